Background: an optimization exercise with open tools, aiming at small area. Do not read the settings as production practice.
RTL that was checked went through simulation tests only; none was proved equivalent to the original.
Runs are listed by start time; runs that overlapped did not see each other's results, and the first one shown may already differ from the original design.
The series may have gaps, and a smaller design here may also do less where the tests do not look.
For run 1, only the layout was checked, not whether the RTL still works.
Power figures rest on the tool's default switching activity, not on a simulated workload.

<file path="config.mk">
export PLATFORM = sky130hd
export DESIGN_NAME = csr_top
export DESIGN_NICKNAME = csr_top
export VERILOG_FILES = /design/flow/design.v
export SDC_FILE = /design/flow/constraint.sdc
export NUM_CORES = 4
export LEC_CHECK = 0
export CAP_MARGIN = 20
export CORE_MARGIN = 2
export CORE_UTILIZATION = 40
export SLEW_MARGIN = 20
</file>
<file path="constraint.sdc">
create_clock -name core_clock -period 6.5 [get_ports {clk}]
set_input_delay 1.3000 -clock core_clock [delete_from_list [all_inputs] [get_ports {clk}]]
set_output_delay 1.3000 -clock core_clock [all_outputs]
set_load 0.01 [all_outputs]
</file>
<file path="design.v">
package csr_pkg;
    parameter int xlen = 32;
    typedef logic [xlen-1:0] word_t;
    typedef logic [11:0] csr_addr_t;
    typedef enum logic [1:0] {
        priv_u = 2'b00,
        priv_m = 2'b11
    } priv_t;
    localparam csr_addr_t csr_cycle         = 12'hC00;
    localparam csr_addr_t csr_instret       = 12'hC02;
    localparam csr_addr_t csr_cycleh        = 12'hC80;
    localparam csr_addr_t csr_instreth      = 12'hC82;
    localparam csr_addr_t csr_mvendorid     = 12'hF11;
    localparam csr_addr_t csr_marchid       = 12'hF12;
    localparam csr_addr_t csr_mimpid        = 12'hF13;
    localparam csr_addr_t csr_mhartid       = 12'hF14;
    localparam csr_addr_t csr_mconfigptr    = 12'hF15;
    localparam csr_addr_t csr_mstatus       = 12'h300;
    localparam csr_addr_t csr_misa          = 12'h301;
    localparam csr_addr_t csr_mie           = 12'h304;
    localparam csr_addr_t csr_mtvec         = 12'h305;
    localparam csr_addr_t csr_mstatush      = 12'h310;
    localparam csr_addr_t csr_mcountinhibit = 12'h320;
    localparam csr_addr_t csr_mscratch      = 12'h340;
    localparam csr_addr_t csr_mepc          = 12'h341;
    localparam csr_addr_t csr_mcause        = 12'h342;
    localparam csr_addr_t csr_mtval         = 12'h343;
    localparam csr_addr_t csr_mip           = 12'h344;
    localparam csr_addr_t csr_mcycle        = 12'hB00;
    localparam csr_addr_t csr_minstret      = 12'hB02;
    localparam csr_addr_t csr_mcycleh       = 12'hB80;
    localparam csr_addr_t csr_minstreth     = 12'hB82;
    localparam word_t misa_value = 32'h4000_0100;
    localparam word_t impl_id    = 32'h0000_0002;
    localparam logic [1:0] mtvec_mode_direct   = 2'd0;
    localparam logic [1:0] mtvec_mode_vectored = 2'd1;
    localparam int mtvec_align_bits = 7;
    localparam int mti_bit = 7;
    typedef struct packed {
        logic [15:0] platform;
        logic [3:0]  rsvd15_12;
        logic        mei;
        logic [2:0]  rsvd10_8;
        logic        mti;
        logic [2:0]  rsvd6_4;
        logic        msi;
        logic [2:0]  rsvd2_0;
    } irq_fields_t;
    typedef union packed {
        word_t       raw;
        irq_fields_t f;
    } irq_word_u;
endpackage
`timescale 1ns/1ns
module csr_top #(
    parameter int hart_id = 0
) (
    input  logic        clk,
    input  logic        rst_n,
    input  logic [11:0] rd_addr,
    input  logic [11:0] wr_addr,
    input  logic        wr_en,
    input  logic [31:0] wr_data,
    input  logic        stall_exec,
    input  logic        bubble_exec,
    input  logic        trap_insert,
    input  logic        trap_is_mret,
    input  logic [31:0] trap_epc,
    input  logic [31:0] trap_cause,
    input  logic [31:0] trap_val,
    input  logic        mtime_interrupt,
    input  logic [31:0] int_sources,
    output logic [31:0] rd_data,
    output logic        rd_illegal,
    output logic [31:0] mepc,
    output logic [31:0] mtvec,
    output logic [31:0] interrupts,
    output logic        endianness
);
    logic        priv_m;      
    logic        mprv, mpp_m, mpie, ube, mie_b, mbe;
    logic [31:0] mscratch, mcause, mtval;
    logic [63:0] mcycle, minstret;
    logic        cy_inh, ir_inh;
    logic [15:0] pend, en;
    logic        mtie;
    logic retire, wc;
    assign retire = !stall_exec && !bubble_exec;
    assign wc     = wr_en && retire && priv_m;
    logic w_mstatus, w_mstatush, w_mtvec, w_mepc, w_mscratch, w_mcause, w_mtval;
    logic w_minh, w_mip, w_mie, w_cyl, w_cyh, w_irl, w_irh;
    assign w_mstatus  = wc && wr_addr == 12'h300;
    assign w_mstatush = wc && wr_addr == 12'h310;
    assign w_mtvec    = wc && wr_addr == 12'h305;
    assign w_mepc     = wc && wr_addr == 12'h341;
    assign w_mscratch = wc && wr_addr == 12'h340;
    assign w_mcause   = wc && wr_addr == 12'h342;
    assign w_mtval    = wc && wr_addr == 12'h343;
    assign w_minh     = wc && wr_addr == 12'h320;
    assign w_mip      = wc && wr_addr == 12'h344;
    assign w_mie      = wc && wr_addr == 12'h304;
    assign w_cyl      = wc && wr_addr == 12'hB00;
    assign w_cyh      = wc && wr_addr == 12'hB80;
    assign w_irl      = wc && wr_addr == 12'hB02;
    assign w_irh      = wc && wr_addr == 12'hB82;
    logic t_entry, t_mret;
    assign t_entry = trap_insert && !trap_is_mret;
    assign t_mret  = trap_insert && trap_is_mret;
    always_ff @(posedge clk) begin
        if (!rst_n) begin
            priv_m <= 1'b1;
            mprv   <= 1'b0;
            mpp_m  <= 1'b0;
            mpie   <= 1'b1;
            ube    <= 1'b0;
            mie_b  <= 1'b1;
            mbe    <= 1'b0;
            mtvec  <= '0;
            mepc   <= '0;
        end else begin
            if (w_mstatus) begin
                mprv  <= wr_data[17];
                mpp_m <= &wr_data[12:11];
                mpie  <= wr_data[7];
                ube   <= wr_data[6];
                mie_b <= wr_data[3];
            end
            if (w_mstatush) mbe <= wr_data[5];
            if (w_mtvec) begin
                if (wr_data[1:0] == 2'b01) mtvec <= {wr_data[31:7], 7'b0000001};
                else                       mtvec <= {wr_data[31:2], 2'b00};
            end
            if (w_mepc) mepc <= {wr_data[31:2], 2'b00};
            if (t_mret) begin
                priv_m <= mpp_m;
                mie_b  <= mpie;
                mpie   <= 1'b1;
                mpp_m  <= 1'b0;
                if (!mpp_m) mprv <= 1'b0;
            end
            if (t_entry) begin
                priv_m <= 1'b1;
                mpie   <= mie_b;
                mie_b  <= 1'b0;
                mpp_m  <= priv_m;
                mepc   <= trap_epc;
            end
        end
    end
    always_ff @(posedge clk) begin
        if (w_mscratch) mscratch <= wr_data;
        if (t_entry) begin
            mcause <= trap_cause;
            mtval  <= trap_val;
        end else begin
            if (w_mcause) mcause <= wr_data;
            if (w_mtval)  mtval  <= wr_data;
        end
    end
    logic cy_inc, ir_inc;
    assign cy_inc = !cy_inh && !w_cyl && !w_cyh;
    assign ir_inc = retire && !ir_inh && !w_irl && !w_irh;
    always_ff @(posedge clk) begin
        if (!rst_n) begin
            mcycle   <= '0;
            minstret <= '0;
            cy_inh   <= 1'b0;
            ir_inh   <= 1'b0;
        end else begin
            if (w_cyl)       mcycle[31:0]  <= wr_data;
            else if (w_cyh)  mcycle[63:32] <= wr_data;
            else if (cy_inc) mcycle        <= mcycle + 64'd1;
            if (w_irl)       minstret[31:0]  <= wr_data;
            else if (w_irh)  minstret[63:32] <= wr_data;
            else if (ir_inc) minstret        <= minstret + 64'd1;
            if (w_minh) begin
                cy_inh <= wr_data[0];
                ir_inh <= wr_data[2];
            end
        end
    end
    always_ff @(posedge clk) begin
        if (!rst_n) begin
            pend <= '0;
            en   <= '0;
            mtie <= 1'b0;
        end else begin
            pend <= (w_mip ? wr_data[31:16] : pend) | int_sources[31:16];
            if (w_mie) begin
                en   <= wr_data[31:16];
                mtie <= wr_data[7];
            end
        end
    end
    logic [31:0] mip_rd, mie_rd;
    assign mip_rd = {pend, 8'b0, mtime_interrupt, 7'b0};
    assign mie_rd = {en, 8'b0, mtie, 7'b0};
    assign interrupts = (priv_m && !mie_b) ? 32'b0 : (mip_rd & mie_rd);
    assign endianness = priv_m ? ((mprv && !mpp_m) ? ube : mbe) : ube;
    logic [31:0] mstatus_rd;
    assign mstatus_rd = {14'b0, mprv, 4'b0, {2{mpp_m}}, 3'b0, mpie, ube, 1'b1,
                         1'b0, mie_b, 1'b0, 1'b1, 1'b0};
    always_comb begin
        rd_data    = '0;
        rd_illegal = 1'b0;
        case (rd_addr)
            12'hC00: rd_data = mcycle[31:0];
            12'hC80: rd_data = mcycle[63:32];
            12'hC02: rd_data = minstret[31:0];
            12'hC82: rd_data = minstret[63:32];
            default: begin
                if (!priv_m) begin
                    rd_illegal = 1'b1;
                end else begin
                    case (rd_addr)
                        12'h301: rd_data = 32'h4000_0100;
                        12'hF11, 12'hF12, 12'hF15: rd_data = '0;
                        12'hF13: rd_data = 32'h0000_0002;
                        12'hF14: rd_data = 32'(hart_id);
                        12'h300: rd_data = mstatus_rd;
                        12'h310: rd_data = {26'b0, mbe, 5'b0};
                        12'h305: rd_data = mtvec;
                        12'h344: rd_data = mip_rd;
                        12'h304: rd_data = mie_rd;
                        12'hB00: rd_data = mcycle[31:0];
                        12'hB80: rd_data = mcycle[63:32];
                        12'hB02: rd_data = minstret[31:0];
                        12'hB82: rd_data = minstret[63:32];
                        12'h320: rd_data = {29'b0, ir_inh, 1'b0, cy_inh};
                        12'h340: rd_data = mscratch;
                        12'h341: rd_data = mepc;
                        12'h342: rd_data = mcause;
                        12'h343: rd_data = mtval;
                        default: rd_illegal = 1'b1;
                    endcase
                end
            end
        endcase
    end
endmodule
</file>
<file path="flow/abc_area.script">
&get -n
&st
&syn2
&dch
&nf -R 1000
&put
</file>
<file path="flow/run.sh">
#!/bin/bash
# Own layout flow: the standard flow, with
#  - synthesis: synth_recipe.tcl unchanged except for an area-oriented ABC
#    mapping script (synth_area.tcl, abc_area.script);
#  - port buffers: every input and output port still gets a buffer, of the
#    smallest buffer cell (buf_1) instead of the one buffer_ports picks;
#  - CTS: small clock buffers and no dummy loads.
# Each tool's output goes to a log file of its own in the work folder.
set -euo pipefail
W=$(pwd)
F="$W/flow"
export FLOW_SYNTH_TCL="$W/synth_recipe.tcl"
export AREA_ABC_SCRIPT="$F/abc_area.script"

# synthesis: standard.sh's own make command, with our synthesis script
sed -e "s#SYNTH_SCRIPT=[^ ]*synth_recipe.tcl#SYNTH_SCRIPT=$F/synth_area.tcl#" standard.sh > standard_area.sh
grep -q "SYNTH_SCRIPT=$F/synth_area.tcl" standard_area.sh
bash standard_area.sh synth > "$W/synth.log" 2>&1

# the rest of the standard flow
export BUFFER_PORTS_ARGS="-buffer_cell sky130_fd_sc_hd__buf_1"
export CTS_ARGS="-sink_clustering_enable -repair_clock_nets -dont_use_dummy_load -buf_list {sky130_fd_sc_hd__clkbuf_4 sky130_fd_sc_hd__clkbuf_8}"
bash standard.sh finish > "$W/layout.log" 2>&1
test -f "$W/out/final.def"
</file>
<file path="standard.sh">
#!/bin/bash
# synth_recipe.tcl (not shown) runs the flow's synth.tcl, then flattens the netlist and writes it again
# the make line also repeats each setting of config.mk as NAME=value (left out here)
make -C /OpenROAD-flow-scripts/flow DESIGN_CONFIG=/design/flow/config.mk WORK_HOME=/design/flow/orfs CLKGATE_MAP_FILE= SYNTH_SCRIPT=/design/flow/synth_recipe.tcl "${@:-finish}"
</file>
<file path="flow/synth_area.tcl">
# The standard synthesis (synth_recipe.tcl), with one change: the final ABC
# technology mapping uses an area-oriented script (abc_area.script beside this
# file) instead of ORFS's delay-oriented one. Registers are mapped before ABC
# runs, so they are the same as the standard synthesis's.
proc abc {args} {
  set i [lsearch -exact $args -script]
  if {$i >= 0} {
    set args [lreplace $args [expr {$i + 1}] [expr {$i + 1}] $::env(AREA_ABC_SCRIPT)]
  }
  yosys abc {*}$args
}
source $::env(FLOW_SYNTH_TCL)
</file>
==> summary.txt, run 1 <==
outcome -> complete, no violations
Achievable Freq -> 162.9 MHz
initial DRC count -> 2480
Critical Path AT -> 6.73 ns
Root Buffer -> clkbuf_8
ys async rst share -> 0%
RSZ-0062 raised after global routing -> false
Critical Path RT -> 7.09 ns
setup TNS -> 0 ns
Post-synth EDFFs -> 96
P per Cell Area -> 200.6 nW/µm²
Max Cap Violations -> 0
first-pass GRT wire length -> 116.3 mm
CTS buffer count -> 61
CP Max Fanout -> 5
Rows -> 76
vias in the first global route -> 18280
GRT Total Usage -> 34.67%
effective utilization at floorplan -> 40.34%
sequential fraction of the synthesis area -> 43.62%
Area contributors post-synth -> dfxtp_1 27%, edfxtp_1 17%, nand2_1 7.4%, a22oi_1 6.3%, o21ai_0 5.3%
post-synth top area share -> 26.96%
DRT Pass-1 Iters -> 8
grt ovf -> 0
worst vdd ir -> 0.1372 mV
dpl hpwl -> 53.41 mm
drt via density -> 6.361
top-count cell post-synth -> nand2_1
Final Hold Fails -> 0
Post-Route WL -> 79.76 mm
DIE AREA -> 44930 µm²
CP most frequent cell -> and3_1
crit path kind -> register to register
Fin Clk Skew -> 0.03664 ns
Worst Setup End Kind -> register
Tcrit/Tclk final -> 94.42%
Max Slew Vio Count -> 0
Post-Syn Area per Cell -> 8.383 µm²
Area Growth Syn to Fin -> 20.08%
die height -> 212.0 µm
Worst Hold Class -> register to register
post-synthesis cell count -> 2064
initial antenna violation count -> 0
IO Port Bufs -> 289
Post-DRT Antenna Nets -> 0
final core utilization -> 48.45%
Post-Syn Area -> 17300 µm²
P_leak -> 7.324 nW
Worst setup SP type -> register
CTS max path bufs -> 3
cell taking the most area after synthesis -> dfxtp_1
Clock transition at path regs -> 0.06 ns
Core Footprint -> 42890 µm²
hold buffers post-CTS -> 0
Critical Path Max Stage Delay -> 0.33 ns
Slew @ Worst Pin -> 1.131 ns
CP max-delay cell -> dfxtp_1
Synthesis Warnings -> 1
htree depth -> 2
GPL Wtd Cong -> 0.9651
routed len/inst -> 25.83 µm
CP delay by family, top -> simple AND/OR/NAND/NOR gates
layout net count -> 2699
worst skew pair latency -> 0.68 ns
Setup Viol. Count Final -> 0
die width -> 212.0 µm
DRC viols -> 0
layout cell share with drive strength beyond 1 -> 7.831%
CTS sink cnt -> 329
Yosys cell types -> 58
minimum clock period -> 6.137 ns
DR vias -> 19640
Layout fillers -> 4324
I/O Pins -> 322
Synth top cells by count -> 342 x nand2_1, 233 x dfxtp_1, 207 x nor2_1, 183 x o21ai_0, 178 x a21oi_1
largest net degree at the start of global routing -> 162
Critical path buffers and inverters -> 0
CTS tree -> built
FF+latch count, synth -> 329
Ant. Diodes -> 0
Worst slew margin -> 24.16%
Synth Flop Type -> dfxtp_1
-- sequential cells by signal, indices dropped and copies added, names as in the netlist, 16 cells and up --
signal    count
en           16
mtvec        31
mtval        32
minstret     64
mcause       32
mcycle       64
mepc         32
pend         16
mscratch     32
-- where the power goes --
group	switching (mW)	total, mW	internal (mW)
Sequential	0.0361	2.21	2.17
Combinational	0.206	0.292	0.0862
Clock	0.846	1.66	0.818
Total	1.09	4.17	3.08
-- logic make-up (layout without fill, tap and decap cells) --
family,Yosys count,after routing,share of synthesized area [%]
flops,329,329,43.62
buf+inv,32,456,1.041
mux,4,4,0.2386
fa+ha+maj,2,2,0.1446
xor+xnor,33,33,1.670
simple gates,891,891,23.28
compound gates,772,772,29.98
other cells,1,16,0.02167
-- path summary, 6_finish.rpt --
path / start / endpoint / slack (ns) / depth (start not counted)
min: pend[5] / pend[5] / 0.48 / 2
min reg2reg: pend[5] / pend[5] / 0.48 / 2
max reg2reg: minstret[18] / minstret[63] / 0.36 / 30
max: minstret[18] / minstret[63] / 0.36 / 30
-- worst reg2reg max path: cells and delay by family, from the launching register on --
| family | cells | cell delay (ns) |
|---|---|---|
| compound gates | 3 | 0.43 |
| flops | 1 | 0.33 |
| simple gates | 27 | 5.30 |
-- metal layers --
layer	routed length [µm]	track usage [%]	vias to the layer above
li1	-	-	8801
met1	32720	46.78	9483
met2	36190	55.33	1180
met3	8194	6.248	179
met4	2655	13.14	0
met5	0	0	-
-- timing repair --
item,CTS,global route
endpoints found under the setup margin,0,8
gates resized for setup,0,12
setup buffers,0,0
-- per-stage QoR --
stage / worst slack, ns / power (mW) / instance area (µm²) / hold WS, ns / instances
floorplan: 0.3165 / 2.374 / 17360 / 0.4491 / 2079
detailed placement: 0.3295 / 2.539 / 19900 / 0.4698 / 3027
global placement: 0.4374 / 2.533 / 19900 / 0.4635 / 3027
finish: 0.3627 / 4.167 / 20780 / 0.4774 / 3088
CTS: 0.2638 / 4.182 / 20740 / 0.4779 / 3088
global route: 0.003822 / 4.291 / 20780 / 0.5098 / 3088
-- placed cells by master, fill, tap and decap left out, types with 32 or more instances in the layout --
| master | n |
|---|---|
| a22oi_1 | 145 |
| o21ai_0 | 180 |
| nor2_1 | 187 |
| dfxtp_1 | 232 |
| nand3_1 | 125 |
| buf_4 | 89 |
| nor3_1 | 37 |
| nand2_1 | 340 |
| a21oi_1 | 175 |
| edfxtp_1 | 96 |
| o211a_1 | 38 |
| a41o_1 | 32 |
| clkbuf_8 | 61 |
| and3_1 | 66 |
| buf_1 | 288 |
-- final cells by class --
cell class	count	area (µm²)	area share [%]
multi-input combinational	1718	9819	47.26
sequential	329	7548	36.33
timing repair buffer	379	1777	8.552
clock buffer	61	839.6	4.041
tap	585	732.0	3.523
inverter	16	60.06	0.2891
==> inputs of run 2 (changes only) <==
--- a/design.v
+++ b/design.v
@@ -116,6 +116,4 @@
             mie_b  <= 1'b1;
             mbe    <= 1'b0;
-            mtvec  <= '0;
-            mepc   <= '0;
         end else begin
             if (w_mstatus) begin
@@ -127,9 +125,4 @@
             end
             if (w_mstatush) mbe <= wr_data[5];
-            if (w_mtvec) begin
-                if (wr_data[1:0] == 2'b01) mtvec <= {wr_data[31:7], 7'b0000001};
-                else                       mtvec <= {wr_data[31:2], 2'b00};
-            end
-            if (w_mepc) mepc <= {wr_data[31:2], 2'b00};
             if (t_mret) begin
                 priv_m <= mpp_m;
@@ -144,97 +137,177 @@
                 mie_b  <= 1'b0;
                 mpp_m  <= priv_m;
-                mepc   <= trap_epc;
             end
         end
     end
-    always_ff @(posedge clk) begin
-        if (w_mscratch) mscratch <= wr_data;
-        if (t_entry) begin
-            mcause <= trap_cause;
-            mtval  <= trap_val;
-        end else begin
-            if (w_mcause) mcause <= wr_data;
-            if (w_mtval)  mtval  <= wr_data;
-        end
+    logic s_tv_w, s_tv_h, vec;
+    assign vec    = !wr_data[1] && wr_data[0];
+    assign s_tv_w = rst_n && w_mtvec;
+    assign s_tv_h = rst_n && !w_mtvec;
+    always_ff @(posedge clk) begin
+        mtvec[31:7] <= ({25{s_tv_w}} & wr_data[31:7]) | ({25{s_tv_h}} & mtvec[31:7]);
+        mtvec[6:2]  <= ({5{s_tv_w && !vec}} & wr_data[6:2]) | ({5{s_tv_h}} & mtvec[6:2]);
+        mtvec[0]    <= (s_tv_w && vec) | (s_tv_h && mtvec[0]);
+    end
+    assign mtvec[1] = 1'b0;
+    logic s_ep_t, s_ep_w, s_ep_h;
+    assign s_ep_t = rst_n && t_entry;
+    assign s_ep_w = rst_n && !t_entry && w_mepc;
+    assign s_ep_h = rst_n && !t_entry && !w_mepc;
+    always_ff @(posedge clk) begin
+        mepc[31:2] <= ({30{s_ep_t}} & trap_epc[31:2]) | ({30{s_ep_w}} & wr_data[31:2])
+                    | ({30{s_ep_h}} & mepc[31:2]);
+        mepc[1:0]  <= ({2{s_ep_t}} & trap_epc[1:0]) | ({2{s_ep_h}} & mepc[1:0]);
+    end
+    logic s_sc_w, s_sc_h;
+    assign s_sc_w = rst_n && w_mscratch;
+    assign s_sc_h = rst_n && !w_mscratch;
+    always_ff @(posedge clk) begin
+        mscratch <= ({32{s_sc_w}} & wr_data) | ({32{s_sc_h}} & mscratch);
+    end
+    logic s_ca_w, s_ca_h, s_tl_w, s_tl_h;
+    assign s_ca_w = !t_entry && w_mcause;
+    assign s_ca_h = !t_entry && !w_mcause;
+    assign s_tl_w = !t_entry && w_mtval;
+    assign s_tl_h = !t_entry && !w_mtval;
+    always_ff @(posedge clk) begin
+        mcause <= ({32{t_entry}} & trap_cause) | ({32{s_ca_w}} & wr_data) | ({32{s_ca_h}} & mcause);
+        mtval  <= ({32{t_entry}} & trap_val)   | ({32{s_tl_w}} & wr_data) | ({32{s_tl_h}} & mtval);
     end
     logic cy_inc, ir_inc;
     assign cy_inc = !cy_inh && !w_cyl && !w_cyh;
     assign ir_inc = retire && !ir_inh && !w_irl && !w_irh;
+    function automatic logic [63:0] carries(input logic [63:0] q, input logic inc);
+        logic [7:0] blk;
+        logic       t;
+        carries = '0;
+        t = inc;
+        for (int k = 0; k < 8; k++) begin
+            logic c;
+            c = t;
+            for (int i = 0; i < 8; i++) begin
+                carries[8*k+i] = c;
+                c = c & q[8*k+i];
+            end
+            t = t & (&q[8*k +: 8]);
+        end
+    endfunction
+    logic [63:0] cy_t, ir_t;
+    assign cy_t = carries(mcycle, cy_inc);
+    assign ir_t = carries(minstret, ir_inc);
+    logic s_cyl_w, s_cyl_h, s_cyh_w, s_cyh_h, s_irl_w, s_irl_h, s_irh_w, s_irh_h;
+    assign s_cyl_w = rst_n && w_cyl;
+    assign s_cyl_h = rst_n && !w_cyl;
+    assign s_cyh_w = rst_n && w_cyh;
+    assign s_cyh_h = rst_n && !w_cyh;
+    assign s_irl_w = rst_n && w_irl;
+    assign s_irl_h = rst_n && !w_irl;
+    assign s_irh_w = rst_n && w_irh;
+    assign s_irh_h = rst_n && !w_irh;
+    always_ff @(posedge clk) begin
+        mcycle[31:0]    <= ({32{s_cyl_w}} & wr_data) | ({32{s_cyl_h}} & (mcycle[31:0] ^ cy_t[31:0]));
+        mcycle[63:32]   <= ({32{s_cyh_w}} & wr_data) | ({32{s_cyh_h}} & (mcycle[63:32] ^ cy_t[63:32]));
+        minstret[31:0]  <= ({32{s_irl_w}} & wr_data) | ({32{s_irl_h}} & (minstret[31:0] ^ ir_t[31:0]));
+        minstret[63:32] <= ({32{s_irh_w}} & wr_data) | ({32{s_irh_h}} & (minstret[63:32] ^ ir_t[63:32]));
+    end
     always_ff @(posedge clk) begin
         if (!rst_n) begin
-            mcycle   <= '0;
-            minstret <= '0;
-            cy_inh   <= 1'b0;
-            ir_inh   <= 1'b0;
-        end else begin
-            if (w_cyl)       mcycle[31:0]  <= wr_data;
-            else if (w_cyh)  mcycle[63:32] <= wr_data;
-            else if (cy_inc) mcycle        <= mcycle + 64'd1;
-            if (w_irl)       minstret[31:0]  <= wr_data;
-            else if (w_irh)  minstret[63:32] <= wr_data;
-            else if (ir_inc) minstret        <= minstret + 64'd1;
-            if (w_minh) begin
-                cy_inh <= wr_data[0];
-                ir_inh <= wr_data[2];
-            end
+            cy_inh <= 1'b0;
+            ir_inh <= 1'b0;
+        end else if (w_minh) begin
+            cy_inh <= wr_data[0];
+            ir_inh <= wr_data[2];
         end
     end
-    always_ff @(posedge clk) begin
-        if (!rst_n) begin
-            pend <= '0;
-            en   <= '0;
-            mtie <= 1'b0;
-        end else begin
-            pend <= (w_mip ? wr_data[31:16] : pend) | int_sources[31:16];
-            if (w_mie) begin
-                en   <= wr_data[31:16];
-                mtie <= wr_data[7];
-            end
-        end
-    end
-    logic [31:0] mip_rd, mie_rd;
+    logic s_ip_w, s_ip_h, s_ie_w, s_ie_h;
+    assign s_ip_w = rst_n && w_mip;
+    assign s_ip_h = rst_n && !w_mip;
+    assign s_ie_w = rst_n && w_mie;
+    assign s_ie_h = rst_n && !w_mie;
+    always_ff @(posedge clk) begin
+        pend <= ({16{s_ip_w}} & wr_data[31:16]) | ({16{s_ip_h}} & pend)
+              | ({16{rst_n}} & int_sources[31:16]);
+        en   <= ({16{s_ie_w}} & wr_data[31:16]) | ({16{s_ie_h}} & en);
+        mtie <= (s_ie_w && wr_data[7]) | (s_ie_h && mtie);
+    end
+    logic irq_open;
+    assign irq_open = !priv_m || mie_b;
+    always_comb begin
+        interrupts        = '0;
+        interrupts[31:16] = {16{irq_open}} & pend & en;
+        interrupts[7]     = irq_open && mtime_interrupt && mtie;
+    end
+    assign endianness = priv_m ? ((mprv && !mpp_m) ? ube : mbe) : ube;
+    logic a_cyl, a_cyh, a_irl, a_irh;       
+    logic m_cyl, m_cyh, m_irl, m_irh;       
+    logic m_sta, m_isa, m_ie, m_tvec, m_stah, m_inh, m_scr, m_epc, m_cau, m_tval, m_ip;
+    logic m_zero, m_impid;
+    assign a_cyl  = rd_addr == 12'hC00;
+    assign a_cyh  = rd_addr == 12'hC80;
+    assign a_irl  = rd_addr == 12'hC02;
+    assign a_irh  = rd_addr == 12'hC82;
+    assign m_cyl  = rd_addr == 12'hB00;
+    assign m_cyh  = rd_addr == 12'hB80;
+    assign m_irl  = rd_addr == 12'hB02;
+    assign m_irh  = rd_addr == 12'hB82;
+    assign m_sta  = rd_addr == 12'h300;
+    assign m_isa  = rd_addr == 12'h301;
+    assign m_ie   = rd_addr == 12'h304;
+    assign m_tvec = rd_addr == 12'h305;
+    assign m_stah = rd_addr == 12'h310;
+    assign m_inh  = rd_addr == 12'h320;
+    assign m_scr  = rd_addr == 12'h340;
+    assign m_epc  = rd_addr == 12'h341;
+    assign m_cau  = rd_addr == 12'h342;
+    assign m_tval = rd_addr == 12'h343;
+    assign m_ip   = rd_addr == 12'h344;
+    assign m_zero = rd_addr == 12'hF11 || rd_addr == 12'hF12 || rd_addr == 12'hF14
+                 || rd_addr == 12'hF15;
+    assign m_impid = rd_addr == 12'hF13;
+    logic any_user, any_mach;
+    assign any_user = a_cyl || a_cyh || a_irl || a_irh;
+    assign any_mach = m_cyl || m_cyh || m_irl || m_irh || m_sta || m_isa || m_ie || m_tvec
+                   || m_stah || m_inh || m_scr || m_epc || m_cau || m_tval || m_ip || m_zero
+                   || m_impid;
+    assign rd_illegal = !(any_user || (any_mach && priv_m));
+    logic r_cyl, r_cyh, r_irl, r_irh;
+    logic r_sta, r_isa, r_ie, r_tvec, r_stah, r_inh, r_scr, r_epc, r_cau, r_tval, r_ip, r_impid;
+    assign r_cyl  = a_cyl || (m_cyl && priv_m);
+    assign r_cyh  = a_cyh || (m_cyh && priv_m);
+    assign r_irl  = a_irl || (m_irl && priv_m);
+    assign r_irh  = a_irh || (m_irh && priv_m);
+    assign r_sta  = m_sta  && priv_m;
+    assign r_isa  = m_isa  && priv_m;
+    assign r_ie   = m_ie   && priv_m;
+    assign r_tvec = m_tvec && priv_m;
+    assign r_stah = m_stah && priv_m;
+    assign r_inh  = m_inh  && priv_m;
+    assign r_scr  = m_scr  && priv_m;
+    assign r_epc  = m_epc  && priv_m;
+    assign r_cau  = m_cau  && priv_m;
+    assign r_tval = m_tval && priv_m;
+    assign r_ip   = m_ip   && priv_m;
+    assign r_impid = m_impid && priv_m;
+    logic [31:0] mstatus_rd, mip_rd, mie_rd, hart_rd;
+    assign mstatus_rd = {14'b0, mprv, 4'b0, {2{mpp_m}}, 3'b0, mpie, ube, 1'b1,
+                         1'b0, mie_b, 1'b0, 1'b1, 1'b0};
     assign mip_rd = {pend, 8'b0, mtime_interrupt, 7'b0};
     assign mie_rd = {en, 8'b0, mtie, 7'b0};
-    assign interrupts = (priv_m && !mie_b) ? 32'b0 : (mip_rd & mie_rd);
-    assign endianness = priv_m ? ((mprv && !mpp_m) ? ube : mbe) : ube;
-    logic [31:0] mstatus_rd;
-    assign mstatus_rd = {14'b0, mprv, 4'b0, {2{mpp_m}}, 3'b0, mpie, ube, 1'b1,
-                         1'b0, mie_b, 1'b0, 1'b1, 1'b0};
-    always_comb begin
-        rd_data    = '0;
-        rd_illegal = 1'b0;
-        case (rd_addr)
-            12'hC00: rd_data = mcycle[31:0];
-            12'hC80: rd_data = mcycle[63:32];
-            12'hC02: rd_data = minstret[31:0];
-            12'hC82: rd_data = minstret[63:32];
-            default: begin
-                if (!priv_m) begin
-                    rd_illegal = 1'b1;
-                end else begin
-                    case (rd_addr)
-                        12'h301: rd_data = 32'h4000_0100;
-                        12'hF11, 12'hF12, 12'hF15: rd_data = '0;
-                        12'hF13: rd_data = 32'h0000_0002;
-                        12'hF14: rd_data = 32'(hart_id);
-                        12'h300: rd_data = mstatus_rd;
-                        12'h310: rd_data = {26'b0, mbe, 5'b0};
-                        12'h305: rd_data = mtvec;
-                        12'h344: rd_data = mip_rd;
-                        12'h304: rd_data = mie_rd;
-                        12'hB00: rd_data = mcycle[31:0];
-                        12'hB80: rd_data = mcycle[63:32];
-                        12'hB02: rd_data = minstret[31:0];
-                        12'hB82: rd_data = minstret[63:32];
-                        12'h320: rd_data = {29'b0, ir_inh, 1'b0, cy_inh};
-                        12'h340: rd_data = mscratch;
-                        12'h341: rd_data = mepc;
-                        12'h342: rd_data = mcause;
-                        12'h343: rd_data = mtval;
-                        default: rd_illegal = 1'b1;
-                    endcase
-                end
-            end
-        endcase
-    end
+    assign hart_rd = 32'(hart_id);
+    assign rd_data = ({32{r_cyl}}  & mcycle[31:0])
+                   | ({32{r_cyh}}  & mcycle[63:32])
+                   | ({32{r_irl}}  & minstret[31:0])
+                   | ({32{r_irh}}  & minstret[63:32])
+                   | ({32{r_sta}}  & mstatus_rd)
+                   | ({32{r_isa}}  & 32'h4000_0100)
+                   | ({32{r_ie}}   & mie_rd)
+                   | ({32{r_tvec}} & mtvec)
+                   | ({32{r_stah}} & {26'b0, mbe, 5'b0})
+                   | ({32{r_inh}}  & {29'b0, ir_inh, 1'b0, cy_inh})
+                   | ({32{r_scr}}  & mscratch)
+                   | ({32{r_epc}}  & mepc)
+                   | ({32{r_cau}}  & mcause)
+                   | ({32{r_tval}} & mtval)
+                   | ({32{r_ip}}   & mip_rd)
+                   | ({32{r_impid}} & 32'h0000_0002)
+                   | ({32{m_zero && rd_addr == 12'hF14 && priv_m}} & hart_rd);
 endmodule
--- a/flow/run.sh
+++ b/flow/run.sh
@@ -20,5 +20,5 @@
 # the rest of the standard flow
 export BUFFER_PORTS_ARGS="-buffer_cell sky130_fd_sc_hd__buf_1"
-export CTS_ARGS="-sink_clustering_enable -repair_clock_nets -dont_use_dummy_load -buf_list {sky130_fd_sc_hd__clkbuf_4 sky130_fd_sc_hd__clkbuf_8}"
+export CTS_ARGS="-sink_clustering_enable -repair_clock_nets -dont_use_dummy_load -buf_list {sky130_fd_sc_hd__clkbuf_4} -sink_clustering_size 8 -sink_clustering_max_diameter 40"
 bash standard.sh finish > "$W/layout.log" 2>&1
 test -f "$W/out/final.def"
==> flow/abc_area.script (replaced) <==
&get -n
&st
&dc2
&nf -R 1000
&put
--- a/config.mk
+++ b/config.mk
@@ -6,6 +6,6 @@
 export NUM_CORES = 4
 export LEC_CHECK = 0
-export CAP_MARGIN = 20
+export CAP_MARGIN = 10
 export CORE_MARGIN = 2
-export CORE_UTILIZATION = 40
-export SLEW_MARGIN = 20
+export CORE_UTILIZATION = 50
+export SLEW_MARGIN = 10
==> summary.txt, run 2 <==
CTS buffer count -> 51
FF+latch count, synth -> 329
CTS max path bufs -> 3
DRT Pass-1 Iters -> 7
P_leak -> 6.848 nW
Worst Hold Class -> register to register
die height -> 173.5 µm
grt ovf -> 0
dpl hpwl -> 36.37 mm
die width -> 173.5 µm
setup repair bufs after CTS -> 0
Final Hold Fails -> 0
Comb pwr share -> 8.5%
top sig layer -> met4
initial DRC count -> 1768
htree depth -> 2
Tcrit/Tclk final -> 88.11%
drt via density -> 6.692
worst vdd ir -> 0.1446 mV
Post-CTS Resized -> 0
DR WL met3 -> 4.952 mm
Post-Syn Area per Cell -> 10.75 µm²
CTS tree -> built
wire length on met1 -> 22.21 mm
Rows -> 62
cell taking the most area after synthesis -> dfxtp_1
Detail Route met2 WL -> 25.24 mm
Yosys cell types -> 40
RSZ-0062 raised after global routing -> false
commonest non-fill, non-tap cells in the layout -> 329 x dfxtp_1, 289 x buf_1, 227 x a22o_1
Achievable Freq -> 174.6 MHz
area of the multi-input gates -> 7426 µm²
Critical Path AT -> 6.33 ns
DR vias -> 14090
minimum clock period -> 5.727 ns
Worst setup SP type -> input port
Area Growth Syn to Fin -> 16.55%
sequential fraction of the synthesis area -> 45.87%
top flop regs -> mcycle (64), minstret (64)
Post-DRT Antenna Nets -> 0
Fin Clk Skew -> 0.09115 ns
layout net count -> 2025
top-count cell post-synth -> dfxtp_1
setup TNS -> 0 ns
commonest non-fill, non-tap cell in the layout -> dfxtp_1
I/O Pins -> 322
sw power -> 0.9387 mW
routed len/inst -> 25.87 µm
P per Cell Area -> 208.2 nW/µm²
Critical Path RT -> 7.10 ns
crit path kind -> input port to register
GPL Wtd Cong -> 0.9091
Clock Power Share -> 30.3%
Core Footprint -> 28470 µm²
ys async rst share -> 0%
Synth Flop Type -> dfxtp_1
Internal -> 2.546 mW
Post-Route WL -> 54.48 mm
post-synthesis cell count -> 1336
worst skew pair latency -> 0.72 ns
Synth top cells by count -> 329 x dfxtp_1, 227 x a22o_1, 136 x a222oi_1, 113 x clkinv_1, 112 x ha_1
hold buffers post-CTS -> 0
Post-synth EDFFs -> 0
Max Slew Vio Count -> 0
vias in the first global route -> 13500
IO Port Bufs -> 289
largest net degree at the start of global routing -> 43
outcome -> complete, no violations
Setup Viol. Count Final -> 0
post-synth top area share -> 45.87%
CTS sink cnt -> 329
Clock transition at path regs -> 0.09 ns
Synthesis Warnings -> 2
CP Max Fanout -> 6
Area contributors post-synth -> dfxtp_1 46%, a22o_1 14%, ha_1 9.8%, a222oi_1 9.5%, a22oi_1 3.2%
Root Buffer -> clkbuf_4
Slew @ Worst Pin -> 1.175 ns
FF/Latch Area -> 6586 µm²
Worst Setup End Kind -> register
DIE AREA -> 30090 µm²
layout cell share with drive strength beyond 1 -> 7.039%
first-pass GRT wire length -> 81.39 mm
GRT Total Usage -> 35.08%
DRC viols -> 0
final core utilization -> 58.78%
initial antenna violation count -> 1
sw frac -> 26.94%
Worst slew margin -> 21.69%
effective utilization at floorplan -> 50.44%
share of total power in sequential cells -> 61.2%
Layout fillers -> 2628
Max Cap Violations -> 0
Post-Syn Area -> 14360 µm²
==> run 2: changes by cell type after synthesis, moves of 110 or more <==
cell,before,now
nand2_1,342,42
a222oi_1,22,136
a22o_1,28,227
nor2_1,207,34
o21ai_0,183,12
a21oi_1,178,40
ha_1,2,112
nand3_1,127,7
==> run 2: worst max-delay path: stages <==
cell and delay [ns]:
buf_1 0.07, nor2_1 0.08, nand3_1 0.11, nor4b_1 0.09
buf_4 0.17, and3_1 0.21, or3b_1 0.37, or3_1 0.44
nor3_1 0.42, nand2_1 0.17, or3_1 0.48, or3_1 0.47
nor3_1 0.24, buf_4 0.17, and2_0 0.17, ha_1 0.19
ha_1 0.17, ha_1 0.14, ha_1 0.14, ha_1 0.14
ha_1 0.15, ha_1 0.22, a22o_1 0.20
==> run 2: power groups by stage <==
stage          Combinational (mW)  Clock (mW)  Sequential [mW]
3_3_place_gp                0.285           0             2.18
5_1_grt                     0.320        1.14             2.14
3_5_place_dp                0.291           0             2.18
6_report                    0.295        1.06             2.13
4_1_cts                     0.292        1.07             2.13
2_1_floorplan               0.139           0             2.17
==> run 2: kinds of logic after synthesis <==
logic type      count (synthesis)  synth area share, %
compound gates                513                30.44
xor+xnor                       16               0.9759
fa+ha+maj                     112                9.759
buf+inv                       129                3.791
flops                         329                45.87
mux                             2               0.1481
other cells                     1              0.02612
simple gates                  234                8.993
==> run 2: path summary, 6_finish.rpt <==
path | from | endpoint | slack (ns) | depth (start not counted)
worst max-delay path | bubble_exec | mcycle[62] | 0.77 | 23
worst min-delay path | pend[6] | pend[6] | 0.47 | 2
worst max register to register | priv_m | mcycle[62] | 1.03 | 22
worst min register to register | pend[6] | pend[6] | 0.47 | 2
==> run 2: metrics by stage <==
step | total power [mW] | hold slack [ns] | area [µm²] | cells | setup slack, ns
floorplan | 2.311 | 0.4314 | 14420 | 1351 | 0.9422
global placement | 2.461 | 0.4510 | 16340 | 2052 | 0.2714
detailed placement | 2.469 | 0.4600 | 16340 | 2052 | 0.1255
CTS | 3.491 | 0.4725 | 16730 | 2103 | 0.8466
global route | 3.606 | 0.4860 | 16730 | 2105 | 0.5798
finish | 3.484 | 0.4704 | 16730 | 2106 | 0.7730
==> run 2: final cells by class <==
cell class	instances	share of cell area [%]
Clock buffer	51	2.288
Inverter	113	2.535
Antenna cell	3	0.04486
Tap cell	384	2.871
Sequential cell	329	39.36
Multi-Input combinational cell	893	44.37
Timing Repair Buffer	333	8.531
==> run 2: per-layer routing <==
metal  vias up  track usage [%]
li1       6313                -
met1      6831            45.83
met2       812            58.00
met3       137            5.877
met4         0            13.88
met5         -                0
==> inputs of run 3 (changes only) <==
==> flow/abc_area.script (replaced) <==
&get -n
&st
&dc2
&nf -R 1000
&put
&get -n
&st
&dc2
&nf -R 1000
&put
==> summary.txt, run 3 <==
Max Cap Violations -> 0
grt ovf -> 0
Post-Route WL -> 53.89 mm
commonest non-fill, non-tap cells in the layout -> 329 x dfxtp_1, 289 x buf_1, 212 x a22o_1
R2R Path Start -> priv_m
CTS tree -> built
Clock transition at path regs -> 0.07 ns
top sig layer -> met5
Fin Clk Skew -> 0.06866 ns
Critical path buffers and inverters -> 2
FF/Latch Area -> 6586 µm²
post-synthesis cell count -> 1312
Core Footprint -> 27860 µm²
Worst slew margin -> 16.14%
DRC viols -> 0
first-pass GRT wire length -> 80.32 mm
Tcrit/Tclk final -> 81.99%
CP Cell Sequence -> buf_1 -> nor2_1 -> nand3_1 -> nor4b_1 -> buf_4 -> nand3_1 -> nand4b_1 -> or3_1 -> nor3_1 -> nand2_1 -> or3_1 -> or3_1 -> nor3_1 -> and2_0 -> ha_1 -> ha_1 -> ha_1 -> ha_1 -> ha_1 -> ha_1 -> ha_1 -> a22o_1
IO Port Bufs -> 289
CP most frequent cell -> ha_1
DR WL met3 -> 5.964 mm
ys async rst share -> 0%
post-place instance area -> 16190 µm²
top flop regs -> mcycle (64), minstret (64)
Reg-to-Reg End -> minstret[62]
DIE AREA -> 29780 µm²
crit path kind -> input port to register
Critical Path AT -> 5.92 ns
setup repair bufs after CTS -> 0
R2R cell count -> 21
Synth Flop Type -> dfxtp_1
effective utilization at floorplan -> 51.00%
top-count cell post-synth -> dfxtp_1
Yosys cell types -> 40
post-route setup slack -> 1.171 ns
Area contributors post-synth -> dfxtp_1 46%, a22o_1 13%, a222oi_1 12%, ha_1 9.9%, clkinv_1 3.0%
Post-CTS Resized -> 0
Worst Hold Path Cells -> 2
hold buffers post-CTS -> 0
die height -> 172.6 µm
CTS max path bufs -> 3
dpl hpwl -> 34.79 mm
Setup Viol. Count Final -> 0
Achievable Freq -> 187.6 MHz
post-synth top area share -> 46.36%
Root Buffer -> clkbuf_4
area of the multi-input gates -> 7302 µm²
Synth top cells by count -> 329 x dfxtp_1, 212 x a22o_1, 176 x a222oi_1, 112 x clkinv_1, 112 x ha_1
outcome -> complete, no violations
Post-DRT Antenna Nets -> 0
dpl ws -> 0.5156 ns
minimum clock period -> 5.329 ns
setup TNS -> 0 ns
CTS buffer count -> 51
worst vdd ir -> 0.1183 mV
Slew @ Worst Pin -> 1.255 ns
DR vias -> 14010
final worst hold slack -> 0.4615 ns
Hold EP -> pend[2]
CTS sink cnt -> 329
GRT Total Usage -> 34.70%
wire length on met1 -> 22.80 mm
drt via density -> 6.762
routed len/inst -> 26.01 µm
Post-synth EDFFs -> 0
commonest non-fill, non-tap cell in the layout -> dfxtp_1
RSZ-0062 raised after global routing -> false
Post-Syn Area per Cell -> 10.83 µm²
initial DRC count -> 2361
htree depth -> 2
largest net degree at the start of global routing -> 43
final core utilization -> 59.51%
Critical Path Max Stage Delay -> 0.48 ns
vias in the first global route -> 13390
Worst Setup End Kind -> register
Layout fillers -> 2580
layout net count -> 1999
layout cell share with drive strength beyond 1 -> 7.265%
cell taking the most area after synthesis -> dfxtp_1
Detail Route met2 WL -> 23.53 mm
die width -> 172.6 µm
Critical Path RT -> 7.10 ns
DRT Pass-1 Iters -> 8
final instance area -> 16580 µm²
P per Cell Area -> 209.9 nW/µm²
Worst Hold Class -> register to register
R2R setup slack -> 1.41 ns
CP delay by family, top -> simple AND/OR/NAND/NOR gates
Final Hold Fails -> 0
I/O Pins -> 322
Synthesis Warnings -> 2
worst skew pair latency -> 0.72 ns
Rows -> 61
Worst setup SP type -> input port
FF+latch count, synth -> 329
CP max-delay cell -> or3_1
sequential fraction of the synthesis area -> 46.36%
Post-Syn Area -> 14210 µm²
HP Start -> pend[2]
Max Slew Vio Count -> 0
initial antenna violation count -> 2
Area Growth Syn to Fin -> 16.70%
CP Max Fanout -> 6
P_leak -> 6.750 nW
GPL Wtd Cong -> 0.8795
## run 3: layer usage
metal  vias up  track usage [%]
met5         -                0
met4         2            11.11
li1       6241                -
met1      6763            47.68
met2       873            53.97
met3       132            8.201
## run 3: where the power goes
| group | total, mW | internal [mW] | switching [mW] |
|---|---|---|---|
| clock network | 1.05 | 0.358 | 0.693 |
| registers | 2.13 | 2.09 | 0.0464 |
| logic | 0.295 | 0.0999 | 0.195 |
## run 3: worst max-delay path by stage
stage,startpoint,end,cells past startpoint
2_1_floorplan,rd_addr[3],rd_data[0],6
3_3_place_gp,bubble_exec,minstret[62],22
3_5_place_dp,bubble_exec,minstret[62],22
4_1_cts,bubble_exec,minstret[62],22
5_1_grt,wr_addr[0],mcycle[62],20
6_report,bubble_exec,minstret[62],22
## run 3: cell families (layout without fill, tap and decap cells)
group / after synthesis / count (layout) / share of synthesized area [%]
AND/OR/NAND/NOR: 233 / 233 / 8.701
AO/OA/AOI/OAI: 491 / 491 / 30.11
other: 1 / 17 / 0.02639
flip-flops: 329 / 329 / 46.36
XOR/XNOR: 16 / 16 / 0.9863
adder cells (fa/ha/maj): 112 / 112 / 9.863
multiplexers: 2 / 2 / 0.1497
buffers and inverters: 128 / 494 / 3.805
## run 3: metrics by stage
stage | instances | power [mW]
2_1_floorplan | 1327 | 2.310
3_3_place_gp | 2019 | 2.459
5_1_grt | 2072 | 3.600
3_5_place_dp | 2020 | 2.467
4_1_cts | 2071 | 3.487
6_report | 2072 | 3.481
## run 3: final cells by class
cell class / count / area share [%]
inverters: 112 / 2.536
clock buffers: 51 / 2.309
repair buffers: 331 / 8.520
multi-input cells: 870 / 44.04
flip-flops and latches: 329 / 39.73
well taps: 378 / 2.853
diodes: 1 / 0.01509
## run 3: worst min-delay path, stage by stage, from the launching register on
cell     delay, ns
dfxtp_1       0.32
nand2_1       0.05
a21oi_1       0.05
==> inputs of run 4 (changes only) <==
==> flow/abc_area.script (replaced) <==
&get -n
&st
&dc2
&nf -R 1000
&put
--- a/config.mk
+++ b/config.mk
@@ -8,4 +8,4 @@
 export CAP_MARGIN = 10
 export CORE_MARGIN = 2
-export CORE_UTILIZATION = 50
+export CORE_UTILIZATION = 65
 export SLEW_MARGIN = 10
==> summary.txt, run 4 <==
outcome -> complete, no violations
ys async rst share -> 0%
Area Growth Syn to Fin -> 15.55%
Synthesis Warnings -> 2
vias in the first global route -> 13730
worst skew pair latency -> 0.70 ns
htree depth -> 2
Post-Syn Area -> 14360 µm²
CP Max Fanout -> 6
post-synth top area share -> 45.87%
Achievable Freq -> 175.4 MHz
Max Cap Violations -> 0
Tcrit/Tclk final -> 87.73%
Comb pwr share -> 8.5%
Post-DRT Antenna Nets -> 0
effective utilization at floorplan -> 66.00%
Post-synth EDFFs -> 0
initial DRC count -> 2182
post-synthesis cell count -> 1336
layout net count -> 2024
Worst setup SP type -> input port
commonest non-fill, non-tap cells in the layout -> 329 x dfxtp_1, 289 x buf_1, 227 x a22o_1
cell taking the most area after synthesis -> dfxtp_1
first-pass GRT wire length -> 76.44 mm
Synth top cells by count -> 329 x dfxtp_1, 227 x a22o_1, 136 x a222oi_1, 113 x clkinv_1, 112 x ha_1
Fin Clk Skew -> 0.07353 ns
Yosys cell types -> 40
Worst Hold Class -> register to register
Worst Setup End Kind -> register
Slew @ Worst Pin -> 1.307 ns
top flop regs -> mcycle (64), minstret (64)
DRC viols -> 0
top-count cell post-synth -> dfxtp_1
dpl hpwl -> 34.00 mm
crit path kind -> input port to register
CTS tree -> built
largest net degree at the start of global routing -> 43
routed len/inst -> 25.18 µm
CTS buffer count -> 49
Root Buffer -> clkbuf_4
Setup Viol. Count Final -> 0
Internal -> 2.534 mW
Layout fillers -> 1651
Critical Path Source -> bubble_exec
final worst hold slack -> 0.4745 ns
worst vdd ir -> 0.1550 mV
share of total power in sequential cells -> 62.1%
Post-CTS Resized -> 0
Synth Flop Type -> dfxtp_1
P_leak -> 6.840 nW
DRT Pass-1 Iters -> 13
setup repair bufs after CTS -> 0
hold buffers post-CTS -> 0
Critical Path RT -> 7.07 ns
final core utilization -> 76.26%
GPL Wtd Cong -> 0.9418
CTS max path bufs -> 3
Max Slew Vio Count -> 0
minimum clock period -> 5.702 ns
grt ovf -> 0
CTS sink cnt -> 329
P per Cell Area -> 207.4 nW/µm²
initial antenna violation count -> 1
die height -> 152.6 µm
Clock Power Share -> 29.4%
Rows -> 54
HP Start -> pend[8]
sequential fraction of the synthesis area -> 45.87%
FF+latch count, synth -> 329
DR vias -> 14340
Area contributors post-synth -> dfxtp_1 46%, a22o_1 14%, ha_1 9.8%, a222oi_1 9.5%, a22oi_1 3.2%
RSZ-0062 raised after global routing -> false
GRT Total Usage -> 41.28%
sw frac -> 26.33%
I/O Pins -> 322
sw power -> 0.9058 mW
Post-Route WL -> 50.36 mm
Post-Syn Area per Cell -> 10.75 µm²
Critical Path AT -> 6.27 ns
Worst slew margin -> 11.66%
Final Hold Fails -> 0
Clock transition at path regs -> 0.09 ns
die width -> 152.6 µm
layout cell share with drive strength beyond 1 -> 6.985%
commonest non-fill, non-tap cell in the layout -> dfxtp_1
drt via density -> 7.169
setup TNS -> 0 ns
DIE AREA -> 23300 µm²
IO Port Bufs -> 289
Core Footprint -> 21760 µm²
R2R Path Start -> priv_m
run 4: cell count changes in the layout (fill, tap and decap cells not counted), moves of 7 or more:
cell	before	now
nand3_1	17	7
a22o_1	212	227
a221oi_1	6	20
a22oi_1	28	62
nand4_1	54	61
a222oi_1	176	136
nor3_2	9	1
run 4: per-stage QoR:
step	area (µm²)	instances	total power, mW	worst slack [ns]
after floorplan	14420	1351	2.311	0.9422
after global placement	16210	1948	2.453	0.3545
after detailed placement	16210	1948	2.465	0.2370
after CTS	16580	1997	3.429	0.9361
after global routing	16590	1999	3.551	0.5049
final	16590	2000	3.440	0.7978
run 4: cell families after synthesis:
group / share of synthesized area (%)
AOI/OAI and AO/OA: 30.44
DFF: 45.87
and+or+nand+nor: 8.993
buffers and inverters: 3.791
adders and majority gates: 9.759
xor gates and xnor gates: 0.9759
muxes: 0.1481
other: 0.02612
run 4: worst max-delay path, cell delays in order:
cell,delay (ns)
buf_1,0.16
nor2_1,0.09
nand3_1,0.16
nor4b_1,0.11
clkbuf_2,0.17
and3_1,0.22
or3b_1,0.40
or3_1,0.42
nor3_1,0.33
nand2_1,0.13
or3_1,0.45
or3_1,0.46
nor3_1,0.23
buf_4,0.17
and2_0,0.13
ha_1,0.19
ha_1,0.17
ha_1,0.14
ha_1,0.14
ha_1,0.14
ha_1,0.14
ha_1,0.22
a22o_1,0.20
run 4: path summary, 6_finish.rpt:
path,endpoint,slack [ns],depth (start not counted)
max,mcycle[62],0.80,23
min,pend[8],0.47,2
max reg2reg,mcycle[62],1.40,21
min reg2reg,pend[8],0.47,2
run 4: per-layer routing:
layer	vias to the layer above	routed length [µm]	track usage, %
met3	150	5678	7.736
li1	6310	-	-
met4	0	2120	18.92
met2	1013	23840	68.50
met5	-	0	0
met1	6865	18710	52.42
run 4: layout make-up:
cell class                      instances  area (µm²)  share of cell area [%]
Tap cell                              280       350.3                   2.112
Antenna cell                            2       5.005                 0.03017
Sequential cell                       329        6586                   39.70
Inverter                              113       424.2                   2.557
Timing Repair Buffer                  334        1445                   8.710
Multi-Input combinational cell        893        7412                   44.68
Clock buffer                           49       367.9                   2.217
run 4: power groups by stage:
stage,registers [mW],logic (mW),clock network [mW]
2_1_floorplan,2.17,0.139,0
4_1_cts,2.13,0.286,1.01
3_3_place_gp,2.18,0.277,0
6_report,2.13,0.294,1.01
3_5_place_dp,2.18,0.286,0
5_1_grt,2.14,0.315,1.09
==> inputs of run 5 (changes only) <==
--- a/design.v
+++ b/design.v
@@ -88,20 +88,36 @@
     assign retire = !stall_exec && !bubble_exec;
     assign wc     = wr_en && retire && priv_m;
+    logic wh3, whb, wd0, wd1, wd2, wd4, wd8, wl0, wl1, wl2, wl3, wl4, wl5, wc3, wcb;
+    assign wh3 = wr_addr[11:8] == 4'h3;
+    assign whb = wr_addr[11:8] == 4'hB;
+    assign wd0 = wr_addr[7:4] == 4'h0;
+    assign wd1 = wr_addr[7:4] == 4'h1;
+    assign wd2 = wr_addr[7:4] == 4'h2;
+    assign wd4 = wr_addr[7:4] == 4'h4;
+    assign wd8 = wr_addr[7:4] == 4'h8;
+    assign wl0 = wr_addr[3:0] == 4'h0;
+    assign wl1 = wr_addr[3:0] == 4'h1;
+    assign wl2 = wr_addr[3:0] == 4'h2;
+    assign wl3 = wr_addr[3:0] == 4'h3;
+    assign wl4 = wr_addr[3:0] == 4'h4;
+    assign wl5 = wr_addr[3:0] == 4'h5;
+    assign wc3 = wc && wh3;
+    assign wcb = wc && whb;
     logic w_mstatus, w_mstatush, w_mtvec, w_mepc, w_mscratch, w_mcause, w_mtval;
     logic w_minh, w_mip, w_mie, w_cyl, w_cyh, w_irl, w_irh;
-    assign w_mstatus  = wc && wr_addr == 12'h300;
-    assign w_mstatush = wc && wr_addr == 12'h310;
-    assign w_mtvec    = wc && wr_addr == 12'h305;
-    assign w_mepc     = wc && wr_addr == 12'h341;
-    assign w_mscratch = wc && wr_addr == 12'h340;
-    assign w_mcause   = wc && wr_addr == 12'h342;
-    assign w_mtval    = wc && wr_addr == 12'h343;
-    assign w_minh     = wc && wr_addr == 12'h320;
-    assign w_mip      = wc && wr_addr == 12'h344;
-    assign w_mie      = wc && wr_addr == 12'h304;
-    assign w_cyl      = wc && wr_addr == 12'hB00;
-    assign w_cyh      = wc && wr_addr == 12'hB80;
-    assign w_irl      = wc && wr_addr == 12'hB02;
-    assign w_irh      = wc && wr_addr == 12'hB82;
+    assign w_mstatus  = wc3 && wd0 && wl0;
+    assign w_mstatush = wc3 && wd1 && wl0;
+    assign w_mtvec    = wc3 && wd0 && wl5;
+    assign w_mepc     = wc3 && wd4 && wl1;
+    assign w_mscratch = wc3 && wd4 && wl0;
+    assign w_mcause   = wc3 && wd4 && wl2;
+    assign w_mtval    = wc3 && wd4 && wl3;
+    assign w_minh     = wc3 && wd2 && wl0;
+    assign w_mip      = wc3 && wd4 && wl4;
+    assign w_mie      = wc3 && wd0 && wl4;
+    assign w_cyl      = wcb && wd0 && wl0;
+    assign w_cyh      = wcb && wd8 && wl0;
+    assign w_irl      = wcb && wd0 && wl2;
+    assign w_irh      = wcb && wd8 && wl2;
     logic t_entry, t_mret;
     assign t_entry = trap_insert && !trap_is_mret;
@@ -238,54 +254,48 @@
     end
     assign endianness = priv_m ? ((mprv && !mpp_m) ? ube : mbe) : ube;
-    logic a_cyl, a_cyh, a_irl, a_irh;       
-    logic m_cyl, m_cyh, m_irl, m_irh;       
-    logic m_sta, m_isa, m_ie, m_tvec, m_stah, m_inh, m_scr, m_epc, m_cau, m_tval, m_ip;
-    logic m_zero, m_impid;
-    assign a_cyl  = rd_addr == 12'hC00;
-    assign a_cyh  = rd_addr == 12'hC80;
-    assign a_irl  = rd_addr == 12'hC02;
-    assign a_irh  = rd_addr == 12'hC82;
-    assign m_cyl  = rd_addr == 12'hB00;
-    assign m_cyh  = rd_addr == 12'hB80;
-    assign m_irl  = rd_addr == 12'hB02;
-    assign m_irh  = rd_addr == 12'hB82;
-    assign m_sta  = rd_addr == 12'h300;
-    assign m_isa  = rd_addr == 12'h301;
-    assign m_ie   = rd_addr == 12'h304;
-    assign m_tvec = rd_addr == 12'h305;
-    assign m_stah = rd_addr == 12'h310;
-    assign m_inh  = rd_addr == 12'h320;
-    assign m_scr  = rd_addr == 12'h340;
-    assign m_epc  = rd_addr == 12'h341;
-    assign m_cau  = rd_addr == 12'h342;
-    assign m_tval = rd_addr == 12'h343;
-    assign m_ip   = rd_addr == 12'h344;
-    assign m_zero = rd_addr == 12'hF11 || rd_addr == 12'hF12 || rd_addr == 12'hF14
-                 || rd_addr == 12'hF15;
-    assign m_impid = rd_addr == 12'hF13;
-    logic any_user, any_mach;
-    assign any_user = a_cyl || a_cyh || a_irl || a_irh;
-    assign any_mach = m_cyl || m_cyh || m_irl || m_irh || m_sta || m_isa || m_ie || m_tvec
-                   || m_stah || m_inh || m_scr || m_epc || m_cau || m_tval || m_ip || m_zero
-                   || m_impid;
-    assign rd_illegal = !(any_user || (any_mach && priv_m));
+    logic h3, hb, hc, hf, d0, d1, d2, d4, d8, l0, l1, l2, l3, l4, l5;
+    assign h3 = rd_addr[11:8] == 4'h3;
+    assign hb = rd_addr[11:8] == 4'hB;
+    assign hc = rd_addr[11:8] == 4'hC;
+    assign hf = rd_addr[11:8] == 4'hF;
+    assign d0 = rd_addr[7:4] == 4'h0;
+    assign d1 = rd_addr[7:4] == 4'h1;
+    assign d2 = rd_addr[7:4] == 4'h2;
+    assign d4 = rd_addr[7:4] == 4'h4;
+    assign d8 = rd_addr[7:4] == 4'h8;
+    assign l0 = rd_addr[3:0] == 4'h0;
+    assign l1 = rd_addr[3:0] == 4'h1;
+    assign l2 = rd_addr[3:0] == 4'h2;
+    assign l3 = rd_addr[3:0] == 4'h3;
+    assign l4 = rd_addr[3:0] == 4'h4;
+    assign l5 = rd_addr[3:0] == 4'h5;
+    logic cnt_hit, p3, pf;
+    assign cnt_hit = hc || (hb && priv_m);
+    assign p3 = h3 && priv_m;
+    assign pf = hf && priv_m && d1;
     logic r_cyl, r_cyh, r_irl, r_irh;
-    logic r_sta, r_isa, r_ie, r_tvec, r_stah, r_inh, r_scr, r_epc, r_cau, r_tval, r_ip, r_impid;
-    assign r_cyl  = a_cyl || (m_cyl && priv_m);
-    assign r_cyh  = a_cyh || (m_cyh && priv_m);
-    assign r_irl  = a_irl || (m_irl && priv_m);
-    assign r_irh  = a_irh || (m_irh && priv_m);
-    assign r_sta  = m_sta  && priv_m;
-    assign r_isa  = m_isa  && priv_m;
-    assign r_ie   = m_ie   && priv_m;
-    assign r_tvec = m_tvec && priv_m;
-    assign r_stah = m_stah && priv_m;
-    assign r_inh  = m_inh  && priv_m;
-    assign r_scr  = m_scr  && priv_m;
-    assign r_epc  = m_epc  && priv_m;
-    assign r_cau  = m_cau  && priv_m;
-    assign r_tval = m_tval && priv_m;
-    assign r_ip   = m_ip   && priv_m;
-    assign r_impid = m_impid && priv_m;
+    logic r_sta, r_isa, r_ie, r_tvec, r_stah, r_inh, r_scr, r_epc, r_cau, r_tval, r_ip;
+    logic r_impid, r_hart;
+    assign r_cyl   = cnt_hit && d0 && l0;
+    assign r_cyh   = cnt_hit && d8 && l0;
+    assign r_irl   = cnt_hit && d0 && l2;
+    assign r_irh   = cnt_hit && d8 && l2;
+    assign r_sta   = p3 && d0 && l0;
+    assign r_isa   = p3 && d0 && l1;
+    assign r_ie    = p3 && d0 && l4;
+    assign r_tvec  = p3 && d0 && l5;
+    assign r_stah  = p3 && d1 && l0;
+    assign r_inh   = p3 && d2 && l0;
+    assign r_scr   = p3 && d4 && l0;
+    assign r_epc   = p3 && d4 && l1;
+    assign r_cau   = p3 && d4 && l2;
+    assign r_tval  = p3 && d4 && l3;
+    assign r_ip    = p3 && d4 && l4;
+    assign r_impid = pf && l3;
+    assign r_hart  = pf && l4;
+    assign rd_illegal = !((cnt_hit && (d0 || d8) && (l0 || l2))
+                       || (p3 && ((d0 && (l0 || l1 || l4 || l5)) || ((d1 || d2) && l0)
+                                  || (d4 && (l0 || l1 || l2 || l3 || l4))))
+                       || (pf && (l1 || l2 || l3 || l4 || l5)));
     logic [31:0] mstatus_rd, mip_rd, mie_rd, hart_rd;
     assign mstatus_rd = {14'b0, mprv, 4'b0, {2{mpp_m}}, 3'b0, mpie, ube, 1'b1,
@@ -310,4 +320,4 @@
                    | ({32{r_ip}}   & mip_rd)
                    | ({32{r_impid}} & 32'h0000_0002)
-                   | ({32{m_zero && rd_addr == 12'hF14 && priv_m}} & hart_rd);
+                   | ({32{r_hart}} & hart_rd);
 endmodule
==> flow/abc_area.script (replaced) <==
&get -n
&st
&dc2
&nf -R 1000
&put
&get -n
&st
&dc2
&nf -R 1000
&put
--- a/config.mk
+++ b/config.mk
@@ -8,4 +8,4 @@
 export CAP_MARGIN = 10
 export CORE_MARGIN = 2
-export CORE_UTILIZATION = 65
+export CORE_UTILIZATION = 50
 export SLEW_MARGIN = 10
==> summary.txt, run 5 <==
hold buffers post-CTS -> 0
Post-CTS Resized -> 0
post-synthesis cell count -> 1315
Post-DRT Antenna Nets -> 0
setup repair bufs after CTS -> 0
FF+latch count, synth -> 329
Slew @ Worst Pin -> 1.360 ns
final worst hold slack -> 0.4678 ns
Root Buffer -> clkbuf_4
Post-Syn Area -> 14220 µm²
Clock transition at path regs -> 0.08 ns
DRT Pass-1 Iters -> 7
DR vias -> 14020
cell taking the most area after synthesis -> dfxtp_1
ys async rst share -> 0%
Synthesis Warnings -> 2
Area contributors post-synth -> dfxtp_1 46%, a22o_1 14%, a222oi_1 10%, ha_1 9.9%, clkinv_1 2.9%
Critical Path RT -> 7.06 ns
layout cell share with drive strength beyond 1 -> 7.075%
Max Slew Vio Count -> 0
CTS tree -> built
layout net count -> 2002
GPL Wtd Cong -> 0.9089
GRT Total Usage -> 35.00%
drt via density -> 6.754
CTS max path bufs -> 3
routed len/inst -> 26.26 µm
Worst slew margin -> 9.102%
Max Cap Violations -> 0
Core Footprint -> 27860 µm²
Area Growth Syn to Fin -> 16.55%
Post-synth EDFFs -> 0
IO Port Bufs -> 289
Setup Viol. Count Final -> 0
Fin Clk Skew -> 0.09661 ns
Critical Path AT -> 6.16 ns
DIE AREA -> 29800 µm²
sequential fraction of the synthesis area -> 46.32%
Post-Route WL -> 54.51 mm
worst skew pair latency -> 0.71 ns
Worst Setup End Kind -> register
Rows -> 61
die width -> 172.6 µm
DRC viols -> 0
post-place instance area -> 16190 µm²
Achievable Freq -> 178.3 MHz
Worst setup SP type -> input port
CP Max Fanout -> 4
commonest non-fill, non-tap cell in the layout -> dfxtp_1
I/O Pins -> 322
dpl hpwl -> 35.90 mm
initial antenna violation count -> 4
Tcrit/Tclk final -> 86.27%
Yosys cell types -> 40
htree depth -> 2
Synth top cells by count -> 329 x dfxtp_1, 231 x a22o_1, 142 x a222oi_1, 112 x ha_1, 108 x clkinv_1
final instance area -> 16570 µm²
vias in the first global route -> 13440
commonest non-fill, non-tap cells in the layout -> 329 x dfxtp_1, 289 x buf_1, 231 x a22o_1
CTS sink cnt -> 329
CTS buffer count -> 50
RSZ-0062 raised after global routing -> false
top flop regs -> mcycle (64), minstret (64)
die height -> 172.6 µm
grt ovf -> 0
largest net degree at the start of global routing -> 49
initial DRC count -> 2118
post-synth top area share -> 46.32%
P_leak -> 6.813 nW
Worst Hold Class -> register to register
first-pass GRT wire length -> 81.03 mm
minimum clock period -> 5.608 ns
worst vdd ir -> 0.1694 mV
setup TNS -> 0 ns
Synth Flop Type -> dfxtp_1
P per Cell Area -> 209.3 nW/µm²
final core utilization -> 59.49%
top-count cell post-synth -> dfxtp_1
outcome -> complete, no violations
effective utilization at floorplan -> 51.04%
crit path kind -> input port to register
Post-Syn Area per Cell -> 10.81 µm²
Final Hold Fails -> 0
-- run 5: path summary, 6_finish.rpt --
kind | from | end | slack (ns) | depth (start not counted)
hold / removal | mcause[10] | mcause[10] | 0.47 | 2
hold reg to reg | mcause[10] | mcause[10] | 0.47 | 2
setup / recovery | bubble_exec | minstret[62] | 0.89 | 22
setup reg to reg | priv_m | minstret[62] | 1.20 | 20
-- run 5: final cells by class --
| class | count | area (µm²) |
|---|---|---|
| inverters | 108 | 405.4 |
| well taps | 378 | 473.0 |
| clock buffers | 50 | 375.4 |
| fillers | 2561 | 11280 |
| repair buffers | 332 | 1420 |
| diodes | 2 | 5.005 |
| multi-input cells | 877 | 7308 |
| flip-flops and latches | 329 | 6586 |
-- run 5: per-layer routing --
metal | vias to the layer above | GRT usage [%] | wire (µm)
met5 | - | 0 | 13
met4 | 2 | 10.79 | 1343
met3 | 110 | 9.015 | 6643
met2 | 881 | 53.75 | 23930
met1 | 6807 | 48.32 | 22590
li1 | 6222 | - | -
-- run 5: cell families (layout without fill, tap and decap cells) --
family / count (synthesis) / in the layout / synth area share [%]
xor+xnor: 16 / 16 / 0.9855
compound gates: 503 / 503 / 30.48
other cells: 1 / 18 / 0.02637
flops: 329 / 329 / 46.32
fa+ha+maj: 112 / 112 / 9.855
simple gates: 228 / 228 / 8.491
mux: 2 / 2 / 0.1496
buf+inv: 124 / 490 / 3.696
-- run 5: report_power, final --
part	switching, mW	leakage, nW	internal [mW]
logic	0.195	3.90	0.0987
clock network	0.688	0.230	0.352
registers	0.0472	2.68	2.09
-- run 5: per-stage QoR --
stage / std cells / setup slack, ns / total power [mW]
2_1_floorplan: 1330 / 1.041 / 2.308
3_3_place_gp: 2024 / 0.3647 / 2.458
3_5_place_dp: 2024 / 0.2384 / 2.465
4_1_cts: 2074 / 0.9622 / 3.477
5_1_grt: 2076 / 0.6535 / 3.602
6_report: 2076 / 0.8921 / 3.468
-- run 5: worst max-delay path, cell delays in order --
cell and delay (ns):
buf_1 0.09, nor2_1 0.08, nand3_1 0.10, nor3_1 0.07
nand3_1 0.23, nor2_1 0.12, nor4b_1 0.47, nand2_1 0.23
nor3_1 0.34, nand2_1 0.16, or3_1 0.44, or3_1 0.48
nor3_1 0.40, and2_0 0.27, ha_1 0.19, ha_1 0.16
ha_1 0.15, ha_1 0.15, ha_1 0.15, ha_1 0.15
ha_1 0.22, a22o_1 0.20
==> inputs of run 6 (changes only) <==
--- a/config.mk
+++ b/config.mk
@@ -6,6 +6,6 @@
 export NUM_CORES = 4
 export LEC_CHECK = 0
-export CAP_MARGIN = 10
+export CAP_MARGIN = 0
 export CORE_MARGIN = 2
 export CORE_UTILIZATION = 50
-export SLEW_MARGIN = 10
+export SLEW_MARGIN = 0
==> summary.txt, run 6 <==
routed len/inst -> 26.26 µm
placed cell count -> 2024
Rows -> 61
Worst setup SP type -> input port
R2R setup slack -> 1.20 ns
final worst hold slack -> 0.4678 ns
Comb pwr share -> 8.5%
Final Hold Fails -> 0
DRT Pass-1 Iters -> 7
sw frac -> 26.81%
post-synthesis mux area share -> 0.1496%
adder-cell share of the synthesized area -> 9.855%
post-synthesis cell count -> 1315
Core Footprint -> 27860 µm²
met3 usage -> 9.015%
hold buffers post-CTS -> 0
dpl hpwl -> 35.90 mm
grt ovf -> 0
HP Start -> mcause[10]
Synthesis Warnings -> 2
effective utilization at floorplan -> 51.04%
largest family of logic cells by synthesized area -> compound AO/OA/AOI/OAI gates
non-filler cells, final -> 2076
IO Port Bufs -> 289
top flop regs -> mcycle (64), minstret (64)
commonest non-fill, non-tap cell in the layout -> dfxtp_1
top-count cell post-synth -> dfxtp_1
layout net count -> 2002
commonest non-fill, non-tap cells in the layout -> 329 x dfxtp_1, 289 x buf_1, 231 x a22o_1
initial antenna violation count -> 4
DIE AREA -> 29800 µm²
ys async rst share -> 0%
Critical Path RT -> 7.06 ns
Post-Route WL -> 54.51 mm
final instance area -> 16570 µm²
Max Slew Vio Count -> 0
Worst Hold Path Cells -> 2
first-pass GRT wire length -> 81.03 mm
Synth top cells by count -> 329 x dfxtp_1, 231 x a22o_1, 142 x a222oi_1, 112 x ha_1, 108 x clkinv_1
routing usage on met1 -> 48.32%
crit path kind -> input port to register
outcome -> complete, no violations
Root Buffer -> clkbuf_4
die height -> 172.6 µm
P_leak -> 6.813 nW
drt via density -> 6.754
CTS buffer count -> 50
post-synthesis compound-gate area fraction -> 30.48%
Synth Flop Type -> dfxtp_1
setup TNS -> 0 ns
DR vias -> 14020
Post-synth EDFFs -> 0
Clock transition at path regs -> 0.08 ns
Worst Setup End Kind -> register
post-synth top area share -> 46.32%
minimum clock period -> 5.608 ns
Layout fillers -> 2561
Clock Power Share -> 30.0%
Worst Hold Class -> register to register
M2 GR Usage -> 53.75%
Internal -> 2.538 mW
post-place instance area -> 16190 µm²
layout cell share with drive strength beyond 1 -> 7.075%
largest net degree at the start of global routing -> 49
worst vdd ir -> 0.1694 mV
DRC viols -> 0
Post-CTS Resized -> 0
sequential fraction of the synthesis area -> 46.32%
R2R cell count -> 20
P per Cell Area -> 209.3 nW/µm²
R2R Path Start -> priv_m
CP Max Fanout -> 4
FF+latch count, synth -> 329
Hold EP -> mcause[10]
die width -> 172.6 µm
worst skew pair latency -> 0.71 ns
CTS max path bufs -> 3
Critical Path AT -> 6.16 ns
CTS sink cnt -> 329
CTS tree -> built
Post-Syn Area -> 14220 µm²
share of total power in sequential cells -> 61.6%
I/O Pins -> 322
Slew @ Worst Pin -> 1.360 ns
GPL Wtd Cong -> 0.9089
Tcrit/Tclk final -> 86.27%
sw power -> 0.9298 mW
cell taking the most area after synthesis -> dfxtp_1
most crowded layer after global routing -> met2
initial DRC count -> 2118
Fin Clk Skew -> 0.09661 ns
Area contributors post-synth -> dfxtp_1 46%, a22o_1 14%, a222oi_1 10%, ha_1 9.9%, clkinv_1 2.9%
GRT Total Usage -> 35.00%
Yosys cell types -> 40
Max Cap Violations -> 0
RSZ-0062 raised after global routing -> false
Area Growth Syn to Fin -> 16.55%
simple-gate share of the synthesized area -> 8.491%
Setup Viol. Count Final -> 0
htree depth -> 2
post-synthesis xor/xnor area fraction -> 0.9855%
Post-Syn Area per Cell -> 10.81 µm²
Reg-to-Reg End -> minstret[62]
Achievable Freq -> 178.3 MHz
setup repair bufs after CTS -> 0
Post-DRT Antenna Nets -> 0
Worst slew margin -> 9.102%
vias in the first global route -> 13440
==> run 6: cell counts after synthesis <==
Identical to the previous run, type by type.
==> run 6: worst max-delay path by stage <==
stage | from | endpoint | slack [ns] | cells after the start
CTS | bubble_exec | mcycle[62] | 0.96 | 22
detailed placement | bubble_exec | mcycle[62] | 0.24 | 22
finish | bubble_exec | minstret[62] | 0.89 | 22
global route | bubble_exec | mcycle[62] | 0.65 | 22
floorplan | trap_is_mret | mcause[0] | 1.04 | 4
global placement | bubble_exec | mcycle[62] | 0.36 | 22
==> run 6: final cells by class <==
class	instances	area, µm²	share of cell area (%)
Clock buffer	50	375.4	2.265
Inverter	108	405.4	2.446
Antenna cell	2	5.005	0.03020
Timing Repair Buffer	332	1420	8.569
Multi-Input combinational cell	877	7308	44.10
Sequential cell	329	6586	39.74
Tap cell	378	473.0	2.854
==> run 6: layer usage <==
metal	wire length (µm)	up-vias
met5	13	-
met4	1343	2
met3	6643	110
met2	23930	881
met1	22590	6807
li1	-	6222
==> run 6: worst max-delay path: stages <==
cell	delay, ns
buf_1	0.09
nor2_1	0.08
nand3_1	0.10
nor3_1	0.07
nand3_1	0.23
nor2_1	0.12
nor4b_1	0.47
nand2_1	0.23
nor3_1	0.34
nand2_1	0.16
or3_1	0.44
or3_1	0.48
nor3_1	0.40
and2_0	0.27
ha_1	0.19
ha_1	0.16
ha_1	0.15
ha_1	0.15
ha_1	0.15
ha_1	0.15
ha_1	0.22
a22o_1	0.20
==> run 6: logic make-up (layout without fill, tap and decap cells) <==
logic type	Yosys count	count (layout)
compound gates	503	503
xor+xnor	16	16
fa+ha+maj	112	112
buf+inv	124	490
flops	329	329
mux	2	2
other cells	1	18
simple gates	228	228
==> run 6: stage by stage <==
step                      setup slack, ns  util, %  total power, mW
after floorplan                     1.041        -            2.308
after global placement             0.3647    58.13            2.458
after detailed placement           0.2384    58.13            2.465
after CTS                          0.9622    59.47            3.477
after global routing               0.6535    59.49            3.602
final                              0.8921    59.49            3.468
==> run 6: power groups by stage <==
stage          Combinational, mW  Clock, mW  Sequential [mW]
3_5_place_dp               0.286          0             2.18
5_1_grt                    0.316       1.14             2.14
2_1_floorplan              0.137          0             2.17
4_1_cts                    0.287       1.06             2.13
6_report                   0.293       1.04             2.13
3_3_place_gp               0.281          0             2.18
==> inputs of run 7 (changes only) <==
--- a/config.mk
+++ b/config.mk
@@ -6,6 +6,7 @@
 export NUM_CORES = 4
 export LEC_CHECK = 0
-export CAP_MARGIN = 0
+export CAP_MARGIN = 10
 export CORE_MARGIN = 2
 export CORE_UTILIZATION = 50
-export SLEW_MARGIN = 0
+export PLACE_DENSITY = 0.8
+export SLEW_MARGIN = 10
==> summary.txt, run 7 <==
outcome -> complete, no violations
Worst slew margin -> 18.06%
DRC viols -> 0
Internal -> 2.544 mW
post-route setup slack -> 0.8014 ns
Post-Syn Area per Cell -> 10.81 µm²
Comb pwr share -> 8.4%
initial antenna violation count -> 1
Layout fillers -> 2448
DIE AREA -> 29800 µm²
Synth Flop Type -> dfxtp_1
sw power -> 0.9267 mW
post-place instance area -> 16180 µm²
Synth top cells by count -> 329 x dfxtp_1, 231 x a22o_1, 142 x a222oi_1, 112 x ha_1, 108 x clkinv_1
Tcrit/Tclk final -> 87.67%
Area Growth Syn to Fin -> 16.52%
initial DRC count -> 2519
setup TNS -> 0 ns
post-synth top area share -> 46.32%
Worst Hold Class -> register to register
sequential fraction of the synthesis area -> 46.32%
drt via density -> 6.937
layout cell share with drive strength beyond 1 -> 6.966%
top-count cell post-synth -> dfxtp_1
die height -> 172.6 µm
grt ovf -> 0
Synthesis Warnings -> 2
hold buffers post-CTS -> 0
largest net degree at the start of global routing -> 52
Slew @ Worst Pin -> 1.226 ns
CP Max Fanout -> 4
CTS tree -> built
Post-synth EDFFs -> 0
GRT Total Usage -> 33.97%
Critical Path AT -> 6.31 ns
post-synthesis cell count -> 1315
Clock transition at path regs -> 0.08 ns
Rows -> 61
sw frac -> 26.70%
P per Cell Area -> 209.5 nW/µm²
Max Cap Violations -> 0
Clock Power Share -> 30.0%
Achievable Freq -> 175.5 MHz
htree depth -> 2
Critical Path End -> mcycle[62]
Tot Pwr -> 3.471 mW
P_leak -> 6.819 nW
dpl ws -> 0.1494 ns
setup repair bufs after CTS -> 0
Yosys cell types -> 40
vias in the first global route -> 14060
DRT Pass-1 Iters -> 7
layout net count -> 2000
Final Hold Fails -> 0
R2R Path Start -> priv_m
worst vdd ir -> 0.1121 mV
DR vias -> 14380
Worst setup SP type -> input port
FF+latch count, synth -> 329
top flop regs -> mcycle (64), minstret (64)
worst skew pair latency -> 0.72 ns
Setup Viol. Count Final -> 0
I/O Pins -> 322
Root Buffer -> clkbuf_4
Area contributors post-synth -> dfxtp_1 46%, a22o_1 14%, a222oi_1 10%, ha_1 9.9%, clkinv_1 2.9%
die width -> 172.6 µm
IO Port Bufs -> 289
Post-Syn Area -> 14220 µm²
Critical Path RT -> 7.11 ns
cell taking the most area after synthesis -> dfxtp_1
Critical Path Source -> bubble_exec
RSZ-0062 raised after global routing -> false
Worst Setup End Kind -> register
minimum clock period -> 5.699 ns
Core Footprint -> 27860 µm²
Post-Route WL -> 53.14 mm
dpl hpwl -> 35.97 mm
final instance area -> 16570 µm²
Reg-to-Reg End -> mcycle[62]
CTS max path bufs -> 3
CTS buffer count -> 51
commonest non-fill, non-tap cells in the layout -> 329 x dfxtp_1, 289 x buf_1, 231 x a22o_1
Max Slew Vio Count -> 0
crit path kind -> input port to register
commonest non-fill, non-tap cell in the layout -> dfxtp_1
Fin Clk Skew -> 0.08287 ns
R2R setup slack -> 1.21 ns
Post-CTS Resized -> 0
ys async rst share -> 0%
routed len/inst -> 25.64 µm
share of total power in sequential cells -> 61.6%
Post-DRT Antenna Nets -> 0
CTS sink cnt -> 329
effective utilization at floorplan -> 51.04%
GPL Wtd Cong -> 0.9303
R2R cell count -> 20
first-pass GRT wire length -> 80.26 mm
run 7: cell count changes in the layout (fill, tap and decap cells not counted), sizes merged:
cell	before	now
buf	332	329
clkbuf	50	51
diode	2	1
run 7: logic make-up after synthesis:
| kind of cell | synth area share [%] |
|---|---|
| compound gates | 30.48 |
| flops | 46.32 |
| simple gates | 8.491 |
| buf+inv | 3.696 |
| fa+ha+maj | 9.855 |
| xor+xnor | 0.9855 |
| mux | 0.1496 |
| other cells | 0.02637 |
run 7: worst min-delay path by stage:
stage	from	to	slack, ns	depth (start not counted)
finish	pend[14]	pend[14]	0.47	2
global route	pend[14]	pend[14]	0.50	2
CTS	pend[14]	pend[14]	0.47	2
detailed placement	mcause[12]	mcause[12]	0.45	2
global placement	mcause[10]	mcause[10]	0.44	2
floorplan	mcause[10]	mcause[10]	0.43	2
run 7: through the flow:
stage	util [%]	hold WS, ns	cells
after floorplan	-	0.4307	1330
after global placement	58.07	0.4430	2021
after detailed placement	58.07	0.4524	2021
after CTS	59.44	0.4659	2072
after global routing	59.47	0.4969	2073
final	59.47	0.4660	2073
run 7: power groups by stage:
stage                     logic [mW]  clock network [mW]  registers [mW]
final                          0.292                1.04            2.14
after global routing           0.313                1.13            2.14
after CTS                      0.283                1.04            2.13
after detailed placement       0.282                   0            2.18
after global placement         0.274                   0            2.18
after floorplan                0.137                   0            2.17
run 7: metal layers:
metal  wire (µm)  GRT usage [%]
met1       20350          44.16
met2       23440          52.98
met3        7294          10.03
met4        1991          13.75
met5          65              0
run 7: final cells by class:
type	instances	area, µm²	share of cell area, %
Sequential cell	329	6586	39.75
Antenna cell	1	2.502	0.01510
Clock buffer	51	382.9	2.311
Tap cell	378	473.0	2.855
Multi-Input combinational cell	877	7321	44.19
Timing Repair Buffer	329	1398	8.435
Inverter	108	405.4	2.447
run 7: worst max-delay path: stages:
cell     delay (ns)
buf_1          0.08
nor2_1         0.09
nand3_1        0.12
nor3_1         0.07
nand3_1        0.23
nor2_1         0.12
or3_1          0.40
or3_1          0.43
or3_1          0.43
nor3_1         0.33
nand2_1        0.19
or3_1          0.45
nor3_1         0.43
and2_0         0.20
ha_1           0.16
ha_1           0.18
ha_1           0.20
ha_1           0.17
ha_1           0.15
ha_1           0.16
ha_1           0.22
a22o_1         0.20

afterwards: timing with drivers on the ports:
How much do the figures lean on ideal ports? The routed layouts below were timed once more, with nothing changed but the port constraints.
Step 1: set_driving_cell puts a clkbuf_16 on clk and a buf_2 on each other input, an assumption about the parent block.
Step 2 moves the port delays by t, midway between the first and last clock arrival at a register: inputs arrive t later, outputs are due t later. That takes back most of the time a late clock gives input paths.
a / b / c = ideal / step 1 / step 2; a / b = the first two.
| run | shift t [ns] | slack for setup (ns) | hold WS [ns] | worst slew at a driven data input, ns |
|---|---|---|---|---|
| run 1 | 0.710 | 0.363 / 0.363 / 0.363 | 0.477 / 0.477 / 0.477 | 0.06 |
| run 2 | 0.725 | 0.773 / 0.798 / 0.074 | 0.470 / 0.470 / 0.470 | 0.07 |
| run 3 | 0.738 | 1.171 / 1.193 / 0.455 | 0.462 / 0.462 / 0.462 | 0.07 |
| run 4 | 0.704 | 0.798 / 0.812 / 0.108 | 0.474 / 0.474 / 0.474 | 0.06 |
| run 5 | 0.711 | 0.892 / 0.917 / 0.207 | 0.468 / 0.468 / 0.468 | 0.08 |
| run 6 | 0.711 | 0.892 / 0.917 / 0.207 | 0.468 / 0.468 / 0.468 | 0.08 |
| run 7 | 0.732 | 0.801 / 0.826 / 0.094 | 0.466 / 0.466 / 0.466 | 0.07 |
After both steps every run listed still meets setup and hold. The setup slack of run 3, which loses most, moves by +0.022 ns with the drivers and by -0.716 ns with both steps.
